Source: an optimization exercise on an open RTL-to-GDS flow (aim: a short achievable clock period and few clock cycles). Production flows keep margins and buffers that such runs may drop.
Only simulation tests tie the RTL to the original design; equivalence was not proved.
Runs are listed by start time; runs that overlapped did not see each other's results, and the first one shown may already differ from the original design.
Not every run is shown, and edits may drop behaviour that the tests do not exercise.
Power is estimated from default activity; no workload was simulated.

==> flow/design.v <==
`default_nettype none
module mulRows (
  input  wire [31:0] a,
  input  wire [31:0] b,
  output logic [223:0] rows
);
  wire [31:0] p0 = b[0] ? (a << 0) : 32'd0;
  wire [31:0] p1 = b[1] ? (a << 1) : 32'd0;
  wire [31:0] p2 = b[2] ? (a << 2) : 32'd0;
  wire [31:0] p3 = b[3] ? (a << 3) : 32'd0;
  wire [31:0] p4 = b[4] ? (a << 4) : 32'd0;
  wire [31:0] p5 = b[5] ? (a << 5) : 32'd0;
  wire [31:0] p6 = b[6] ? (a << 6) : 32'd0;
  wire [31:0] p7 = b[7] ? (a << 7) : 32'd0;
  wire [31:0] p8 = b[8] ? (a << 8) : 32'd0;
  wire [31:0] p9 = b[9] ? (a << 9) : 32'd0;
  wire [31:0] p10 = b[10] ? (a << 10) : 32'd0;
  wire [31:0] p11 = b[11] ? (a << 11) : 32'd0;
  wire [31:0] p12 = b[12] ? (a << 12) : 32'd0;
  wire [31:0] p13 = b[13] ? (a << 13) : 32'd0;
  wire [31:0] p14 = b[14] ? (a << 14) : 32'd0;
  wire [31:0] p15 = b[15] ? (a << 15) : 32'd0;
  wire [31:0] p16 = b[16] ? (a << 16) : 32'd0;
  wire [31:0] p17 = b[17] ? (a << 17) : 32'd0;
  wire [31:0] p18 = b[18] ? (a << 18) : 32'd0;
  wire [31:0] p19 = b[19] ? (a << 19) : 32'd0;
  wire [31:0] p20 = b[20] ? (a << 20) : 32'd0;
  wire [31:0] p21 = b[21] ? (a << 21) : 32'd0;
  wire [31:0] p22 = b[22] ? (a << 22) : 32'd0;
  wire [31:0] p23 = b[23] ? (a << 23) : 32'd0;
  wire [31:0] p24 = b[24] ? (a << 24) : 32'd0;
  wire [31:0] p25 = b[25] ? (a << 25) : 32'd0;
  wire [31:0] p26 = b[26] ? (a << 26) : 32'd0;
  wire [31:0] p27 = b[27] ? (a << 27) : 32'd0;
  wire [31:0] p28 = b[28] ? (a << 28) : 32'd0;
  wire [31:0] p29 = b[29] ? (a << 29) : 32'd0;
  wire [31:0] p30 = b[30] ? (a << 30) : 32'd0;
  wire [31:0] p31 = b[31] ? (a << 31) : 32'd0;
  wire [31:0] r0_s0 = p0 ^ p1 ^ p2;
  wire [31:0] r0_c0 = ((p0 & p1) | (p0 & p2) | (p1 & p2)) << 1;
  wire [31:0] r0_s1 = p3 ^ p4 ^ p5;
  wire [31:0] r0_c1 = ((p3 & p4) | (p3 & p5) | (p4 & p5)) << 1;
  wire [31:0] r0_s2 = p6 ^ p7 ^ p8;
  wire [31:0] r0_c2 = ((p6 & p7) | (p6 & p8) | (p7 & p8)) << 1;
  wire [31:0] r0_s3 = p9 ^ p10 ^ p11;
  wire [31:0] r0_c3 = ((p9 & p10) | (p9 & p11) | (p10 & p11)) << 1;
  wire [31:0] r0_s4 = p12 ^ p13 ^ p14;
  wire [31:0] r0_c4 = ((p12 & p13) | (p12 & p14) | (p13 & p14)) << 1;
  wire [31:0] r0_s5 = p15 ^ p16 ^ p17;
  wire [31:0] r0_c5 = ((p15 & p16) | (p15 & p17) | (p16 & p17)) << 1;
  wire [31:0] r0_s6 = p18 ^ p19 ^ p20;
  wire [31:0] r0_c6 = ((p18 & p19) | (p18 & p20) | (p19 & p20)) << 1;
  wire [31:0] r0_s7 = p21 ^ p22 ^ p23;
  wire [31:0] r0_c7 = ((p21 & p22) | (p21 & p23) | (p22 & p23)) << 1;
  wire [31:0] r0_s8 = p24 ^ p25 ^ p26;
  wire [31:0] r0_c8 = ((p24 & p25) | (p24 & p26) | (p25 & p26)) << 1;
  wire [31:0] r0_s9 = p27 ^ p28 ^ p29;
  wire [31:0] r0_c9 = ((p27 & p28) | (p27 & p29) | (p28 & p29)) << 1;
  wire [31:0] r1_s0 = r0_s0 ^ r0_c0 ^ r0_s1;
  wire [31:0] r1_c0 = ((r0_s0 & r0_c0) | (r0_s0 & r0_s1) | (r0_c0 & r0_s1)) << 1;
  wire [31:0] r1_s1 = r0_c1 ^ r0_s2 ^ r0_c2;
  wire [31:0] r1_c1 = ((r0_c1 & r0_s2) | (r0_c1 & r0_c2) | (r0_s2 & r0_c2)) << 1;
  wire [31:0] r1_s2 = r0_s3 ^ r0_c3 ^ r0_s4;
  wire [31:0] r1_c2 = ((r0_s3 & r0_c3) | (r0_s3 & r0_s4) | (r0_c3 & r0_s4)) << 1;
  wire [31:0] r1_s3 = r0_c4 ^ r0_s5 ^ r0_c5;
  wire [31:0] r1_c3 = ((r0_c4 & r0_s5) | (r0_c4 & r0_c5) | (r0_s5 & r0_c5)) << 1;
  wire [31:0] r1_s4 = r0_s6 ^ r0_c6 ^ r0_s7;
  wire [31:0] r1_c4 = ((r0_s6 & r0_c6) | (r0_s6 & r0_s7) | (r0_c6 & r0_s7)) << 1;
  wire [31:0] r1_s5 = r0_c7 ^ r0_s8 ^ r0_c8;
  wire [31:0] r1_c5 = ((r0_c7 & r0_s8) | (r0_c7 & r0_c8) | (r0_s8 & r0_c8)) << 1;
  wire [31:0] r1_s6 = r0_s9 ^ r0_c9 ^ p30;
  wire [31:0] r1_c6 = ((r0_s9 & r0_c9) | (r0_s9 & p30) | (r0_c9 & p30)) << 1;
  wire [31:0] r2_s0 = r1_s0 ^ r1_c0 ^ r1_s1;
  wire [31:0] r2_c0 = ((r1_s0 & r1_c0) | (r1_s0 & r1_s1) | (r1_c0 & r1_s1)) << 1;
  wire [31:0] r2_s1 = r1_c1 ^ r1_s2 ^ r1_c2;
  wire [31:0] r2_c1 = ((r1_c1 & r1_s2) | (r1_c1 & r1_c2) | (r1_s2 & r1_c2)) << 1;
  wire [31:0] r2_s2 = r1_s3 ^ r1_c3 ^ r1_s4;
  wire [31:0] r2_c2 = ((r1_s3 & r1_c3) | (r1_s3 & r1_s4) | (r1_c3 & r1_s4)) << 1;
  wire [31:0] r2_s3 = r1_c4 ^ r1_s5 ^ r1_c5;
  wire [31:0] r2_c3 = ((r1_c4 & r1_s5) | (r1_c4 & r1_c5) | (r1_s5 & r1_c5)) << 1;
  wire [31:0] r2_s4 = r1_s6 ^ r1_c6 ^ p31;
  wire [31:0] r2_c4 = ((r1_s6 & r1_c6) | (r1_s6 & p31) | (r1_c6 & p31)) << 1;
  wire [31:0] r3_s0 = r2_s0 ^ r2_c0 ^ r2_s1;
  wire [31:0] r3_c0 = ((r2_s0 & r2_c0) | (r2_s0 & r2_s1) | (r2_c0 & r2_s1)) << 1;
  wire [31:0] r3_s1 = r2_c1 ^ r2_s2 ^ r2_c2;
  wire [31:0] r3_c1 = ((r2_c1 & r2_s2) | (r2_c1 & r2_c2) | (r2_s2 & r2_c2)) << 1;
  wire [31:0] r3_s2 = r2_s3 ^ r2_c3 ^ r2_s4;
  wire [31:0] r3_c2 = ((r2_s3 & r2_c3) | (r2_s3 & r2_s4) | (r2_c3 & r2_s4)) << 1;
  assign rows = {r2_c4, r3_c2, r3_s2, r3_c1, r3_s1, r3_c0, r3_s0};
endmodule
module mulSum (
  input  wire [223:0] rows,
  output logic [31:0] prod
);
  wire [31:0] q0 = rows[31:0];
  wire [31:0] q1 = rows[63:32];
  wire [31:0] q2 = rows[95:64];
  wire [31:0] q3 = rows[127:96];
  wire [31:0] q4 = rows[159:128];
  wire [31:0] q5 = rows[191:160];
  wire [31:0] q6 = rows[223:192];
  wire [31:0] t0_s0 = q0 ^ q1 ^ q2;
  wire [31:0] t0_c0 = ((q0 & q1) | (q0 & q2) | (q1 & q2)) << 1;
  wire [31:0] t0_s1 = q3 ^ q4 ^ q5;
  wire [31:0] t0_c1 = ((q3 & q4) | (q3 & q5) | (q4 & q5)) << 1;
  wire [31:0] t1_s0 = t0_s0 ^ t0_c0 ^ t0_s1;
  wire [31:0] t1_c0 = ((t0_s0 & t0_c0) | (t0_s0 & t0_s1) | (t0_c0 & t0_s1)) << 1;
  wire [31:0] t2_s0 = t1_s0 ^ t1_c0 ^ t0_c1;
  wire [31:0] t2_c0 = ((t1_s0 & t1_c0) | (t1_s0 & t0_c1) | (t1_c0 & t0_c1)) << 1;
  wire [31:0] t3_s0 = t2_s0 ^ t2_c0 ^ q6;
  wire [31:0] t3_c0 = ((t2_s0 & t2_c0) | (t2_s0 & q6) | (t2_c0 & q6)) << 1;
  assign prod = t3_s0 + t3_c0;
endmodule
`default_nettype wire
`default_nettype none
module armSystem (
  input  wire         clk,
  input  wire         reset,
  input  wire         loadEn,
  input  wire  [31:0] loadAdr,
  input  wire  [31:0] loadData,
  output logic        memWrite,
  output logic [31:0] dataAdr,
  output logic [31:0] writeData
);
  localparam int NROWS = 7;  
  logic [31:0] mem  [0:63];
  logic [31:0] regs [0:14];
  logic [31:0] pcF;             
  logic        flagN, flagZ, flagC, flagV;
  logic        vE;
  logic [3:0]  condE;
  logic [31:0] pc8E;            
  logic [31:0] immE;            
  logic [3:0]  raE, rbE, rdE;   
  logic        useAE, useBE, bImmE;
  logic        isDpE, isMulE, isLdE, isStE, isBrE;
  logic        wrE;             
  logic        pcDstE;          
  logic        sE, cvE;         
  logic        subE;
  logic        opAndE, opOrrE, opEorE, opMovE, opMvnE, opAddE;
  logic        memWriteW;       
  logic        regWW;           
  logic        ldW, mulW, mulSW, pcWW;
  logic [3:0]  rdW;
  logic [31:0] resW;            
  logic [31:0] wdW;             
  logic [NROWS*32-1:0] rowsW;
  logic [31:0] ldData, prodW, wbVal;
  assign ldData = mem[resW[7:2]];
  mulSum mSum (
    .rows (rowsW),
    .prod (prodW)
  );
  assign wbVal = ldW ? ldData : (mulW ? prodW : resW);
  logic [31:0] instF;
  logic        fwdF;
  assign fwdF  = memWriteW && (resW[7:2] == pcF[7:2]);
  assign instF = fwdF ? wdW : mem[pcF[7:2]];
  logic [1:0]  opF;
  logic [3:0]  cmdF;
  logic        isMulF, isDpF, isLdF, isStF, isBrF, movLikeF, logicF;
  logic [3:0]  destF;
  logic [63:0] rotPair;
  logic [31:0] immF;
  assign opF    = instF[27:26];
  assign cmdF   = instF[24:21];
  assign isMulF = (opF == 2'b00) && !instF[25] && (instF[7:4] == 4'b1001);
  assign isDpF  = (opF == 2'b00) && !isMulF;
  assign isLdF  = (opF == 2'b01) &&  instF[20];
  assign isStF  = (opF == 2'b01) && !instF[20];
  assign isBrF  = (opF == 2'b10);
  assign movLikeF = (cmdF == 4'b1101) || (cmdF == 4'b1111);
  assign logicF = (cmdF == 4'b0000) || (cmdF == 4'b1100) || (cmdF == 4'b0001) || movLikeF;
  assign destF  = isMulF ? instF[19:16] : instF[15:12];
  always_comb begin
    rotPair = {2{24'b0, instF[7:0]}} >> {instF[11:8], 1'b0};
    case (opF)
      2'b00:   immF = rotPair[31:0];
      2'b01:   immF = {20'b0, instF[11:0]};
      default: immF = {{6{instF[23]}}, instF[23:0], 2'b00};
    endcase
  end
  logic [31:0] rA, rB, srcB, bx, res;
  logic [32:0] sum;
  logic        fwdA, fwdB;
  logic        condPass, stall, exE, eRedirect, collide;
  logic [NROWS*32-1:0] rowsE;
  assign fwdA = regWW && !ldW && !mulW && (rdW == raE);
  assign fwdB = regWW && !ldW && !mulW && (rdW == rbE);
  assign rA = (raE == 4'd15) ? pc8E : (fwdA ? resW : regs[raE]);
  assign rB = (rbE == 4'd15) ? pc8E : (fwdB ? resW : regs[rbE]);
  assign srcB = bImmE ? immE : rB;
  assign bx   = subE ? ~srcB : srcB;
  assign sum  = {1'b0, rA} + {1'b0, bx} + {32'b0, subE};
  always_comb begin
    res = sum[31:0];
    if (opAndE) res = rA & srcB;
    if (opOrrE) res = rA | srcB;
    if (opEorE) res = rA ^ srcB;
    if (opMovE) res = srcB;
    if (opMvnE) res = ~srcB;
  end
  mulRows mRows (
    .a    (rA),
    .b    (rB),
    .rows (rowsE)
  );
  always_comb begin
    case (condE)
      4'b0000: condPass = flagZ;
      4'b0001: condPass = ~flagZ;
      4'b0010: condPass = flagC;
      4'b0011: condPass = ~flagC;
      4'b0100: condPass = flagN;
      4'b0101: condPass = ~flagN;
      4'b0110: condPass = flagV;
      4'b0111: condPass = ~flagV;
      4'b1000: condPass = flagC & ~flagZ;
      4'b1001: condPass = ~flagC | flagZ;
      4'b1010: condPass = (flagN == flagV);
      4'b1011: condPass = (flagN != flagV);
      4'b1100: condPass = ~flagZ & (flagN == flagV);
      4'b1101: condPass = flagZ | (flagN != flagV);
      4'b1110: condPass = 1'b1;
      default: condPass = 1'b0;
    endcase
  end
  assign stall = vE && (((ldW || mulW) && regWW &&
                         ((useAE && (raE == rdW)) || (useBE && (rbE == rdW)))) ||
                        (mulSW && (condE != 4'b1110)));
  assign exE       = vE && !stall && !pcWW && condPass;
  assign eRedirect = exE && (isBrE || (isDpE && pcDstE));
  assign collide   = exE && isStE && (sum[7:2] == pcF[7:2]);
  always_ff @(posedge clk) begin
    if (loadEn && reset) mem[loadAdr[7:2]] <= loadData;
    else if (memWriteW)  mem[resW[7:2]]    <= wdW;
  end
  always_ff @(posedge clk) begin
    if (regWW) regs[rdW] <= wbVal;
  end
  always_ff @(posedge clk or posedge reset) begin
    if (reset) begin
      pcF <= 32'd0;
      vE  <= 1'b0;
    end else if (pcWW) begin
      pcF <= wbVal;
      vE  <= 1'b0;
    end else if (!stall) begin
      if (eRedirect) begin
        pcF <= res;
        vE  <= 1'b0;
      end else if (collide) begin
        vE  <= 1'b0;
      end else begin
        pcF <= pcF + 32'd4;
        vE  <= 1'b1;
      end
    end
  end
  always_ff @(posedge clk) begin
    if (!stall) begin
      condE  <= instF[31:28];
      pc8E   <= pcF + 32'd8;
      immE   <= immF;
      raE    <= isBrF ? 4'd15 : (isMulF ? instF[3:0] : instF[19:16]);
      rbE    <= isStF ? instF[15:12] : (isMulF ? instF[11:8] : instF[3:0]);
      rdE    <= destF;
      useAE  <= isMulF || (opF == 2'b01) || (isDpF && !movLikeF);
      useBE  <= isMulF || isStF || (isDpF && !instF[25]);
      bImmE  <= (isDpF && instF[25]) || (opF == 2'b01) || isBrF;
      isDpE  <= isDpF;
      isMulE <= isMulF;
      isLdE  <= isLdF;
      isStE  <= isStF;
      isBrE  <= isBrF;
      wrE    <= isDpF || isMulF || isLdF;
      pcDstE <= (destF == 4'd15);
      sE     <= instF[20] && (isDpF || isMulF);
      cvE    <= instF[20] && isDpF && !logicF;
      subE   <= isDpF && ((cmdF == 4'b0010) || (cmdF == 4'b1010));
      opAndE <= isDpF && (cmdF == 4'b0000);
      opOrrE <= isDpF && (cmdF == 4'b1100);
      opEorE <= isDpF && (cmdF == 4'b0001);
      opMovE <= isDpF && (cmdF == 4'b1101);
      opMvnE <= isDpF && (cmdF == 4'b1111);
    end
  end
  always_ff @(posedge clk or posedge reset) begin
    if (reset) begin
      flagN <= 1'b0;
      flagZ <= 1'b0;
      flagC <= 1'b0;
      flagV <= 1'b0;
    end else begin
      if (exE && sE && isDpE) begin
        flagN <= res[31];
        flagZ <= (res == 32'd0);
      end else if (mulSW) begin
        flagN <= prodW[31];
        flagZ <= (prodW == 32'd0);
      end
      if (exE && cvE) begin
        flagC <= sum[32];
        flagV <= ~(rA[31] ^ srcB[31] ^ subE) & (rA[31] ^ sum[31]);
      end
    end
  end
  always_ff @(posedge clk or posedge reset) begin
    if (reset) begin
      memWriteW <= 1'b0;
      regWW     <= 1'b0;
      ldW       <= 1'b0;
      mulW      <= 1'b0;
      mulSW     <= 1'b0;
      pcWW      <= 1'b0;
    end else begin
      memWriteW <= exE && isStE;
      regWW     <= exE && wrE && !pcDstE;
      ldW       <= exE && isLdE;
      mulW      <= exE && isMulE;
      mulSW     <= exE && isMulE && sE;
      pcWW      <= exE && (isLdE || isMulE) && pcDstE;
    end
  end
  always_ff @(posedge clk) begin
    rdW   <= rdE;
    resW  <= res;
    wdW   <= rB;
    rowsW <= rowsE;
  end
  assign memWrite  = memWriteW;
  assign dataAdr   = resW;
  assign writeData = wdW;
endmodule
`default_nettype wire
==> flow/run.sh <==
#!/bin/bash
# synth_recipe.tcl (not shown) runs the flow's synth.tcl, then flattens the netlist and writes it again
# the make line also repeats each setting of config.mk as NAME=value (left out here)
make -C /OpenROAD-flow-scripts/flow DESIGN_CONFIG=/design/flow/config.mk WORK_HOME=/design/flow/orfs CLKGATE_MAP_FILE= SYNTH_SCRIPT=/design/flow/synth_recipe.tcl finish
==> flow/config.mk <==
export PLATFORM = sky130hd
export DESIGN_NAME = armSystem
export DESIGN_NICKNAME = armSystem
export VERILOG_FILES = /design/flow/design.v
export SDC_FILE = /design/flow/constraint.sdc
export NUM_CORES = 4
export LEC_CHECK = 0
export CAP_MARGIN = 20
export CORE_MARGIN = 2
export CORE_UTILIZATION = 30
export SLEW_MARGIN = 20
==> flow/constraint.sdc <==
create_clock -name core_clock -period 16.0 [get_ports {clk}]
set_input_delay 3.2000 -clock core_clock [delete_from_list [all_inputs] [get_ports {clk}]]
set_output_delay 3.2000 -clock core_clock [all_outputs]
set_load 0.01 [all_outputs]
==> results.rst, run 1 <==
.. list-table::
   :header-rows: 1

   * - Metric
     - Value
   * - Number of buffers inserted during clock tree synthesis
     - 302
   * - Run status
     - no timing/DRC/antenna violations
   * - GRT Util Overall
     - 19.99%
   * - Number of cell rows
     - 260
   * - Post-DRT Antenna Nets
     - 0
   * - Total number of vias
     - 92.77k
   * - Clock Root Buffer
     - sky130_fd_sc_hd__clkbuf_16
   * - Max_slew headroom
     - between 10% and 20%
   * - Maxcap violations
     - 0
   * - DIE WIDTH
     - 712.8 um
   * - Residual overflow from global routing
     - 0
   * - Post-CTS Resized
     - 0
   * - Bufs on Longest Clock Path
     - 4
   * - Highest attainable clock frequency
     - 121.3 MHz
   * - DRC violations left
     - 0
   * - Worst-margin pin slew
     - approximately 1.3 ns
   * - Area of the mapped netlist
     - ~150000 um2
   * - Number of I/O port buffers
     - 105
   * - Wire length of the first global-routing pass
     - 721.8 mm
   * - Average size of a mapped cell
     - around 16 um2
   * - Commonest register cell after synthesis
     - sky130_fd_sc_hd__edfxtp_1
   * - Proportion of layout cells with a drive suffix above 1
     - between 20 and 30%
   * - Largest clock skew in the final design
     - 0.08509 ns
   * - Crit path capture type
     - flop
   * - Crit path required time
     - 16.73 ns
   * - Number of synthesized flops with an enable pin
     - 2626
   * - Crit path depth
     - 21
   * - Element type at the critical path start
     - flop
   * - Maximum fanout encountered on the critical timing path
     - 94
   * - Placed Cells
     - 15.81k
   * - Hold depth
     - 0
   * - DPL Wire Length
     - around 330 mm
   * - CP bufs+invs
     - 4
   * - Fraction of synthesis flops using an asynchronous set or reset pin
     - 1.502%
   * - Clock period minus final worst setup slack
     - 8.245 ns
   * - Starting density of the core
     - 30.09%
   * - Post-synth net total
     - 10.06k
   * - Setup TNS
     - 0 ns
   * - Clock tree from TritonCTS
     - done
   * - Synth Register Bits
     - between 2k and 3k
   * - Via/cell ratio
     - 5.673
   * - TritonRoute pass-1 iters
     - 6
   * - Post-route cell area
     - roughly 170000 um2
   * - Top-Level Pins
     - 132
   * - Gpl congestion
     - slightly below 1
   * - Number of standard cells in the layout, taps in and fillers out
     - about 16k
   * - Highest-delay cell along the critical path
     - sky130_fd_sc_hd__dfxtp_4
   * - Sequential cell area fraction in the yosys report
     - a little under three fifths
   * - Die outline height
     - between 700 and 800 um
   * - Setup Crit Path Kind
     - flop to flop
   * - Clk Latency, worst-skew pair
     - 0.90 ns
   * - Register clock-pin slew on the reported worst setup and hold paths
     - 0.06 ns
   * - Distinct cell type count of the synthesized netlist
     - 93
   * - Placed cell area
     - about 160000 um2
   * - Total Die Area
     - 508100 um2
   * - Initial drt markers
     - 12.98k
   * - Multi-input logic area
     - 62840 um2
   * - Unrepaired setup endpoints after global routing
     - no
   * - Buffer count from post-CTS setup fixing
     - 0
   * - FILL cells
     - 47.80k
   * - DRT Wirelength
     - 519.3 mm
   * - Placeable core region
     - 501000 um2
   * - Net count of the finished layout
     - a little over 10k
   * - Number of slew-limit violations in the final report
     - 0
   * - Antenna violations before repair
     - 33
   * - Depth of the most critical reg-to-reg path
     - 21
   * - Type of the worst min-delay path
     - flop to flop
   * - Storage cell area
     - 83870 um2
   * - CP peak stage delay
     - 0.84 ns
   * - Number of global-route vias before repair
     - 92.03k
   * - Total of hold buffers inserted after clock tree synthesis
     - 0
   * - Average wire length per cell after detail routing
     - 31.76 um
   * - Arr. time, crit path
     - 8.97 ns
   * - Synthesized netlist cell count
     - 9362
   * - Final setup vio count
     - 0
   * - CTS H-tree depth
     - 5
   * - Sinks on the clock net
     - 2862
   * - Number of hold violations in the final report
     - 0
   * - Period Utilization, post-route
     - 51.53%
   * - Yosys warnings
     - 1
   * - Critical path cell sequence
     - buf_12 -> mux4_2 -> mux4_2 -> nand2_1 -> nand3_1 -> o21ai_2 -> buf_4 -> clkinv_1 -> ha_1 -> inv_1 -> o32a_1 -> or3b_2 -> a21o_1 -> and2_1 -> o21ai_0 -> xor2_1 -> a21oi_1 -> a211oi_1 -> nor4_1 -> nand4_1 -> nand2_1
   * - Area overhead of the layout relative to synthesis
     - 13.03%
   * - Critical path's top delay family
     - buffers and inverters
   * - Pin count of the biggest net entering global routing
     - roughly 130
## synthesized netlist by cell type (27+ instances only)
library cell / count / area [um2]
sky130_fd_sc_hd__and2_1: 32 / 200.2
sky130_fd_sc_hd__mux2_2: 45 / 506.7
sky130_fd_sc_hd__nor2_1: 666 / 2500
sky130_fd_sc_hd__nor3_1: 89 / 445.4
sky130_fd_sc_hd__a21o_1: 28 / 210.2
sky130_fd_sc_hd__a211oi_1: 27 / 202.7
sky130_fd_sc_hd__dfrtp_1: 43 / 1076
sky130_fd_sc_hd__o22ai_1: 56 / 350.3
sky130_fd_sc_hd__buf_1: 113 / 424.2
sky130_fd_sc_hd__inv_1: 544 / 2042
sky130_fd_sc_hd__buf_4: 51 / 382.9
sky130_fd_sc_hd__o21ai_1: 29 / 145.1
sky130_fd_sc_hd__dfxtp_1: 193 / 3864
sky130_fd_sc_hd__xor2_1: 71 / 621.9
sky130_fd_sc_hd__a31oi_1: 52 / 325.3
sky130_fd_sc_hd__nand2_1: 729 / 2736
sky130_fd_sc_hd__o21ai_0: 270 / 1351
sky130_fd_sc_hd__o211ai_1: 30 / 225.2
sky130_fd_sc_hd__buf_2: 73 / 365.4
sky130_fd_sc_hd__buf_6: 36 / 405.4
sky130_fd_sc_hd__a21oi_1: 198 / 991.0
sky130_fd_sc_hd__mux2i_1: 329 / 3293
sky130_fd_sc_hd__ha_1: 214 / 2678
sky130_fd_sc_hd__clkbuf_1: 374 / 1404
sky130_fd_sc_hd__xnor2_1: 142 / 1244
sky130_fd_sc_hd__edfxtp_1: 2626 / 78860
sky130_fd_sc_hd__mux4_2: 1428 / 32160
sky130_fd_sc_hd__fa_1: 415 / 8308
sky130_fd_sc_hd__nand3_1: 62 / 310.3
sky130_fd_sc_hd__o221ai_1: 33 / 289.0
## stage by stage
stage / setup slack (ns) / hold WS [ns] / util, %
after global routing: 7.514 / 0.3518 / 34.00
after global placement: 8.008 / 0.3276 / 32.05
after CTS: 7.925 / 0.3470 / 33.97
after floorplan: 9.091 / 0.3233 / -
after detailed placement: 7.980 / 0.3335 / 32.08
final: 7.755 / 0.3469 / 34.01
## layout make-up
| type | count | area share (%) |
|---|---|---|
| timing repair buffer | 420 | 2.183 |
| clock buffer | 375 | 4.774 |
| tap | 6681 | 4.907 |
| inverter | 553 | 1.220 |
| clock inverter | 150 | 0.7902 |
| antenna | 12 | 0.01763 |
| multi-input combinational | 5298 | 36.88 |
| sequential | 2862 | 49.23 |
## routing by layer
metal	part of all wire, %	track usage (%)	up-vias	wire [um]
met4	5.1	8.500	6	26330
met1	38	26.40	49520	196300
li1	-	-	36710	-
met3	12	5.392	1053	60530
met5	0.0064	0	-	33
met2	45	31.07	5481	236100
## state kept, by name (all words and copies together), names as in the netlist, 4 cells and up, named ones only
| signal | flops |
|---|---|
| raE | 4 |
| regs | 480 |
| rbE | 4 |
| rdW | 4 |
| rowsW | 117 |
| immE | 32 |
| condE | 4 |
| wdW | 32 |
| pc8E | 32 |
| pcF | 32 |
| mem | 2048 |
| resW | 32 |
| rdE | 4 |
## cells by family (layout without fill, tap and decap cells)
| logic type | count (synthesis) | count (layout) | synth area share, % |
|---|---|---|---|
| muxes | 1803 | 1803 | 23.87 |
| xor gates and xnor gates | 214 | 214 | 1.253 |
| DFF | 2862 | 2862 | 55.59 |
| buffers and inverters | 1202 | 1498 | 3.376 |
| and+or+nand+nor | 1747 | 1747 | 4.880 |
| adders and majority gates | 629 | 629 | 7.288 |
| other | 0 | 12 | 0 |
| AOI/OAI and AO/OA | 905 | 905 | 3.744 |
## cells in the final DEF (no fill, tap or decap), drive strengths merged, types with 13 or more instances in the layout
master	count
nor3	89
xor2	71
dfxtp	193
clkbuf	376
clkinv	119
inv	554
o31ai	15
nor2b	18
nand3	63
xnor2	142
nand4	22
mux4	1428
a211oi	27
o211ai	30
ha	214
a21oi	199
dfrtp	43
o21ai	299
nor3b	13
a221oi	24
bufinv	21
or2	16
o21a	16
clkdlybuf4s50	105
nand2	729
buf	314
fa	415
o221ai	33
o22ai	56
a21o	28
nand2b	17
mux2i	330
and2	32
edfxtp	2626
nor2	666
mux2	45
and3	21
a31oi	52
a22oi	20
## worst paths after layout
kind / start / slack [ns] / to
max reg2reg: flop / 7.76 / flagZ$_DFFE_PP0P_
max: flop / 7.76 / flagZ$_DFFE_PP0P_
min: rdE[1]$_DFFE_PN_ / 0.35 / rdW[1]$_DFF_P_
min reg2reg: rdE[1]$_DFFE_PN_ / 0.35 / rdW[1]$_DFF_P_
min in group asynchronous: reset / 2.95 / memWriteW$_DFF_PP0_
max in group asynchronous: reset / 12.34 / pcF[5]$_DFFE_PP0P_
Testbench counts, summed over its fixed seeds: cycles 36,291.
Power of run 1 is not shown: default switching activity piles up to over one toggle a cycle in this logic, so the estimate is an artifact.
==> run 2: changes to the inputs <==
--- a/flow/config.mk
+++ b/flow/config.mk
@@ -5,6 +5,7 @@
 export SDC_FILE = /design/flow/constraint.sdc
 export NUM_CORES = 4
 export LEC_CHECK = 0
+export ABC_CLOCK_PERIOD_IN_PS = 3000
 export CAP_MARGIN = 20
 export CORE_MARGIN = 2
 export CORE_UTILIZATION = 30
==> run 2 against run 1 <==
  * Flip-flop and latch count is the same
  * Routed wire length is the same
  * Global-route usage is the same
  * Sequential share of layout area is the same
==> results.rst, run 2 <==
.. list-table::
   :header-rows: 1

   * - Metric
     - Value
   * - Synthesized netlist cell count
     - 9362
   * - Total of hold buffers inserted after clock tree synthesis
     - 0
   * - Main combinational cell family by area after synthesis
     - multiplexers
   * - Max_slew headroom
     - 13.43%
   * - Highest-delay cell along the critical path
     - sky130_fd_sc_hd__dfxtp_4
   * - Yosys top cell area share
     - a little over half
   * - List of most frequent post-synthesis cells
     - sky130_fd_sc_hd__edfxtp_1, sky130_fd_sc_hd__mux4_2, sky130_fd_sc_hd__nand2_1, sky130_fd_sc_hd__nor2_1, sky130_fd_sc_hd__inv_1
   * - Hold depth
     - 0
   * - Total number of vias
     - 92.77k
   * - Routed length on met3
     - around 61 mm
   * - Placeable core region
     - approximately 500000 um2
   * - TritonRoute pass-1 iters
     - 6
   * - Via/cell ratio
     - 5.673
   * - CP peak stage delay
     - 0.84 ns
   * - Synth Register Bits
     - roughly 2.9k
   * - Post-CTS Resized
     - 0
   * - Total Die Area
     - 508100 um2
   * - Post-DRT Antenna Nets
     - 0
   * - Buffer count from post-CTS setup fixing
     - 0
   * - Type of the worst min-delay path
     - flop to flop
   * - Gpl congestion
     - 0.9624
   * - Clock period minus final worst setup slack
     - 8.245 ns
   * - Number of global-route vias before repair
     - about 90k
   * - Fraction of synthesis flops using an asynchronous set or reset pin
     - 1.502%
   * - Worst hold path startpoint
     - rdE[1]$_DFFE_PN_
   * - Post-synthesis compound-gate area fraction
     - 3.744%
   * - Length of routed met2 wiring
     - between 200 and 250 mm
   * - Clk Latency, worst-skew pair
     - 0.90 ns
   * - Critical path's top delay family
     - buffers and inverters
   * - Most instantiated library cell after synthesis
     - sky130_fd_sc_hd__edfxtp_1
   * - Commonest cells after routing, fill and taps aside
     - sky130_fd_sc_hd__edfxtp_1, sky130_fd_sc_hd__mux4_2, sky130_fd_sc_hd__nand2_1
   * - Post-synth net total
     - 10.06k
   * - Distinct cell type count of the synthesized netlist
     - between 90 and 100
   * - Mux contribution to synthesized area
     - 23.87%
   * - Sequential cell area fraction in the yosys report
     - 55.59%
   * - Clock tree from TritonCTS
     - done
   * - Unrepaired setup endpoints after global routing
     - no
   * - Starting density of the core
     - 30.09%
   * - Top post-synthesis cells by area
     - sky130_fd_sc_hd__edfxtp_1, sky130_fd_sc_hd__mux4_2, sky130_fd_sc_hd__fa_1, sky130_fd_sc_hd__dfxtp_1, sky130_fd_sc_hd__mux2i_1
   * - XOR/XNOR share of the synthesized area
     - 1.253%
   * - Number of synthesized flops with an enable pin
     - between 2k and 3k
   * - Worst-margin pin slew
     - 1.298 ns
   * - Setup TNS
     - 0 ns
   * - Proportion of layout cells with a drive suffix above 1
     - 25.06%
   * - Pin count of the biggest net entering global routing
     - 129
   * - Arr. time, crit path
     - approximately 9 ns
   * - Initial drt markers
     - approximately 13k
   * - Net count of the finished layout
     - 10.13k
   * - Maxcap violations
     - 0
   * - DIE WIDTH
     - 712.8 um
   * - Top-Level Pins
     - 132
   * - Area share of and/or/nand/nor cells after synthesis
     - 4.880%
   * - Flop-to-flop setup slack
     - slightly below 8 ns
   * - Crit path required time
     - 16.73 ns
   * - Setup Crit Path Kind
     - flop to flop
   * - Critical path cell sequence
     - buf_12 -> mux4_2 -> mux4_2 -> nand2_1 -> nand3_1 -> o21ai_2 -> buf_4 -> clkinv_1 -> ha_1 -> inv_1 -> o32a_1 -> or3b_2 -> a21o_1 -> and2_1 -> o21ai_0 -> xor2_1 -> a21oi_1 -> a211oi_1 -> nor4_1 -> nand4_1 -> nand2_1
   * - Post-route cell area
     - 170400 um2
   * - Yosys warnings
     - 1
   * - Clock Root Buffer
     - sky130_fd_sc_hd__clkbuf_16
   * - Adder-cell share of the synthesized area
     - 7.288%
   * - Number of buffers inserted during clock tree synthesis
     - 302
   * - Average size of a mapped cell
     - 16.10 um2
   * - Area overhead of the layout relative to synthesis
     - 13.03%
   * - Min setup slack post-route
     - 7.755 ns
   * - Highest attainable clock frequency
     - 121.3 MHz
   * - Sinks on the clock net
     - between 2k and 3k
   * - Final setup vio count
     - 0
   * - Antenna violations before repair
     - 33
   * - Crit path capture type
     - flop
   * - DRC violations left
     - 0
   * - End of the worst hold path
     - rdW[1]$_DFF_P_
   * - Area of the mapped netlist
     - 150700 um2
   * - Placement-stage worst setup slack
     - 7.980 ns
   * - Top layer in use
     - met5
   * - Residual overflow from global routing
     - 0
   * - Cell taking the most area after synthesis
     - sky130_fd_sc_hd__edfxtp_1
   * - Routed length on met1
     - approximately 200 mm
   * - Most frequent standard cell in the layout excluding fill and tap cells
     - sky130_fd_sc_hd__edfxtp_1
   * - Commonest register cell after synthesis
     - sky130_fd_sc_hd__edfxtp_1
   * - DRT Wirelength
     - 519.3 mm
   * - CTS H-tree depth
     - 5
   * - Maximum fanout encountered on the critical timing path
     - 94
   * - Depth of the most critical reg-to-reg path
     - 21
   * - Average wire length per cell after detail routing
     - 31.76 um
   * - GRT Util Overall
     - 19.99%
   * - Number of slew-limit violations in the final report
     - 0
   * - DPL Wire Length
     - ~330 mm
   * - Flip-flop count of the largest register, all copies and words added
     - 2048
   * - Period Utilization, post-route
     - 51.53%
   * - Register clock-pin slew on the reported worst setup and hold paths
     - 0.06 ns
   * - CP bufs+invs
     - 4
   * - Capture instance of the worst register-to-register path
     - flagZ$_DFFE_PP0P_
   * - Die outline height
     - around 710 um
   * - Number of hold violations in the final report
     - 0
   * - Bufs on Longest Clock Path
     - 4
   * - Element type at the critical path start
     - flop
   * - Largest clock skew in the final design
     - between 0.08 and 0.09 ns
   * - Number of I/O port buffers
     - around 110
   * - Number of cell rows
     - 260
   * - Wire length of the first global-routing pass
     - 721.8 mm
   * - Placed cell area
     - 160700 um2
   * - Run status
     - no timing/DRC/antenna violations
-- run 2: how the worst max path moves through the flow --
stage	from	end	slack [ns]	cells past startpoint
after floorplan	loadEn	mem[0][3]$_DFFE_PP_	9.09	4
after global placement	flop	flagZ$_DFFE_PP0P_	8.01	21
after detailed placement	flop	flagZ$_DFFE_PP0P_	7.98	21
after CTS	flop	flagZ$_DFFE_PP0P_	7.92	21
after global routing	flop	flagZ$_DFFE_PP0P_	7.51	21
final	flop	flagZ$_DFFE_PP0P_	7.76	21
-- run 2: layout make-up --
cell class,count,area (um2)
Antenna cell,12,30.03
Clock buffer,375,8134
Clock inverter,150,1346
Fill cell,47800,330600
Inverter,553,2078
Multi-Input combinational cell,5298,62840
Sequential cell,2862,83870
Tap cell,6681,8359
Timing Repair Buffer,420,3719
-- run 2: cell families after synthesis --
| group | count (synthesis) |
|---|---|
| buffers and inverters | 1202 |
| DFF | 2862 |
| adders and majority gates | 629 |
| and+or+nand+nor | 1747 |
| AOI/OAI and AO/OA | 905 |
| muxes | 1803 |
| xor gates and xnor gates | 214 |
-- run 2: through the flow --
step                      util, %  hold slack (ns)  instances
after floorplan                 -           0.3233       9362
after global placement      32.05           0.3276      15800
after detailed placement    32.08           0.3335      15810
after CTS                   33.97           0.3470      16340
after global routing        34.00           0.3518      16340
final                       34.01           0.3469      16350
-- run 2: metal layers --
layer / vias to the layer above / global-route usage (%)
met5: - / 0
met3: 1053 / 5.392
met4: 6 / 8.500
met1: 49520 / 26.40
li1: 36710 / -
met2: 5481 / 31.07
Power of run 2 is left out for the same reason.
==> run 3: changes to the inputs <==
--- a/flow/design.v
+++ b/flow/design.v
@@ -2,7 +2,7 @@
 module mulRows (
   input  wire [31:0] a,
   input  wire [31:0] b,
-  output logic [223:0] rows
+  output logic [127:0] rows
 );
   wire [31:0] p0 = b[0] ? (a << 0) : 32'd0;
   wire [31:0] p1 = b[1] ? (a << 1) : 32'd0;
@@ -86,30 +86,27 @@
   wire [31:0] r3_c1 = ((r2_c1 & r2_s2) | (r2_c1 & r2_c2) | (r2_s2 & r2_c2)) << 1;
   wire [31:0] r3_s2 = r2_s3 ^ r2_c3 ^ r2_s4;
   wire [31:0] r3_c2 = ((r2_s3 & r2_c3) | (r2_s3 & r2_s4) | (r2_c3 & r2_s4)) << 1;
-  assign rows = {r2_c4, r3_c2, r3_s2, r3_c1, r3_s1, r3_c0, r3_s0};
+  wire [31:0] r4_s0 = r3_s0 ^ r3_c0 ^ r3_s1;
+  wire [31:0] r4_c0 = ((r3_s0 & r3_c0) | (r3_s0 & r3_s1) | (r3_c0 & r3_s1)) << 1;
+  wire [31:0] r4_s1 = r3_c1 ^ r3_s2 ^ r3_c2;
+  wire [31:0] r4_c1 = ((r3_c1 & r3_s2) | (r3_c1 & r3_c2) | (r3_s2 & r3_c2)) << 1;
+  wire [31:0] r5_s0 = r4_s0 ^ r4_c0 ^ r4_s1;
+  wire [31:0] r5_c0 = ((r4_s0 & r4_c0) | (r4_s0 & r4_s1) | (r4_c0 & r4_s1)) << 1;
+  assign rows = {r2_c4, r4_c1, r5_c0, r5_s0};
 endmodule
 module mulSum (
-  input  wire [223:0] rows,
+  input  wire [127:0] rows,
   output logic [31:0] prod
 );
   wire [31:0] q0 = rows[31:0];
   wire [31:0] q1 = rows[63:32];
   wire [31:0] q2 = rows[95:64];
   wire [31:0] q3 = rows[127:96];
-  wire [31:0] q4 = rows[159:128];
-  wire [31:0] q5 = rows[191:160];
-  wire [31:0] q6 = rows[223:192];
   wire [31:0] t0_s0 = q0 ^ q1 ^ q2;
   wire [31:0] t0_c0 = ((q0 & q1) | (q0 & q2) | (q1 & q2)) << 1;
-  wire [31:0] t0_s1 = q3 ^ q4 ^ q5;
-  wire [31:0] t0_c1 = ((q3 & q4) | (q3 & q5) | (q4 & q5)) << 1;
-  wire [31:0] t1_s0 = t0_s0 ^ t0_c0 ^ t0_s1;
-  wire [31:0] t1_c0 = ((t0_s0 & t0_c0) | (t0_s0 & t0_s1) | (t0_c0 & t0_s1)) << 1;
-  wire [31:0] t2_s0 = t1_s0 ^ t1_c0 ^ t0_c1;
-  wire [31:0] t2_c0 = ((t1_s0 & t1_c0) | (t1_s0 & t0_c1) | (t1_c0 & t0_c1)) << 1;
-  wire [31:0] t3_s0 = t2_s0 ^ t2_c0 ^ q6;
-  wire [31:0] t3_c0 = ((t2_s0 & t2_c0) | (t2_s0 & q6) | (t2_c0 & q6)) << 1;
-  assign prod = t3_s0 + t3_c0;
+  wire [31:0] t1_s0 = t0_s0 ^ t0_c0 ^ q3;
+  wire [31:0] t1_c0 = ((t0_s0 & t0_c0) | (t0_s0 & q3) | (t0_c0 & q3)) << 1;
+  assign prod = t1_s0 + t1_c0;
 endmodule
 `default_nettype wire
 `default_nettype none
@@ -123,45 +120,76 @@
   output logic [31:0] dataAdr,
   output logic [31:0] writeData
 );
-  localparam int NROWS = 7;  
-  logic [31:0] mem  [0:63];
-  logic [31:0] regs [0:14];
+  localparam int NROWS = 4;  
+  function automatic logic [63:0] dec64(input logic [5:0] i);
+    dec64 = 64'd1 << i;
+  endfunction
+  function automatic logic [15:0] dec16(input logic [3:0] i);
+    dec16 = 16'd1 << i;
+  endfunction
+  logic [63:0][31:0] mem;
+  logic [14:0][31:0] regs;
   logic [31:0] pcF;             
+  logic [5:0]  idxF;            
+  logic [63:0] selF;            
   logic        flagN, flagZ, flagC, flagV;
+  logic        wPendQ;          
+  logic [63:0] ldWeQ;           
+  logic [5:0]  wIdxQ;           
+  logic [31:0] wDataQ;          
+  logic        vD;
+  logic [3:0]  condD;
+  logic [31:0] pc4D, pc8D;      
+  logic [5:0]  wordD;           
+  logic [31:0] immD;            
+  logic [3:0]  raD, rbD, rdD;   
+  logic [15:0] raSelD, rbSelD;  
+  logic        useAD, useBD, bImmD;
+  logic        isMulD, isLdD, isStD, isBrD, predD;
+  logic        wrD, pcDstD, sD, sNZD, cvD, subD;
+  logic        opAndD, opOrrD, opEorD, opMovD, opMvnD, logicD;
   logic        vE;
   logic [3:0]  condE;
-  logic [31:0] pc8E;            
-  logic [31:0] immE;            
-  logic [3:0]  raE, rbE, rdE;   
-  logic        useAE, useBE, bImmE;
-  logic        isDpE, isMulE, isLdE, isStE, isBrE;
-  logic        wrE;             
-  logic        pcDstE;          
-  logic        sE, cvE;         
-  logic        subE;
-  logic        opAndE, opOrrE, opEorE, opMovE, opMvnE, opAddE;
+  logic [31:0] pc4E, brTgtE;
+  logic [31:0] aE, bE, sdE;     
+  logic [31:0] mulAE, mulBE;    
+  logic [3:0]  rdE;
+  logic        isMulE, isLdE, isStE, isBrE, predE;
+  logic        wrE, pcDstE, sNZE, mulSE, cvE, subE;
+  logic        opAndE, opOrrE, opEorE, opMovE, opMvnE, logicE;
   logic        memWriteW;       
+  logic [63:0] weW;             
   logic        regWW;           
   logic        ldW, mulW, mulSW, pcWW;
   logic [3:0]  rdW;
   logic [31:0] resW;            
-  logic [31:0] wdW;             
+  logic [63:0] selW;            
+  logic [31:0] adrQ, wdQ;       
   logic [NROWS*32-1:0] rowsW;
-  logic [31:0] ldData, prodW, wbVal;
-  assign ldData = mem[resW[7:2]];
+  logic [31:0] memF, ldData;
+  always_comb begin
+    memF   = 32'd0;
+    ldData = 32'd0;
+    for (int i = 0; i < 64; i++) begin
+      memF   = memF   | (mem[i] & {32{selF[i]}});
+      ldData = ldData | (mem[i] & {32{selW[i]}});
+    end
+  end
+  logic [31:0] prodW, wbVal;
   mulSum mSum (
     .rows (rowsW),
     .prod (prodW)
   );
   assign wbVal = ldW ? ldData : (mulW ? prodW : resW);
   logic [31:0] instF;
-  logic        fwdF;
-  assign fwdF  = memWriteW && (resW[7:2] == pcF[7:2]);
-  assign instF = fwdF ? wdW : mem[pcF[7:2]];
+  always_comb begin
+    instF = memF;
+    if (wPendQ && (wIdxQ == idxF)) instF = wDataQ;
+  end
   logic [1:0]  opF;
   logic [3:0]  cmdF;
   logic        isMulF, isDpF, isLdF, isStF, isBrF, movLikeF, logicF;
-  logic [3:0]  destF;
+  logic [3:0]  raF, rbF, destF;
   logic [63:0] rotPair;
   logic [31:0] immF;
   assign opF    = instF[27:26];
@@ -173,7 +201,14 @@
   assign isBrF  = (opF == 2'b10);
   assign movLikeF = (cmdF == 4'b1101) || (cmdF == 4'b1111);
   assign logicF = (cmdF == 4'b0000) || (cmdF == 4'b1100) || (cmdF == 4'b0001) || movLikeF;
+  assign raF    = isBrF ? 4'd15 : (isMulF ? instF[3:0] : instF[19:16]);
+  assign rbF    = isStF ? instF[15:12] : (isMulF ? instF[11:8] : instF[3:0]);
   assign destF  = isMulF ? instF[19:16] : instF[15:12];
+  logic        predF;
+  logic [5:0]  tIdxF;
+  assign predF = isBrF && ((instF[31:28] == 4'b1110) ||
+                           (instF[23] && (instF[31:28] != 4'b1111)));
+  assign tIdxF = idxF + 6'd2 + instF[5:0];
   always_comb begin
     rotPair = {2{24'b0, instF[7:0]}} >> {instF[11:8], 1'b0};
     case (opF)
@@ -182,31 +217,49 @@
       default: immF = {{6{instF[23]}}, instF[23:0], 2'b00};
     endcase
   end
-  logic [31:0] rA, rB, srcB, bx, res;
+  logic [31:0] bx, res, logRes;
   logic [32:0] sum;
-  logic        fwdA, fwdB;
-  logic        condPass, stall, exE, eRedirect, collide;
+  logic        zAdd, zRes;
+  logic        condPass;
   logic [NROWS*32-1:0] rowsE;
-  assign fwdA = regWW && !ldW && !mulW && (rdW == raE);
-  assign fwdB = regWW && !ldW && !mulW && (rdW == rbE);
-  assign rA = (raE == 4'd15) ? pc8E : (fwdA ? resW : regs[raE]);
-  assign rB = (rbE == 4'd15) ? pc8E : (fwdB ? resW : regs[rbE]);
-  assign srcB = bImmE ? immE : rB;
-  assign bx   = subE ? ~srcB : srcB;
-  assign sum  = {1'b0, rA} + {1'b0, bx} + {32'b0, subE};
+  assign bx  = bE;
+  assign sum = {1'b0, aE} + {1'b0, bx} + {32'b0, subE};
   always_comb begin
-    res = sum[31:0];
-    if (opAndE) res = rA & srcB;
-    if (opOrrE) res = rA | srcB;
-    if (opEorE) res = rA ^ srcB;
-    if (opMovE) res = srcB;
-    if (opMvnE) res = ~srcB;
+    logRes = 32'd0;
+    if (opAndE) logRes = aE & bE;
+    if (opOrrE) logRes = aE | bE;
+    if (opEorE) logRes = aE ^ bE;
+    if (opMovE) logRes = bE;
+    if (opMvnE) logRes = ~bE;
   end
+  assign res = logicE ? logRes : sum[31:0];
+  assign zAdd = &((aE ^ bx) ~^ {(aE[30:0] | bx[30:0]), subE});
+  assign zRes = logicE ? (logRes == 32'd0) : zAdd;
   mulRows mRows (
-    .a    (rA),
-    .b    (rB),
+    .a    (mulAE),
+    .b    (mulBE),
     .rows (rowsE)
   );
+  function automatic logic condHolds(input logic [3:0] c, input logic n, z, cy, v);
+    case (c)
+      4'b0000: condHolds = z;
+      4'b0001: condHolds = ~z;
+      4'b0010: condHolds = cy;
+      4'b0011: condHolds = ~cy;
+      4'b0100: condHolds = n;
+      4'b0101: condHolds = ~n;
+      4'b0110: condHolds = v;
+      4'b0111: condHolds = ~v;
+      4'b1000: condHolds = cy & ~z;
+      4'b1001: condHolds = ~cy | z;
+      4'b1010: condHolds = (n == v);
+      4'b1011: condHolds = (n != v);
+      4'b1100: condHolds = ~z & (n == v);
+      4'b1101: condHolds = z | (n != v);
+      4'b1110: condHolds = 1'b1;
+      default: condHolds = 1'b0;
+    endcase
+  endfunction
   always_comb begin
     case (condE)
       4'b0000: condPass = flagZ;
@@ -227,64 +280,182 @@
       default: condPass = 1'b0;
     endcase
   end
-  assign stall = vE && (((ldW || mulW) && regWW &&
-                         ((useAE && (raE == rdW)) || (useBE && (rbE == rdW)))) ||
-                        (mulSW && (condE != 4'b1110)));
-  assign exE       = vE && !stall && !pcWW && condPass;
-  assign eRedirect = exE && (isBrE || (isDpE && pcDstE));
-  assign collide   = exE && isStE && (sum[7:2] == pcF[7:2]);
+  logic stallE, stallD, exE, liveE;
+  logic eRedirect, collide, brWrong;
+  logic [31:0] eTarget, dTarget, pcEff, pcNext;
+  logic [5:0]  idxNext;
+  logic [63:0] selNext;
+  assign stallE = vE && mulSW && (condE != 4'b1110);
+  assign liveE  = vE && !stallE && !pcWW;
+  assign exE    = liveE && condPass;
+  assign stallD = stallE ||
+                  (vD && exE && (isLdE || isMulE) && !pcDstE &&
+                   ((useAD && (raD == rdE)) || (useBD && (rbD == rdE))));
+  assign brWrong = liveE && isBrE && (condPass != predE);
+  assign collide = exE && isStE &&
+                   ((sum[7:2] == idxF) || (sum[7:2] == wordD));
+  assign eRedirect = brWrong || collide;
+  assign eTarget   = (brWrong && !predE) ? brTgtE : pc4E;
+  assign dTarget   = pc8D + immD;
+  logic zNext, condPassD, resolveD, wrongD;
+  assign zNext = (exE && sNZE) ? zRes : flagZ;
+  assign condPassD = condHolds(condD, flagN, zNext, flagC, flagV);
+  assign resolveD  = vD && isBrD && !(exE && mulSE) && !mulSW &&
+                     ((condD[3:1] == 3'b000) || !(exE && (sNZE || cvE)));
+  assign wrongD    = resolveD && (condPassD != predD) && !stallD;
+  assign pcEff     = (vD && predD) ? dTarget : pcF;
+  always_comb begin
+    if (pcWW) begin
+      pcNext  = wbVal;
+      idxNext = wbVal[7:2];
+      selNext = dec64(wbVal[7:2]);
+    end else if (eRedirect) begin
+      pcNext  = eTarget;
+      idxNext = eTarget[7:2];
+      selNext = dec64(eTarget[7:2]);
+    end else if (stallD) begin
+      pcNext  = pcF;
+      idxNext = idxF;
+      selNext = selF;
+    end else if (wrongD) begin
+      pcNext  = condPassD ? dTarget : pc4D;
+      idxNext = condPassD ? dTarget[7:2] : pc4D[7:2];
+      selNext = dec64(idxNext);
+    end else if (predF) begin
+      pcNext  = pcEff + 32'd4;  
+      idxNext = tIdxF;
+      selNext = dec64(tIdxF);
+    end else begin
+      pcNext  = pcEff + 32'd4;
+      idxNext = idxF + 6'd1;
+      selNext = {selF[62:0], selF[63]};
+    end
+  end
+  logic [31:0] regA, regB, valA, valB;
+  logic        fwdEA, fwdEB, fwdWA, fwdWB;
+  always_comb begin
+    regA = raSelD[15] ? pc8D : 32'd0;
+    regB = rbSelD[15] ? pc8D : 32'd0;
+    for (int i = 0; i < 15; i++) begin
+      regA = regA | (regs[i] & {32{raSelD[i]}});
+      regB = regB | (regs[i] & {32{rbSelD[i]}});
+    end
+  end
+  assign fwdEA = exE && wrE && !pcDstE && (rdE == raD);
+  assign fwdEB = exE && wrE && !pcDstE && (rdE == rbD);
+  assign fwdWA = regWW && (rdW == raD);
+  assign fwdWB = regWW && (rdW == rbD);
+  always_comb begin
+    valA = regA;
+    if (fwdWA) valA = wbVal;
+    if (fwdEA) valA = res;
+    valB = regB;
+    if (fwdWB) valB = wbVal;
+    if (fwdEB) valB = res;
+  end
   always_ff @(posedge clk) begin
-    if (loadEn && reset) mem[loadAdr[7:2]] <= loadData;
-    else if (memWriteW)  mem[resW[7:2]]    <= wdW;
+    wPendQ  <= (loadEn && reset) || (exE && isStE);
+    ldWeQ   <= dec64(loadAdr[7:2]) & {64{loadEn && reset}};
+    wIdxQ   <= (loadEn && reset) ? loadAdr[7:2] : sum[7:2];
+    wDataQ  <= (loadEn && reset) ? loadData : sdE;
   end
   always_ff @(posedge clk) begin
-    if (regWW) regs[rdW] <= wbVal;
+    for (int i = 0; i < 64; i++) begin
+      if (ldWeQ[i] || weW[i]) mem[i] <= wDataQ;
+    end
+  end
+  logic [15:0] wrSelW;
+  assign wrSelW = dec16(rdW);
+  always_ff @(posedge clk) begin
+    for (int i = 0; i < 15; i++) begin
+      if (regWW && wrSelW[i]) regs[i] <= wbVal;
+    end
   end
   always_ff @(posedge clk or posedge reset) begin
     if (reset) begin
-      pcF <= 32'd0;
-      vE  <= 1'b0;
-    end else if (pcWW) begin
-      pcF <= wbVal;
-      vE  <= 1'b0;
-    end else if (!stall) begin
-      if (eRedirect) begin
-        pcF <= res;
-        vE  <= 1'b0;
-      end else if (collide) begin
-        vE  <= 1'b0;
+      pcF  <= 32'd0;
+      idxF <= 6'd0;
+      selF <= 64'd1;
+      vD   <= 1'b0;
+      vE   <= 1'b0;
+    end else begin
+      pcF  <= pcNext;
+      idxF <= idxNext;
+      selF <= selNext;
+      if (pcWW || eRedirect) begin
+        vD <= 1'b0;
+        vE <= 1'b0;
+      end else if (stallE) begin
+      end else if (stallD) begin
+        vE <= 1'b0;
       end else begin
-        pcF <= pcF + 32'd4;
-        vE  <= 1'b1;
+        vD <= !wrongD;
+        vE <= vD;
       end
     end
   end
   always_ff @(posedge clk) begin
-    if (!stall) begin
-      condE  <= instF[31:28];
-      pc8E   <= pcF + 32'd8;
-      immE   <= immF;
-      raE    <= isBrF ? 4'd15 : (isMulF ? instF[3:0] : instF[19:16]);
-      rbE    <= isStF ? instF[15:12] : (isMulF ? instF[11:8] : instF[3:0]);
-      rdE    <= destF;
-      useAE  <= isMulF || (opF == 2'b01) || (isDpF && !movLikeF);
-      useBE  <= isMulF || isStF || (isDpF && !instF[25]);
-      bImmE  <= (isDpF && instF[25]) || (opF == 2'b01) || isBrF;
-      isDpE  <= isDpF;
-      isMulE <= isMulF;
-      isLdE  <= isLdF;
-      isStE  <= isStF;
-      isBrE  <= isBrF;
-      wrE    <= isDpF || isMulF || isLdF;
-      pcDstE <= (destF == 4'd15);
-      sE     <= instF[20] && (isDpF || isMulF);
-      cvE    <= instF[20] && isDpF && !logicF;
-      subE   <= isDpF && ((cmdF == 4'b0010) || (cmdF == 4'b1010));
-      opAndE <= isDpF && (cmdF == 4'b0000);
-      opOrrE <= isDpF && (cmdF == 4'b1100);
-      opEorE <= isDpF && (cmdF == 4'b0001);
-      opMovE <= isDpF && (cmdF == 4'b1101);
-      opMvnE <= isDpF && (cmdF == 4'b1111);
+    if (!stallD) begin
+      condD  <= instF[31:28];
+      pc4D   <= pcEff + 32'd4;
+      pc8D   <= pcEff + 32'd8;
+      wordD  <= idxF;
+      immD   <= immF;
+      raD    <= raF;
+      rbD    <= rbF;
+      raSelD <= dec16(raF);
+      rbSelD <= dec16(rbF);
+      rdD    <= destF;
+      useAD  <= isMulF || (opF == 2'b01) || (isDpF && !movLikeF);
+      useBD  <= isMulF || isStF || (isDpF && !instF[25]);
+      bImmD  <= (isDpF && instF[25]) || (opF == 2'b01) || isBrF;
+      isMulD <= isMulF;
+      isLdD  <= isLdF;
+      isStD  <= isStF;
+      isBrD  <= isBrF;
+      predD  <= predF;
+      wrD    <= isDpF || isMulF || isLdF;
+      pcDstD <= (destF == 4'd15);
+      sD     <= instF[20];
+      sNZD   <= instF[20] && isDpF;
+      cvD    <= instF[20] && isDpF && !logicF;
+      subD   <= isDpF && ((cmdF == 4'b0010) || (cmdF == 4'b1010));
+      opAndD <= isDpF && (cmdF == 4'b0000);
+      opOrrD <= isDpF && (cmdF == 4'b1100);
+      opEorD <= isDpF && (cmdF == 4'b0001);
+      opMovD <= isDpF && (cmdF == 4'b1101);
+      opMvnD <= isDpF && (cmdF == 4'b1111);
+      logicD <= isDpF && logicF;
+    end
+  end
+  always_ff @(posedge clk) begin
+    if (!stallE) begin
+      condE  <= condD;
+      pc4E   <= pc4D;
+      brTgtE <= dTarget;
+      aE     <= valA;
+      bE     <= (bImmD ? immD : valB) ^ {32{subD}};
+      sdE    <= valB;
+      mulAE  <= isMulD ? valA : 32'd0;
+      mulBE  <= isMulD ? valB : 32'd0;
+      rdE    <= rdD;
+      isMulE <= isMulD;
+      isLdE  <= isLdD;
+      isStE  <= isStD;
+      isBrE  <= isBrD;
+      predE  <= resolveD ? condPassD : predD;
+      wrE    <= wrD;
+      pcDstE <= pcDstD;
+      sNZE   <= sNZD;
+      mulSE  <= isMulD && sD;
+      cvE    <= cvD;
+      subE   <= subD;
+      opAndE <= opAndD;
+      opOrrE <= opOrrD;
+      opEorE <= opEorD;
+      opMovE <= opMovD;
+      opMvnE <= opMvnD;
+      logicE <= logicD;
     end
   end
   always_ff @(posedge clk or posedge reset) begin
@@ -294,22 +465,23 @@
       flagC <= 1'b0;
       flagV <= 1'b0;
     end else begin
-      if (exE && sE && isDpE) begin
+      if (exE && sNZE) begin
         flagN <= res[31];
-        flagZ <= (res == 32'd0);
+        flagZ <= zRes;
       end else if (mulSW) begin
         flagN <= prodW[31];
         flagZ <= (prodW == 32'd0);
       end
       if (exE && cvE) begin
         flagC <= sum[32];
-        flagV <= ~(rA[31] ^ srcB[31] ^ subE) & (rA[31] ^ sum[31]);
+        flagV <= ~(aE[31] ^ bx[31]) & (aE[31] ^ sum[31]);
       end
     end
   end
   always_ff @(posedge clk or posedge reset) begin
     if (reset) begin
       memWriteW <= 1'b0;
+      weW       <= 64'd0;
       regWW     <= 1'b0;
       ldW       <= 1'b0;
       mulW      <= 1'b0;
@@ -317,21 +489,24 @@
       pcWW      <= 1'b0;
     end else begin
       memWriteW <= exE && isStE;
+      weW       <= dec64(sum[7:2]) & {64{exE && isStE}};
       regWW     <= exE && wrE && !pcDstE;
       ldW       <= exE && isLdE;
       mulW      <= exE && isMulE;
-      mulSW     <= exE && isMulE && sE;
-      pcWW      <= exE && (isLdE || isMulE) && pcDstE;
+      mulSW     <= exE && mulSE;
+      pcWW      <= exE && wrE && pcDstE;
     end
   end
   always_ff @(posedge clk) begin
     rdW   <= rdE;
     resW  <= res;
-    wdW   <= rB;
+    selW  <= dec64(sum[7:2]);
     rowsW <= rowsE;
+    adrQ  <= sum[31:0] & {32{exE && isStE}};
+    wdQ   <= sdE & {32{exE && isStE}};
   end
   assign memWrite  = memWriteW;
-  assign dataAdr   = resW;
-  assign writeData = wdW;
+  assign dataAdr   = adrQ;
+  assign writeData = wdQ;
 endmodule
 `default_nettype wire
==> flow/flow/run.sh (new file) <==
#!/bin/bash
set -euo pipefail
bash standard.sh SETUP_SLACK_MARGIN=12 finish > standard_flow.log 2>&1
==> flow/standard.sh (new file) <==
#!/bin/bash
# synth_recipe.tcl (not shown) runs the flow's synth.tcl, then flattens the netlist and writes it again
# the make line also repeats each setting of config.mk as NAME=value (left out here)
make -C /OpenROAD-flow-scripts/flow DESIGN_CONFIG=/design/flow/config.mk WORK_HOME=/design/flow/orfs CLKGATE_MAP_FILE= SYNTH_SCRIPT=/design/flow/synth_recipe.tcl "${@:-finish}"
--- a/flow/config.mk
+++ b/flow/config.mk
@@ -5,8 +5,8 @@
 export SDC_FILE = /design/flow/constraint.sdc
 export NUM_CORES = 4
 export LEC_CHECK = 0
-export ABC_CLOCK_PERIOD_IN_PS = 3000
 export CAP_MARGIN = 20
 export CORE_MARGIN = 2
 export CORE_UTILIZATION = 30
+export PLACE_DENSITY = 0.4
 export SLEW_MARGIN = 20
removed: flow/run.sh
==> run 3 against run 2 <==
  * Die area up 9.4%
  * Design area up 25%
  * Setup slack better by 3.2 ns
==> results.rst, run 3 <==
.. list-table::
   :header-rows: 1

   * - Metric
     - Value
   * - Flop-to-flop setup slack
     - between 10 and 15 ns
   * - Synthesized netlist cell count
     - 12.72k
   * - Type of the worst min-delay path
     - flop to flop
   * - Reg power frac
     - between 40% and 50%
   * - Highest-delay cell along the critical path
     - sky130_fd_sc_hd__dfrtp_4
   * - Total number of vias
     - 152.8k
   * - Via/cell ratio
     - 7.015
   * - Most frequent standard cell in the layout excluding fill and tap cells
     - sky130_fd_sc_hd__edfxtp_1
   * - Number of global-route vias before repair
     - 137.5k
   * - Bufs on Longest Clock Path
     - 4
   * - Post-DRT Antenna Nets
     - 0
   * - Critical path's top delay family
     - compound AO/OA/AOI/OAI gates
   * - Commonest cells after routing, fill and taps aside
     - sky130_fd_sc_hd__edfxtp_1, sky130_fd_sc_hd__buf_4, sky130_fd_sc_hd__a22o_1
   * - GRT Util Overall
     - 39.85%
   * - Clk Latency, worst-skew pair
     - approximately 1.1 ns
   * - Placed Cells
     - slightly below 20k
   * - Routed length on met3
     - ~170 mm
   * - Average size of a mapped cell
     - about 13 um2
   * - Number of buffers inserted during clock tree synthesis
     - 399
   * - Internal power component
     - 16920 uW
   * - Period Utilization, post-route
     - 31.66%
   * - Element type at the critical path start
     - flop
   * - Clock tree from TritonCTS
     - done
   * - Pin count of the biggest net entering global routing
     - 159
   * - DIE WIDTH
     - between 700 and 800 um
   * - Top-Level Pins
     - between 100 and 150
   * - Cell repeated most along the worst path
     - sky130_fd_sc_hd__ha_4
   * - Crit path capture type
     - flop
   * - Number of cell rows
     - 272
   * - Sequential cell area fraction in the yosys report
     - 60.39%
   * - Post-synth net total
     - 13.43k
   * - Maximum fanout encountered on the critical timing path
     - 20
   * - DRC violations left
     - 0
   * - Distinct cell type count of the synthesized netlist
     - between 90 and 100
   * - Number of I/O port buffers
     - around 110
   * - Area of the mapped netlist
     - 164900 um2
   * - Yosys warnings
     - 1
   * - Highest attainable clock frequency
     - 197.4 MHz
   * - Antenna violations before repair
     - ~190
   * - Length of routed met2 wiring
     - 465.9 mm
   * - Fraction of synthesis flops using an asynchronous set or reset pin
     - slightly above 5%
   * - CP peak stage delay
     - 0.56 ns
   * - Sinks on the clock net
     - 3458
   * - Critical path cell sequence
     - buf_16 -> a22o_1 -> a221oi_1 -> nand4_1 -> or4_4 -> mux2i_4 -> buf_12 -> clkinvlp_4 -> ha_4 -> ha_4 -> inv_1 -> o21bai_4 -> buf_4 -> nor2_4 -> a2bb2oi_4 -> buf_8 -> nand3b_1 -> a22oi_1 -> o21a_1 -> o22a_1
   * - Switching power
     - roughly 7600 uW
   * - Power per cell area
     - around 110 nW/um2
   * - Register clock-pin slew on the reported worst setup and hold paths
     - 0.06 ns
   * - Starting density of the core
     - 30.08%
   * - Most instantiated library cell after synthesis
     - sky130_fd_sc_hd__edfxtp_1
   * - Cell taking the most area after synthesis
     - sky130_fd_sc_hd__edfxtp_1
   * - Combinational group share of total power
     - 17.7%
   * - Crit path required time
     - approximately 17 ns
   * - CTS H-tree depth
     - 5
   * - Top post-synthesis cells by area
     - sky130_fd_sc_hd__edfxtp_1, sky130_fd_sc_hd__a221oi_1, sky130_fd_sc_hd__a22o_1, sky130_fd_sc_hd__fa_1, sky130_fd_sc_hd__dfxtp_1
   * - Number of hold violations in the final report
     - 0
   * - Arr. time, crit path
     - 6.01 ns
   * - Maximum ir drop on the vdd rail
     - 106.7 uV
   * - Initial drt markers
     - 32.07k
   * - Maxcap violations
     - 0
   * - Largest clock skew in the final design
     - 0.1637 ns
   * - List of most frequent post-synthesis cells
     - sky130_fd_sc_hd__edfxtp_1, sky130_fd_sc_hd__a221oi_1, sky130_fd_sc_hd__a22o_1, sky130_fd_sc_hd__clkbuf_1, sky130_fd_sc_hd__nand2_1
   * - Number of standard cells in the layout, taps in and fillers out
     - 21.79k
   * - Max_slew headroom
     - 9.807%
   * - CP bufs+invs
     - 6
   * - Total Die Area
     - 555700 um2
   * - Number of synthesized flops with an enable pin
     - roughly 2.9k
   * - DPL Wire Length
     - 673.0 mm
   * - Placeable core region
     - between 500000 and 600000 um2
   * - Residual overflow from global routing
     - 0
   * - Gpl congestion
     - 1.015
   * - TritonRoute pass-1 iters
     - 11
   * - Average wire length per cell after detail routing
     - approximately 53 um
   * - Top layer in use
     - met5
   * - Worst-margin pin slew
     - 1.353 ns
   * - Clock period minus final worst setup slack
     - a little over 5 ns
   * - Number of slew-limit violations in the final report
     - 0
   * - Run status
     - no timing/DRC/antenna violations
   * - Leakage power
     - about 0.075 uW
   * - Fraction of power consumed by the clock network
     - between 30% and 40%
   * - Die outline height
     - 745.5 um
   * - Synth Register Bits
     - roughly 3.5k
   * - Final setup vio count
     - 0
   * - FILL cells
     - 51.35k
   * - Flip-flop count of the largest register, all copies and words added
     - 2048
   * - Sw frac
     - 31.08%
   * - Proportion of layout cells with a drive suffix above 1
     - between 20% and 30%
   * - Wire length of the first global-routing pass
     - 1459 mm
   * - Setup Crit Path Kind
     - flop to flop
   * - Storage cell area
     - ~100000 um2
   * - Area overhead of the layout relative to synthesis
     - 29.47%
   * - Clock Root Buffer
     - sky130_fd_sc_hd__clkbuf_16
   * - Commonest register cell after synthesis
     - sky130_fd_sc_hd__edfxtp_1
   * - Net count of the finished layout
     - 14.67k
   * - Routed length on met1
     - a little under 400 mm
   * - Unrepaired setup endpoints after global routing
     - yes
   * - Multi-input logic area
     - 68060 um2
   * - DRT Wirelength
     - 1159 mm
   * - Yosys top cell area share
     - 53.62%
   * - Setup TNS
     - 0 ns
## run 3: cell types whose count changed after synthesis, sizes merged, moves of 126 or more
cell / change
nand3: +126
and2: +452
edfxtp: +319
mux2i: -195
a22oi: +636
a221oi: +958
clkbuf: +399
a22o: +952
nand4: +388
dfrtp: +134
dfxtp: +142
mux4: -1428
## run 3: kinds of logic (layout without fill, tap and decap cells)
kind of cell | count (synthesis) | after routing | share of synthesized area (%)
AOI/OAI and AO/OA | 3649 | 3651 | 17.48
DFF | 3458 | 3458 | 60.39
and+or+nand+nor | 3015 | 3025 | 9.306
buffers and inverters | 1491 | 3065 | 3.409
adders and majority gates | 641 | 641 | 6.761
xor gates and xnor gates | 297 | 297 | 1.599
muxes | 170 | 170 | 1.061
other | 0 | 218 | 0
## run 3: path summary, 6_finish.rpt
| check | start | end | depth (start not counted) |
|---|---|---|---|
| max | selF[53]$_DFFE_PP0P_ | selF[10]$_DFFE_PP0P_ | 20 |
| min | isStD$_DFFE_PN_ | isStE$_DFFE_PN_ | 0 |
| max reg2reg | selF[53]$_DFFE_PP0P_ | selF[10]$_DFFE_PP0P_ | 20 |
| min reg2reg | isStD$_DFFE_PN_ | isStE$_DFFE_PN_ | 0 |
| max in group asynchronous | reset | selF[15]$_DFFE_PP0P_ | 5 |
| min in group asynchronous | reset | weW[49]$_DFF_PP0_ | 3 |
## run 3: cell type report
cell class,count,share of cell area (%)
clock buffer,527,5.093
multi-input combinational,7784,31.87
inverter,559,1.044
clock inverter,218,1.174
tap,7261,4.255
sequential,3458,46.94
timing repair inverter,3,0.01055
timing repair buffer,1758,9.360
antenna,218,0.2555
## run 3: power by group through the flow
stage,clock network [uW],logic (uW),registers (uW)
after detailed placement,0,3110,10800
after floorplan,0,1400,10500
after global routing,9970,4260,10500
after CTS,9640,3830,10500
after global placement,0,3110,10800
final,9700,4340,10500
## run 3: per-stage QoR
step | util, % | hold WS, ns | area [um2] | power, uW | setup WS (ns)
5_1_grt | 38.87 | 0.4201 | 213100 | 24710 | 10.99
3_3_place_gp | 32.38 | 0.4017 | 177500 | 13870 | 9.363
3_5_place_dp | 32.39 | 0.4045 | 177600 | 13860 | 9.371
2_1_floorplan | - | 0.4003 | 166200 | 11870 | 6.862
4_1_cts | 37.83 | 0.4142 | 207400 | 23940 | 11.13
6_report | 38.95 | 0.4118 | 213500 | 24550 | 10.93
## run 3: what timing repair did
action / 4_1_cts / 5_1_grt
endpoints found under the setup margin: 1289 / 695
cloned: 55 / 12
hold buffers: 0 / 0
setup buffers: 796 / 244
gates resized for setup: 2193 / 760
pin swaps: 446 / 386
hold endpoints to repair: 0 / 0
## run 3: routing by layer
layer,up-vias,GRT usage [%]
li1,52890,-
met1,77390,45.81
met2,16820,56.16
met3,5611,19.23
met4,109,31.39
met5,-,3.541
Testbench counts for the RTL of run 3, summed over its fixed seeds: cycles 34,797.
==> run 4: changes to the inputs <==
--- a/flow/design.v
+++ b/flow/design.v
@@ -128,6 +128,8 @@
     dec16 = 16'd1 << i;
   endfunction
   logic [63:0][31:0] mem;
+  logic [63:0]       pdPred;
+  logic [63:0][5:0]  pdTidx;
   logic [14:0][31:0] regs;
   logic [31:0] pcF;             
   logic [5:0]  idxF;            
@@ -167,12 +169,18 @@
   logic [31:0] adrQ, wdQ;       
   logic [NROWS*32-1:0] rowsW;
   logic [31:0] memF, ldData;
+  logic        pdPredF;
+  logic [5:0]  pdTidxF;
   always_comb begin
-    memF   = 32'd0;
-    ldData = 32'd0;
+    memF    = 32'd0;
+    ldData  = 32'd0;
+    pdPredF = 1'b0;
+    pdTidxF = 6'd0;
     for (int i = 0; i < 64; i++) begin
-      memF   = memF   | (mem[i] & {32{selF[i]}});
-      ldData = ldData | (mem[i] & {32{selW[i]}});
+      memF    = memF    | (mem[i] & {32{selF[i]}});
+      ldData  = ldData  | (mem[i] & {32{selW[i]}});
+      pdPredF = pdPredF | (pdPred[i] & selF[i]);
+      pdTidxF = pdTidxF | (pdTidx[i] & {6{selF[i]}});
     end
   end
   logic [31:0] prodW, wbVal;
@@ -206,9 +214,14 @@
   assign destF  = isMulF ? instF[19:16] : instF[15:12];
   logic        predF;
   logic [5:0]  tIdxF;
-  assign predF = isBrF && ((instF[31:28] == 4'b1110) ||
-                           (instF[23] && (instF[31:28] != 4'b1111)));
-  assign tIdxF = idxF + 6'd2 + instF[5:0];
+  always_comb begin
+    predF = pdPredF;
+    tIdxF = pdTidxF;
+    if (wPendQ && (wIdxQ == idxF)) begin
+      predF = pdPredW;
+      tIdxF = pdTidxW;
+    end
+  end
   always_comb begin
     rotPair = {2{24'b0, instF[7:0]}} >> {instF[11:8], 1'b0};
     case (opF)
@@ -302,7 +315,10 @@
   assign condPassD = condHolds(condD, flagN, zNext, flagC, flagV);
   assign resolveD  = vD && isBrD && !(exE && mulSE) && !mulSW &&
                      ((condD[3:1] == 3'b000) || !(exE && (sNZE || cvE)));
-  assign wrongD    = resolveD && (condPassD != predD) && !stallD;
+  logic guessBad, takeD;
+  assign guessBad  = vD && predD && (!isBrD || (idxF != dTarget[7:2]));
+  assign wrongD    = ((resolveD && (condPassD != predD)) || guessBad) && !stallD;
+  assign takeD     = isBrD && (resolveD ? condPassD : 1'b1);
   assign pcEff     = (vD && predD) ? dTarget : pcF;
   always_comb begin
     if (pcWW) begin
@@ -318,8 +334,8 @@
       idxNext = idxF;
       selNext = selF;
     end else if (wrongD) begin
-      pcNext  = condPassD ? dTarget : pc4D;
-      idxNext = condPassD ? dTarget[7:2] : pc4D[7:2];
+      pcNext  = takeD ? dTarget : pc4D;
+      idxNext = takeD ? dTarget[7:2] : pc4D[7:2];
       selNext = dec64(idxNext);
     end else if (predF) begin
       pcNext  = pcEff + 32'd4;  
@@ -353,6 +369,11 @@
     if (fwdWB) valB = wbVal;
     if (fwdEB) valB = res;
   end
+  logic       pdPredW;
+  logic [5:0] pdTidxW;
+  assign pdPredW = (wDataQ[27:26] == 2'b10) &&
+                   ((wDataQ[31:28] == 4'b1110) || (wDataQ[23] && (wDataQ[31:28] != 4'b1111)));
+  assign pdTidxW = wIdxQ + 6'd2 + wDataQ[5:0];
   always_ff @(posedge clk) begin
     wPendQ  <= (loadEn && reset) || (exE && isStE);
     ldWeQ   <= dec64(loadAdr[7:2]) & {64{loadEn && reset}};
@@ -361,7 +382,11 @@
   end
   always_ff @(posedge clk) begin
     for (int i = 0; i < 64; i++) begin
-      if (ldWeQ[i] || weW[i]) mem[i] <= wDataQ;
+      if (ldWeQ[i] || weW[i]) begin
+        mem[i]    <= wDataQ;
+        pdPred[i] <= pdPredW;
+        pdTidx[i] <= pdTidxW;
+      end
     end
   end
   logic [15:0] wrSelW;
==> run 4 against run 3 <==
  * Now fails the layout checks on antenna violations
  * Design area rose by 9.7%
  * Non-clock buffer count increased by 109
  * Global-route usage rose by 0.14 points
  * Largest cell class unchanged
  * Highest routed layer unchanged
==> results.rst, run 4 <==
.. list-table::
   :header-rows: 1

   * - Metric
     - Value
   * - CP peak stage delay
     - about 0.46 ns
   * - Share of the core filled with cells in the final layout
     - 38.93%
   * - Adder-cell share of the synthesized area
     - 6.164%
   * - Average wire length per cell after detail routing
     - 54.00 um
   * - End of the worst hold path
     - rdE[0]$_DFFE_PN_
   * - Total Die Area
     - roughly 600000 um2
   * - Cell taking the most area after synthesis
     - sky130_fd_sc_hd__edfxtp_1
   * - GRT Util Overall
     - between 30 and 40%
   * - TritonRoute pass-1 iters
     - 17
   * - Unrepaired setup endpoints after global routing
     - yes
   * - Number of hold violations in the final report
     - 0
   * - Type of the worst min-delay path
     - flop to flop
   * - Net count of the finished layout
     - 15.60k
   * - DRT Wirelength
     - 1280 mm
   * - Run status
     - failed layout checks
   * - Gpl congestion
     - 0.9873
   * - Post-DRT Antenna Nets
     - 3
   * - Element type at the critical path start
     - flop
   * - Register clock-pin slew on the reported worst setup and hold paths
     - 0.07 ns
   * - Die outline height
     - 781.2 um
   * - Sinks on the clock net
     - about 4k
   * - Number of global-route vias before repair
     - 149.3k
   * - Clk Latency, worst-skew pair
     - approximately 1.2 ns
   * - Highest-delay cell along the critical path
     - sky130_fd_sc_hd__dfxtp_4
   * - Synthesized netlist cell count
     - around 13k
   * - Crit path capture type
     - output port
   * - Placed Cells
     - 21.33k
   * - Flip-flop count of the largest register, all copies and words added
     - 2048
   * - Yosys warnings
     - 1
   * - Arr. time, crit path
     - roughly 1.7 ns
   * - Placeable core region
     - between 600000 and 700000 um2
   * - Commonest register cell after synthesis
     - sky130_fd_sc_hd__edfxtp_1
   * - Period Utilization, post-route
     - 30.83%
   * - DIE WIDTH
     - roughly 780 um
   * - Number of slew-limit violations in the final report
     - 0
   * - Clock period minus final worst setup slack
     - 4.932 ns
   * - Fraction of synthesis flops using an asynchronous set or reset pin
     - 4.557%
   * - Highest attainable clock frequency
     - 202.7 MHz
   * - Post-synth net total
     - 14.17k
   * - Worst hold path startpoint
     - rdD[0]$_DFFE_PN_
   * - DRC violations left
     - 0
   * - Bufs on Longest Clock Path
     - 4
   * - Top post-synthesis cells by area
     - sky130_fd_sc_hd__edfxtp_1, sky130_fd_sc_hd__a221oi_1, sky130_fd_sc_hd__a22o_1, sky130_fd_sc_hd__fa_1, sky130_fd_sc_hd__dfxtp_1
   * - Most instantiated library cell after synthesis
     - sky130_fd_sc_hd__edfxtp_1
   * - Setup Crit Path Kind
     - flop to output port
   * - Area share of and/or/nand/nor cells after synthesis
     - 8.547%
   * - XOR/XNOR share of the synthesized area
     - 1.440%
   * - Clock tree from TritonCTS
     - done
   * - Residual overflow from global routing
     - 0
   * - Critical path's top delay family
     - flip-flops
   * - Antenna violations before repair
     - 217
   * - Critical path cell sequence
     - buf_6
   * - Final setup vio count
     - 0
   * - Synth Register Bits
     - slightly below 4k
   * - Area of the mapped netlist
     - 181200 um2
   * - List of most frequent post-synthesis cells
     - sky130_fd_sc_hd__edfxtp_1, sky130_fd_sc_hd__a221oi_1, sky130_fd_sc_hd__a22o_1, sky130_fd_sc_hd__a22oi_1, sky130_fd_sc_hd__clkbuf_1
   * - Launching instance or port of the critical path
     - adrQ[3]$_DFF_P_
   * - Max_slew headroom
     - 10.93%
   * - Number of standard cells in the layout, taps in and fillers out
     - 23.70k
   * - CTS H-tree depth
     - 5
   * - Area overhead of the layout relative to synthesis
     - 29.30%
   * - Setup TNS
     - 0 ns
   * - Initial drt markers
     - around 36k
   * - Most frequent standard cell in the layout excluding fill and tap cells
     - sky130_fd_sc_hd__edfxtp_1
   * - Number of cell rows
     - 285
   * - Number of synthesized flops with an enable pin
     - around 3.4k
   * - Yosys top cell area share
     - 56.23%
   * - Flop-to-flop setup slack
     - between 10 and 15 ns
   * - Sequential cell area fraction in the yosys report
     - between 60% and 70%
   * - Average size of a mapped cell
     - 13.47 um2
   * - Total of hold buffers inserted after clock tree synthesis
     - 0
   * - Hold depth
     - 0
   * - Proportion of layout cells with a drive suffix above 1
     - roughly 27%
   * - Worst reg2reg startpoint
     - aE[0]$_DFFE_PN_
   * - Total number of vias
     - 167.7k
   * - Distinct cell type count of the synthesized netlist
     - 112
   * - Commonest cells after routing, fill and taps aside
     - sky130_fd_sc_hd__edfxtp_1, sky130_fd_sc_hd__buf_4, sky130_fd_sc_hd__a22o_1
   * - Multi-input logic area
     - 70730 um2
   * - Post-synthesis compound-gate area fraction
     - 17.21%
   * - Largest clock skew in the final design
     - 0.1785 ns
   * - CP bufs+invs
     - 1
   * - Mux contribution to synthesized area
     - 1.129%
   * - Main combinational cell family by area after synthesis
     - compound AO/OA/AOI/OAI gates
   * - Capture instance of the worst register-to-register path
     - selF[23]$_DFFE_PP0P_
   * - FILL cells
     - 56.84k
   * - Wire length of the first global-routing pass
     - 1599 mm
   * - Maxcap violations
     - 0
   * - Layout check failures
     - antenna violations
   * - Starting density of the core
     - about 30%
   * - Worst-margin pin slew
     - 1.332 ns
   * - Pin count of the biggest net entering global routing
     - 74
   * - Top-Level Pins
     - 132
   * - Depth of the most critical reg-to-reg path
     - 25
   * - Maximum fanout encountered on the critical timing path
     - 1
   * - Storage cell area
     - 113700 um2
   * - Via/cell ratio
     - 7.078
   * - Clock Root Buffer
     - sky130_fd_sc_hd__clkbuf_16
   * - Number of I/O port buffers
     - around 110
   * - DPL Wire Length
     - roughly 740 mm
   * - Number of buffers inserted during clock tree synthesis
     - between 400 and 500
   * - Crit path required time
     - 12.80 ns
-- run 4: cell count changes after synthesis, sizes merged, moves of 31 or more --
cell | before | now
a22oi | 656 | 730
clkbuf | 773 | 670
buf | 159 | 235
o21ai | 251 | 299
o22a | 12 | 53
a221oi | 982 | 1056
a21oi | 238 | 292
edfxtp | 2945 | 3393
nand2 | 762 | 664
a22o | 957 | 1019
o22ai | 65 | 34
o211ai | 83 | 50
-- run 4: worst max path at each step --
stage	to	cells past startpoint
6_report	dataAdr[3]	1
5_1_grt	dataAdr[3]	1
4_1_cts	dataAdr[3]	1
3_5_place_dp	selF[8]$_DFFE_PP0P_	13
3_3_place_gp	selF[20]$_DFFE_PP0P_	13
2_1_floorplan	flagC$_DFFE_PP0P_	1
-- run 4: kinds of logic after synthesis --
kind of cell | Yosys count
multiplexers | 198
XOR/XNOR | 289
buffers and inverters | 1481
adder cells (fa/ha/maj) | 642
flip-flops | 3906
AO/OA/AOI/OAI | 3948
AND/OR/NAND/NOR | 2993
-- run 4: through the flow --
step                hold slack, ns  area [um2]  setup WS [ns]
floorplan                   0.4003      181800          10.52
global placement            0.4064      195200          9.673
detailed placement          0.4045      195400          9.715
CTS                         0.4011      227900          11.09
global route                0.4208      233700          11.09
finish                      0.4196      234300          11.07
-- run 4: cell type report --
cell class	instances	share of cell area [%]
sequential	3906	48.53
multi-input combinational	8083	30.19
timing repair buffer	1867	9.198
clock buffer	570	5.223
tap	8036	4.291
clock inverter	267	1.190
inverter	576	0.9553
antenna	386	0.4122
timing repair inverter	4	0.01175
-- run 4: timing repair --
item / CTS / global route
pin swaps: 393 / 444
setup buffers: 835 / 225
resized for setup: 2260 / 753
cloned: 74 / 10
setup endpoints to repair: 934 / 618
-- run 4: per-layer routing --
metal / track usage (%) / routed length [um] / vias up
li1: - / - / 56960
met1: 49.85 / 464000 / 86360
met2: 53.27 / 493100 / 18940
met3: 20.10 / 204300 / 5356
met4: 27.44 / 115800 / 102
met5: 1.700 / 2386 / -
Testbench counts for the RTL of run 4, summed over its fixed seeds: cycles 34,797.
Power of run 4 is not shown: the default activity estimate is doubtful for this run.
==> run 5: changes to the inputs <==
--- a/flow/design.v
+++ b/flow/design.v
@@ -293,17 +293,16 @@
       default: condPass = 1'b0;
     endcase
   end
-  logic stallE, stallD, exE, liveE;
+  logic stallD, exE, liveE;
   logic eRedirect, collide, brWrong;
   logic [31:0] eTarget, dTarget, pcEff, pcNext;
   logic [5:0]  idxNext;
   logic [63:0] selNext;
-  assign stallE = vE && mulSW && (condE != 4'b1110);
-  assign liveE  = vE && !stallE && !pcWW;
+  assign liveE  = vE && !pcWW;
   assign exE    = liveE && condPass;
-  assign stallD = stallE ||
-                  (vD && exE && (isLdE || isMulE) && !pcDstE &&
-                   ((useAD && (raD == rdE)) || (useBD && (rbD == rdE))));
+  assign stallD = vD && ((exE && (isLdE || isMulE) && !pcDstE &&
+                          ((useAD && (raD == rdE)) || (useBD && (rbD == rdE)))) ||
+                         ((condD != 4'b1110) && exE && mulSE));
   assign brWrong = liveE && isBrE && (condPass != predE);
   assign collide = exE && isStE &&
                    ((sum[7:2] == idxF) || (sum[7:2] == wordD));
@@ -410,7 +409,6 @@
       if (pcWW || eRedirect) begin
         vD <= 1'b0;
         vE <= 1'b0;
-      end else if (stallE) begin
       end else if (stallD) begin
         vE <= 1'b0;
       end else begin
@@ -454,7 +452,7 @@
     end
   end
   always_ff @(posedge clk) begin
-    if (!stallE) begin
+    begin
       condE  <= condD;
       pc4E   <= pc4D;
       brTgtE <= dTarget;
==> run 5 against run 4 <==
  * The layout still fails its checks (antenna violations)
  * Register-to-register slack gained 0.12 ns
  * Critical endpoint is now dataAdr[7]
  * Core utilization is 0.52 points lower
  * Non-clock buffer count shrank 180
  * Synthesized area decreased by 1.6%
  * Via count down 1.5%
  * Synthesized cell count decreased by 0.22%
  * Flip-flop and latch count is the same
  * Global-route usage increased by 0.20 points
  * Design area shrank 2.8%
==> results.rst, run 5 <==
.. list-table::
   :header-rows: 1

   * - Metric
     - Value
   * - DIE WIDTH
     - roughly 780 um
   * - Worst hold path startpoint
     - pcDstD$_DFFE_PN_
   * - Maximum fanout encountered on the critical timing path
     - 1
   * - Element type at the critical path start
     - flop
   * - DRT Wirelength
     - 1265 mm
   * - Crit path capture type
     - output port
   * - Placed Cells
     - 21.13k
   * - End of the worst hold path
     - pcDstE$_DFF_P_
   * - Final hold slack
     - 0.3402 ns
   * - Layout check failures
     - antenna violations
   * - Fraction of synthesis flops using an asynchronous set or reset pin
     - 4.557%
   * - Area share of and/or/nand/nor cells after synthesis
     - 8.843%
   * - Flip-flop count of the largest register, all copies and words added
     - 2048
   * - TritonRoute pass-1 iters
     - 12
   * - Distinct cell type count of the synthesized netlist
     - 106
   * - Storage cell area
     - about 110000 um2
   * - Sinks on the clock net
     - 3906
   * - Depth of the most critical reg-to-reg path
     - 18
   * - Number of hold violations in the final report
     - 0
   * - DPL Wire Length
     - 739.6 mm
   * - Highest attainable clock frequency
     - 207.6 MHz
   * - Largest clock skew in the final design
     - 0.1827 ns
   * - Yosys top cell area share
     - 52.93%
   * - Post-DRT Antenna Nets
     - 2
   * - Post-synthesis compound-gate area fraction
     - between 10% and 20%
   * - Number of global-route vias before repair
     - 145.4k
   * - Highest-delay cell along the critical path
     - sky130_fd_sc_hd__dfxtp_2
   * - Routed length on met1
     - between 400 and 500 mm
   * - Capture instance of the worst register-to-register path
     - selF[62]$_DFFE_PP0P_
   * - Initial drt markers
     - 36.73k
   * - Period Utilization, post-route
     - 30.11%
   * - Final setup vio count
     - 0
   * - Bufs on Longest Clock Path
     - 4
   * - Number of buffers inserted during clock tree synthesis
     - 442
   * - List of most frequent post-synthesis cells
     - sky130_fd_sc_hd__edfxtp_1, sky130_fd_sc_hd__a221oi_1, sky130_fd_sc_hd__a22o_1, sky130_fd_sc_hd__nand2_1, sky130_fd_sc_hd__clkbuf_1
   * - Adder-cell share of the synthesized area
     - 6.263%
   * - Gpl congestion
     - between 1 and 1.5
   * - Setup TNS
     - 0 ns
   * - Critical path's top delay family
     - flip-flops
   * - Max_slew headroom
     - 5.859%
   * - Crit path required time
     - 12.80 ns
   * - Total number of vias
     - 165.3k
   * - Run status
     - failed layout checks
   * - Share of the core filled with cells in the final layout
     - between 30% and 40%
   * - Number of slew-limit violations in the final report
     - 0
   * - Top-Level Pins
     - around 130
   * - Net count of the finished layout
     - around 15k
   * - Worst-margin pin slew
     - between 1 and 1.5 ns
   * - Number of I/O port buffers
     - between 100 and 150
   * - Clock Root Buffer
     - sky130_fd_sc_hd__clkbuf_16
   * - Area of the mapped netlist
     - approximately 180000 um2
   * - Pin count of the biggest net entering global routing
     - 71
   * - Synthesized netlist cell count
     - 13.43k
   * - Unrepaired setup endpoints after global routing
     - yes
   * - Antenna violations before repair
     - 229
   * - Proportion of layout cells with a drive suffix above 1
     - 26.02%
   * - Top post-synthesis cells by area
     - sky130_fd_sc_hd__edfxtp_1, sky130_fd_sc_hd__dfxtp_1, sky130_fd_sc_hd__a221oi_1, sky130_fd_sc_hd__a22o_1, sky130_fd_sc_hd__fa_1
   * - Total Die Area
     - 600700 um2
   * - Top layer in use
     - met5
   * - Average size of a mapped cell
     - 13.28 um2
   * - Yosys warnings
     - 1
   * - Sequential cell area fraction in the yosys report
     - approximately three fifths
   * - Commonest cells after routing, fill and taps aside
     - sky130_fd_sc_hd__edfxtp_1, sky130_fd_sc_hd__a22o_1, sky130_fd_sc_hd__a221oi_1
   * - CP peak stage delay
     - 0.33 ns
   * - Multi-input logic area
     - 69450 um2
   * - Die outline height
     - approximately 780 um
   * - Synth Register Bits
     - 3906
   * - Length of routed met2 wiring
     - 490.3 mm
   * - Critical path cell sequence
     - buf_8
   * - Most instantiated library cell after synthesis
     - sky130_fd_sc_hd__edfxtp_1
   * - CP bufs+invs
     - 1
   * - FILL cells
     - 55.67k
   * - Starting density of the core
     - 30.07%
   * - Number of cell rows
     - between 200 and 300
   * - DRC violations left
     - 0
   * - CTS H-tree depth
     - 5
   * - Clock tree from TritonCTS
     - done
   * - Wire length of the first global-routing pass
     - 1580 mm
   * - Worst reg2reg startpoint
     - bE[20]$_DFF_P_
   * - Total of hold buffers inserted after clock tree synthesis
     - 0
   * - Hold depth
     - 0
   * - Number of synthesized flops with an enable pin
     - 3144
   * - Mux contribution to synthesized area
     - 1.037%
   * - Routed length on met3
     - roughly 200 mm
   * - Type of the worst min-delay path
     - flop to flop
   * - Flop-to-flop setup slack
     - 11.36 ns
   * - Register clock-pin slew on the reported worst setup and hold paths
     - approximately 0.07 ns
   * - Post-synth net total
     - 14.14k
   * - Cell taking the most area after synthesis
     - sky130_fd_sc_hd__edfxtp_1
   * - Arr. time, crit path
     - 1.62 ns
   * - Main combinational cell family by area after synthesis
     - compound AO/OA/AOI/OAI gates
   * - Residual overflow from global routing
     - 0
   * - Most frequent standard cell in the layout excluding fill and tap cells
     - sky130_fd_sc_hd__edfxtp_1
   * - Via/cell ratio
     - 7.132
   * - GRT Util Overall
     - 40.19%
   * - Setup Crit Path Kind
     - flop to output port
   * - Placeable core region
     - 593100 um2
   * - Maxcap violations
     - 0
   * - Clock period minus final worst setup slack
     - 4.818 ns
   * - Area overhead of the layout relative to synthesis
     - 27.71%
   * - Number of standard cells in the layout, taps in and fillers out
     - around 23k
   * - XOR/XNOR share of the synthesized area
     - 1.416%
   * - Average wire length per cell after detail routing
     - 54.59 um
   * - Clk Latency, worst-skew pair
     - 1.18 ns
   * - Commonest register cell after synthesis
     - sky130_fd_sc_hd__edfxtp_1
## run 5: cell types whose count changed after synthesis, moves of 53 or more
cell,delta
sky130_fd_sc_hd__dfxtp_1,+249
sky130_fd_sc_hd__a22o_1,+57
sky130_fd_sc_hd__a221oi_1,+70
sky130_fd_sc_hd__a22oi_1,-95
sky130_fd_sc_hd__nand2_1,+92
sky130_fd_sc_hd__a21oi_1,-53
sky130_fd_sc_hd__edfxtp_1,-249
## run 5: layer usage
layer	GRT usage, %	up-vias
met4	27.88	100
met1	49.88	84060
met2	53.58	19300
met5	2.229	-
li1	-	56100
met3	20.24	5712
## run 5: worst max path at each step
stage / endpoint / cells past startpoint / slack, ns / startpoint
2_1_floorplan: flagC$_DFFE_PP0P_ / 1 / 10.52 / reset
3_3_place_gp: selF[26]$_DFFE_PP0P_ / 14 / 9.37 / opOrrE$_DFF_P_
3_5_place_dp: selF[26]$_DFFE_PP0P_ / 17 / 9.40 / immD[0]$_SDFFCE_PP0N_
4_1_cts: dataAdr[7] / 1 / 11.17 / adrQ[7]$_DFF_P_
5_1_grt: dataAdr[7] / 1 / 11.19 / adrQ[7]$_DFF_P_
6_report: dataAdr[7] / 1 / 11.18 / adrQ[7]$_DFF_P_
## run 5: final cells by class
class	instances	share of cell area, %
Clock buffer	554	5.254
Clock inverter	282	1.397
Inverter	560	0.9634
Antenna cell	289	0.3175
Sequential cell	3906	48.89
Multi-Input combinational cell	8057	30.49
Timing Repair inverter	3	0.009338
Tap cell	7837	4.305
Timing Repair Buffer	1687	8.372
## run 5: stage by stage
| stage | cell area (um2) | worst slack [ns] |
|---|---|---|
| final | 227800 | 11.18 |
| after global routing | 227200 | 11.19 |
| after CTS | 222100 | 11.17 |
| after detailed placement | 192400 | 9.404 |
| after global placement | 192300 | 9.371 |
| after floorplan | 178600 | 10.52 |
## run 5: cells by family after synthesis
kind of cell / Yosys count
buf+inv: 1473
simple gates: 3072
mux: 178
flops: 3906
compound gates: 3870
fa+ha+maj: 642
xor+xnor: 286
## run 5: what timing repair did
action | 4_1_cts | 5_1_grt
gates cloned | 62 | 13
resized for setup | 2013 | 650
setup endpoints to repair | 1113 | 487
endpoints found under the hold margin | 0 | 0
setup buffers | 652 | 185
pin swaps | 421 | 375
Testbench counts for the RTL of run 5, summed over its fixed seeds: cycles 34,797.
Power of run 5 is not shown: the default activity estimate is doubtful for this run.

-- separate check: timing with driven ports --
No port has a modelled driver above. Below, the same layouts with a new extraction and two added sets of constraints.
Step 1: set_driving_cell puts a clkbuf_16 on clk and a buf_2 on each other input, an assumption about the parent block.
Step 2 adds t to the input delays and takes it off the output delays; t is the mean of the earliest and latest rising clock arrival at the registers after step 1. Input paths then give back, and output paths get back, about the clock's delay inside the block.
Three values: no drivers, after step 1, after step 2; two values: the first two.
run	t (ns)	slack for setup (ns)	hold slack, ns	clock arrival spread, ns	worst data-port slew with drivers (ns)
run 1	0.970	7.755 / 7.755 / 7.755	0.347 / 0.347 / 0.347	0.094 / 0.095	0.13
run 2	0.970	7.755 / 7.755 / 7.755	0.347 / 0.347 / 0.347	0.094 / 0.095	0.13
run 3	1.200	10.935 / 10.935 / 10.924	0.412 / 0.412 / 0.412	0.172 / 0.172	0.08
run 4	1.205	11.068 / 10.934 / 10.692	0.420 / 0.420 / 0.420	0.187 / 0.188	0.36
run 5	1.226	11.182 / 11.038 / 10.648	0.340 / 0.340 / 0.340	0.189 / 0.189	0.19
For run 5, which loses most, drivers alone change the setup slack by -0.144 ns; drivers and shift together by -0.534 ns.
